Source: an optimization exercise on an open RTL-to-GDS flow (aim: small area, a short achievable clock period and few clock cycles per item). Production flows keep margins and buffers that such runs may drop. RTL that was checked went through simulation tests only; none was proved equivalent to the original. The runs stand in the order in which they began. Some may have run side by side, so a run need not build on the results above it, and the first need not be the original design. Some runs may be left out. An edit can pass the tests and still lose a function that they never use. No functional check of the RTL was part of run 1. Power is estimated from default activity; no workload was simulated.

File: flow/run.sh
#!/bin/bash
# synth_recipe.tcl (not shown) runs the flow's synth.tcl, then flattens the netlist and writes it again
# the make line also repeats each setting of config.mk as NAME=value (left out here)
make -C /OpenROAD-flow-scripts/flow DESIGN_CONFIG=/design/flow/config.mk WORK_HOME=/design/flow/orfs CLKGATE_MAP_FILE= SYNTH_SCRIPT=/design/flow/synth_recipe.tcl finish
File: flow/config.mk
export PLATFORM = sky130hd
export DESIGN_NAME = vm_signed_divide_shift_alu
export DESIGN_NICKNAME = vm_signed_divide_shift_alu
export VERILOG_FILES = /design/flow/design.v
export SDC_FILE = /design/flow/constraint.sdc
export NUM_CORES = 4
export LEC_CHECK = 0
export CAP_MARGIN = 20
export CORE_MARGIN = 2
export CORE_UTILIZATION = 40
export SLEW_MARGIN = 20
File: flow/constraint.sdc
create_clock -name core_clock -period 13.5 [get_ports {clk}]
set_input_delay 2.7000 -clock core_clock [delete_from_list [all_inputs] [get_ports {clk}]]
set_output_delay 2.7000 -clock core_clock [all_outputs]
set_load 0.01 [all_outputs]
File: flow/design.v
`timescale 1ns / 1ps
package vmdiv_pkg;
  localparam int unsigned DataW = 32;
  localparam int unsigned BitsPerStage = 4;
  localparam int unsigned DivStages = DataW / BitsPerStage;
  typedef enum logic [2:0] {
    OP_DIV  = 3'd0,
    OP_MOD  = 3'd1,
    OP_SHL  = 3'd2,
    OP_SHRL = 3'd3,
    OP_SHRA = 3'd4,
    OP_SEXS = 3'd5,
    OP_SEXB = 3'd6,
    OP_NONE = 3'd7
  } op_t;
  typedef struct packed {
    logic [2:0]  mode;
    logic [31:0] operand_a;
    logic [31:0] operand_b;
  } req_t;
  typedef struct packed {
    logic [31:0] result;
    logic        divide_error;
  } rsp_t;
  typedef struct packed {
    logic        is_div;
    logic        is_mod;
    logic        neg_q;
    logic        neg_r;
    logic        dz;
    logic [31:0] quo;
    logic [31:0] rem;
    logic [31:0] dvs;
    logic [31:0] other;
  } dstate_t;
endpackage
`timescale 1ns / 1ps
module vmdiv_front (
  input  vmdiv_pkg::req_t    req,
  output vmdiv_pkg::dstate_t st
);
  logic [31:0] a, b, ma, mb, short_res;
  logic        bad;
  vmdiv_pkg::op_t         op;
  always_comb begin
    a  = req.operand_a;
    b  = req.operand_b;
    op = vmdiv_pkg::op_t'(req.mode);
    ma = a[31] ? 32'(-a) : a;
    mb = b[31] ? 32'(-b) : b;
    bad = b[31] || (b[30:5] != '0);
    unique case (op)
      vmdiv_pkg::OP_SHL:  short_res = bad ? '0 : (a << b[4:0]);
      vmdiv_pkg::OP_SHRL: short_res = bad ? '0 : (a >> b[4:0]);
      vmdiv_pkg::OP_SHRA: short_res = bad ? {32{a[31]}} : 32'($signed(a) >>> b[4:0]);
      vmdiv_pkg::OP_SEXS: short_res = {{16{a[15]}}, a[15:0]};
      vmdiv_pkg::OP_SEXB: short_res = {{24{a[7]}}, a[7:0]};
      default: short_res = '0;
    endcase
    st.is_div = (op == vmdiv_pkg::OP_DIV) || (op == vmdiv_pkg::OP_MOD);
    st.is_mod = (op == vmdiv_pkg::OP_MOD);
    st.neg_q  = (op == vmdiv_pkg::OP_DIV) && (a[31] ^ b[31]);
    st.neg_r  = (op == vmdiv_pkg::OP_MOD) && a[31];
    st.dz     = st.is_div && (b == '0);
    st.quo    = ma;
    st.rem    = '0;
    st.dvs    = mb;
    st.other  = short_res;
  end
endmodule
`timescale 1ns / 1ps
module vmdiv_div_step (
  input  vmdiv_pkg::dstate_t din,
  output vmdiv_pkg::dstate_t dout
);
  logic [32:0] r;
  logic [31:0] q;
  always_comb begin
    dout = din;
    r = {1'b0, din.rem};
    q = din.quo;
    for (int i = 0; i < vmdiv_pkg::BitsPerStage; i++) begin
      r = {r[31:0], q[31]};
      q = {q[30:0], 1'b0};
      if (r >= {1'b0, din.dvs}) begin
        r = r - {1'b0, din.dvs};
        q[0] = 1'b1;
      end
    end
    dout.rem = r[31:0];
    dout.quo = q;
  end
endmodule
`timescale 1ns / 1ps
module vm_signed_divide_shift_alu (
  input  logic        clk,
  input  logic        rst,
  input  logic        in_valid,
  output logic        in_ready,
  input  logic [2:0]  in_mode,
  input  logic [31:0] in_operand_a,
  input  logic [31:0] in_operand_b,
  output logic        out_valid,
  input  logic        out_ready,
  output logic [31:0] out_result,
  output logic        out_divide_error
);
  localparam int unsigned Depth = vmdiv_pkg::DivStages + 1;
  localparam int unsigned StW = 5 + 4 * 32;
  logic [Depth-1:0][StW-1:0] stage;
  logic [Depth-1:0]          vld;
  logic [Depth-1:0][StW-1:0] nxt;
  vmdiv_pkg::dstate_t        last;
  vmdiv_pkg::rsp_t       out_data;
  vmdiv_pkg::req_t       in_data;
  logic       out_vld;
  logic       adv;
  logic [31:0] fin;
  assign in_data.mode      = in_mode;
  assign in_data.operand_a = in_operand_a;
  assign in_data.operand_b = in_operand_b;
  assign adv = !out_vld || out_ready;
  assign in_ready = adv;
  vmdiv_front u_front (.req(in_data), .st(nxt[0]));
  for (genvar g = 1; g < Depth; g++) begin : g_div
    vmdiv_div_step u_step (.din(stage[g-1]), .dout(nxt[g]));
  end
  always_ff @(posedge clk) begin
    if (rst) begin
      out_vld <= 1'b0;
      for (int i = 0; i < Depth; i++) vld[i] <= 1'b0;
    end else if (adv) begin
      vld[0] <= in_valid;
      for (int i = 1; i < Depth; i++) vld[i] <= vld[i-1];
      out_vld <= vld[Depth-1];
    end
  end
  always_ff @(posedge clk) begin
    if (adv) begin
      for (int i = 0; i < Depth; i++) stage[i] <= nxt[i];
      out_data.result       <= fin;
      out_data.divide_error <= last.dz;
    end
  end
  assign last = stage[Depth-1];
  always_comb begin
    if (!last.is_div || last.dz) begin
      fin = last.other;
    end else if (last.is_mod) begin
      fin = last.neg_r ? 32'(-last.rem) : last.rem;
    end else begin
      fin = last.neg_q ? 32'(-last.quo) : last.quo;
    end
  end
  assign out_valid        = out_vld;
  assign out_result       = out_data.result;
  assign out_divide_error = out_data.divide_error;
endmodule
==> flow_summary.json, run 1 <==
{
  "status": "no timing/DRC/antenna violations",
  "cp_max_fo": 32,
  "grt_use_total_pct": 26.6,
  "final_common_cell": "edfxtp_1",
  "cp_top_family": "compound AO/OA/AOI/OAI gates",
  "synthAdderAreaFrac_pct": 12.8,
  "synth_comb_area_leader": "compound AO/OA/AOI/OAI gates",
  "maxSlewViolCount": 0,
  "dp_hpwl_um": 291000,
  "grt_max_degree": 182,
  "root_buffer": "clkbuf_16",
  "synthArstFlopShare_pct": 0,
  "avgSynthCellArea_um2": 9.42,
  "hold_class": "reg2reg",
  "final_cell_mix": "1166 x edfxtp_1, 988 x ha_1, 967 x a21oi_1, 866 x buf_4, 798 x nor2_1",
  "drc": 0,
  "fin_util_pct": 46.9,
  "synthDominantCellAreaShare_pct": 34.3,
  "ys_warn_count": 3,
  "areaGrowthSynthToFinish_pct": 16.6,
  "vias_per_cell": 5.78,
  "synthCells": 10834,
  "die_y_um": 509,
  "drtPass1Iterations": 6,
  "synth_top_area_cell": "edfxtp_1",
  "gp_congestion": 0.969,
  "hold_buffers": 0,
  "synth-simple-area-share_pct": 13.2,
  "setup_ws_ps": 554,
  "start_kind": "flop",
  "start_util_pct": 40.2,
  "ys_types": 100,
  "preCtsSetupSlack_ps": -269,
  "syn-cell-area_um2": 102000,
  "clock.fmax_mhz": 77.2,
  "cts_buffers": 142,
  "max_stage_delay_ps": 640,
  "crit_arrival_ps": 13520,
  "cts_sinks": 1176,
  "fin_skew_ps": 69.7,
  "path_common_cell": "a21oi_1",
  "via_count": 87699,
  "wl_per_cell_um": 23.6,
  "fin_crit_sh_pct": 95.9,
  "drive_gt1_share_pct": 16.3,
  "core.rowCount": 185,
  "synth-compound-area-share_pct": 20.2,
  "htree_levels": 4,
  "synthMuxAreaShare_pct": 8.18,
  "pin_count": 106,
  "setup_viol": 0,
  "worst_slew_pin_slew_ps": 1110,
  "clock_path_buffers": 3,
  "ant_nets": 0,
  "antenna_found_initial": 22,
  "die_area_um2": 259000,
  "grt_pass1_vias": 84810,
  "slowest_stage": "edfxtp_1",
  "slew_headroom_pct": 25.4,
  "synth_xor_xnor_area_share_pct": 7.72,
  "syn_nets": 11934,
  "ys_ff_latch": 1176,
  "worstSkewPairLatency_ps": 830,
  "drtIter0Drc": 7609,
  "finalWirelength_um": 358000,
  "critPathCaptureType": "flop",
  "cts_tree": "done",
  "die_w_um": 509,
  "ys.flop_type": "edfxtp_1",
  "core_area_um2": 254000,
  "grt_pass1_wl_um": 527000,
  "overflow": 0,
  "final_nets": 12798,
  "clkTransAtPathRegs_ps": 60,
  "crit_buf_inv": 8,
  "ys_seq_area_share_pct": 34.5,
  "min_period_ps": 12950,
  "setup.worst_path.class": "reg2reg",
  "finalHoldViolations": 0,
  "required_ps": 14070,
  "yosys-top-cells-area": "edfxtp_1 34%, ha_1 12%, mux2_2 6.5%",
  "drv_cap": 0,
  "port_buffers": 105,
  "synth_edf_count": 1166
}
through the flow:
| step | TNS, ps | cell area, um2 | instances | hold WS, ps |
|---|---|---|---|---|
| floorplan | 0 | 102000 | 10834 | 400 |
| global placement | -10370 | 113000 | 14874 | 400 |
| detailed placement | -11090 | 113000 | 14874 | 405 |
| CTS | 0 | 118000 | 15145 | 382 |
| global route | -72.9 | 119000 | 15182 | 392 |
| finish | 0 | 119000 | 15184 | 385 |
worst paths after layout:
path / endpoint / slack, ps / cells past startpoint / start
worst max register to register: stage[1001]$_DFFE_PP_ / 550 / 51 / stage[848]$_DFFE_PP_
worst max-delay path: stage[1001]$_DFFE_PP_ / 550 / 51 / stage[848]$_DFFE_PP_
worst min-delay path: stage[1084]$_DFFE_PP_ / 380 / 0 / stage[951]$_DFFE_PP_
worst min register to register: stage[1084]$_DFFE_PP_ / 380 / 0 / stage[951]$_DFFE_PP_
cells in the mapped netlist (25+ instances only):
library cell / count
a21oi_1: 982
o221ai_1: 25
nand2b_1: 167
nand3_1: 175
fa_1: 31
or3_1: 69
o31a_1: 29
buf_1: 38
nand2_1: 784
and3_1: 82
a211oi_1: 95
xnor2_1: 627
o21bai_1: 115
inv_1: 602
a31oi_1: 92
o211ai_1: 58
clkbuf_1: 207
nor4_1: 65
and2_1: 47
nand4_1: 148
nor3_1: 177
and4_1: 27
or2_2: 49
mux2i_1: 133
o31ai_1: 102
a21boi_0: 56
o21a_1: 148
nor2b_1: 131
buf_2: 37
ha_1: 998
edfxtp_1: 1166
nor2_1: 802
xor2_1: 273
o21ai_0: 758
o41ai_1: 33
or4_1: 33
a21o_1: 456
mux2_2: 591
worst reg2reg max path, delay by kind of cell (launching register included):
family | cells | cell delay [ps]
compound gates | 29 | 6880
buf+inv | 8 | 1560
mux | 3 | 1030
flops | 1 | 640
fa+ha+maj | 4 | 1360
simple gates | 7 | 1250
area by class of cell:
cell class                 instances  area (um2)
sequential                      1176       35200
fill                           23871      135000
timing repair buffer            1010        8260
antenna                            6        15.0
clock inverter                    97        1290
multi-input combinational       8757       64000
clock buffer                     161        3650
tap                             3366        4210
inverter                         611        2340
registers in the layout, indices dropped and copies added (netlist names):
signal / cells
out_data: 33
vld: 9
out_vld: 1
stage: 1133
metal layers:
layer	GRT usage, %	wire [um]	up-vias
li1	-	-	42263
met3	2.74	15800	590
met4	10.0	14800	10
met5	0	68	-
met2	45.3	170000	2481
met1	34.8	157000	42355
repair_timing:
| item | CTS | global route |
|---|---|---|
| pin swaps | 3 | 9 |
| setup buffers | 11 | 30 |
| hold endpoints to repair | 0 | 0 |
| endpoints found under the setup margin | 95 | 261 |
| resized for setup | 18 | 119 |
| cloned | 2 | 2 |
logic make-up after synthesis:
logic type,count (synthesis)
AO/OA/AOI/OAI,3258
XOR/XNOR,900
adder cells (fa/ha/maj),1029
buffers and inverters,903
flip-flops,1176
multiplexers,746
AND/OR/NAND/NOR,2822
Power of run 1 is not shown: default switching activity piles up to over one toggle a cycle in this logic, so the estimate is an artifact.
==> run 2, diff against run 1 <==
==> flow/design.v (replaced) <==
`timescale 1ns / 1ps
package vmdiv_pkg;
  localparam int unsigned DataW = 32;
  typedef enum logic [2:0] {
    OP_DIV  = 3'd0,
    OP_MOD  = 3'd1,
    OP_SHL  = 3'd2,
    OP_SHRL = 3'd3,
    OP_SHRA = 3'd4,
    OP_SEXS = 3'd5,
    OP_SEXB = 3'd6,
    OP_NONE = 3'd7
  } op_t;
  typedef enum logic [2:0] {
    S_IDLE = 3'd0,   
    S_LOAD = 3'd1,   
    S_NORM = 3'd2,   
    S_ITER = 3'd3,   
    S_DONE = 3'd4    
  } st_t;
endpackage
`timescale 1ns / 1ps
module vmdiv_front (
  input  logic [31:0] din,
  input  logic [4:0]  amt,
  input  logic        left,
  input  logic        fill,
  output logic [31:0] dout
);
  logic [31:0] x, y;
  always_comb begin
    for (int i = 0; i < 32; i++) x[i] = left ? din[31-i] : din[i];
    y = 32'($signed({fill, x}) >>> amt);
    for (int i = 0; i < 32; i++) dout[i] = left ? y[31-i] : y[i];
  end
endmodule
`timescale 1ns / 1ps
module vmdiv_div_step (
  input  logic [31:0] r,
  input  logic [31:0] d,
  input  logic        sa,
  output logic [31:0] t,
  output logic        take
);
  logic [32:0] diff;
  always_comb begin
    diff = {r[31], r} - {sa, d};
    t    = diff[31:0];
    take = sa ? (diff[32] || (diff == '0)) : !diff[32];
  end
endmodule
`timescale 1ns / 1ps
module vm_signed_divide_shift_alu (
  input  logic        clk,
  input  logic        rst,
  input  logic        in_valid,
  output logic        in_ready,
  input  logic [2:0]  in_mode,
  input  logic [31:0] in_operand_a,
  input  logic [31:0] in_operand_b,
  output logic        out_valid,
  input  logic        out_ready,
  output logic [31:0] out_result,
  output logic        out_divide_error
);
  vmdiv_pkg::st_t         st, st_n;
  logic [2:0]  md;
  logic [31:0] r_q, q_q, b_q;    
  logic        sa, qneg, dz;
  logic [4:0]  cnt;
  logic        rdy;
  logic [31:0] o_q;
  logic        oerr, ov, o2v, o2err;
  logic        ofree, accept, is_div, res_v, o2v_n, done_n;
  logic [31:0] res;
  logic        res_err;
  logic        norm, sh_left, sh_fill, bad;
  logic [31:0] sh_in, sh_out;
  logic [4:0]  sh_amt;
  assign norm    = (st == vmdiv_pkg::S_NORM);
  assign sh_in   = norm ? b_q : r_q;
  assign sh_left = norm || (md == vmdiv_pkg::OP_SHL);
  assign sh_amt  = norm ? cnt : q_q[4:0];
  assign sh_fill = !norm && (md == vmdiv_pkg::OP_SHRA) && r_q[31];
  assign bad     = q_q[31] || (q_q[30:5] != '0);
  vmdiv_front u_front (.din(sh_in), .amt(sh_amt), .left(sh_left), .fill(sh_fill), .dout(sh_out));
  logic [31:0] ua, ub, negq;
  logic [5:0]  lza, lzb;
  logic        pb, bz;
  logic [6:0]  dd;
  function automatic logic [5:0] lzc(input logic [31:0] v);
    lzc = 6'd32;
    for (int i = 0; i < 32; i++) if (v[i]) lzc = 6'(31 - i);
  endfunction
  assign ua   = r_q ^ {32{r_q[31]}};
  assign ub   = q_q ^ {32{q_q[31]}};
  assign lza  = lzc(ua);
  assign lzb  = lzc(ub);
  assign pb   = q_q[31] && ((~q_q[31:1] & q_q[30:0]) == '0);
  assign bz   = (q_q == '0);
  assign dd   = 7'(lzb) - 7'(lza) + 7'(r_q[31]) - 7'(pb);
  assign negq = 32'(-q_q);
  logic [31:0] t;
  logic        take;
  vmdiv_div_step u_step (.r(r_q), .d(b_q), .sa(sa), .t(t), .take(take));
  assign is_div = (md[2:1] == 2'b00);
  assign ofree  = !ov || out_ready;
  assign accept = in_valid && rdy;
  always_comb begin
    res     = '0;
    res_err = 1'b0;
    res_v   = 1'b0;
    unique case (st)
      vmdiv_pkg::S_LOAD: begin
        res_v = !o2v && !is_div;
        unique case (md)
          vmdiv_pkg::OP_SHL:  res = bad ? '0 : sh_out;
          vmdiv_pkg::OP_SHRL: res = bad ? '0 : sh_out;
          vmdiv_pkg::OP_SHRA: res = bad ? {32{r_q[31]}} : sh_out;
          vmdiv_pkg::OP_SEXS: res = {{16{r_q[15]}}, r_q[15:0]};
          vmdiv_pkg::OP_SEXB: res = {{24{r_q[7]}}, r_q[7:0]};
          default: res = '0;
        endcase
      end
      vmdiv_pkg::S_ITER: begin
        res_v = (cnt == '0);
        if (md[0])     res = take ? t : r_q;
        else if (qneg) res = take ? ~{q_q[30:0], 1'b0} : {negq[30:0], 1'b0};
        else           res = {q_q[30:0], take};
      end
      vmdiv_pkg::S_DONE: begin
        res_v   = 1'b1;
        res     = (md[0] && !dz) ? r_q : '0;
        res_err = dz;
      end
      default: ;
    endcase
  end
  always_comb begin
    st_n = st;
    unique case (st)
      vmdiv_pkg::S_LOAD: if (!o2v) st_n = !is_div ? vmdiv_pkg::S_IDLE : (bz || dd[6]) ? vmdiv_pkg::S_DONE : vmdiv_pkg::S_NORM;
      vmdiv_pkg::S_NORM: st_n = vmdiv_pkg::S_ITER;
      vmdiv_pkg::S_ITER: if (cnt == '0) st_n = vmdiv_pkg::S_IDLE;
      vmdiv_pkg::S_DONE: st_n = vmdiv_pkg::S_IDLE;
      default: ;
    endcase
    if (accept) st_n = vmdiv_pkg::S_LOAD;
  end
  assign o2v_n = o2v ? !ofree : (res_v && !ofree);
  always_comb begin
    unique case (st_n)
      vmdiv_pkg::S_IDLE, vmdiv_pkg::S_DONE: done_n = 1'b1;
      vmdiv_pkg::S_LOAD: done_n = accept ? (in_mode[2:1] != 2'b00) : !is_div;
      vmdiv_pkg::S_ITER: done_n = (st == vmdiv_pkg::S_NORM) ? (cnt == 5'd0) : (cnt == 5'd1);
      default: done_n = 1'b0;
    endcase
  end
  always_ff @(posedge clk) begin
    if (rst) begin
      st  <= vmdiv_pkg::S_IDLE;
      ov  <= 1'b0;
      o2v <= 1'b0;
      rdy <= 1'b1;
    end else begin
      st  <= st_n;
      o2v <= o2v_n;
      rdy <= !o2v_n && done_n;
      if (o2v ? ofree : (res_v && ofree)) ov <= 1'b1;
      else if (out_ready) ov <= 1'b0;
    end
  end
  always_ff @(posedge clk) begin
    unique case (st)
      vmdiv_pkg::S_LOAD: if (!o2v && is_div) begin
        sa   <= r_q[31];
        qneg <= !md[0] && (r_q[31] ^ q_q[31]);
        dz   <= bz;
        b_q  <= (r_q[31] ^ q_q[31]) ? negq : q_q;
        cnt  <= dd[4:0];
      end
      vmdiv_pkg::S_NORM: begin
        b_q <= sh_out;
        q_q <= '0;
      end
      vmdiv_pkg::S_ITER: begin
        if (take) r_q <= t;
        q_q <= {q_q[30:0], take};
        b_q <= {sa, b_q[31:1]};
        cnt <= cnt - 5'd1;
      end
      default: ;
    endcase
    if (accept) begin
      r_q <= in_operand_a;
      q_q <= in_operand_b;
      md  <= in_mode;
    end
    if (o2v) begin
      if (ofree) begin
        o_q  <= b_q;
        oerr <= o2err;
      end
    end else if (res_v) begin
      if (ofree) begin
        o_q  <= res;
        oerr <= res_err;
      end else begin
        b_q   <= res;
        o2err <= res_err;
      end
    end
  end
  assign in_ready         = rdy;
  assign out_valid        = ov;
  assign out_result       = o_q;
  assign out_divide_error = oerr;
endmodule
==> run 2 against run 1 <==
  * Clock skew fell by 52 ps
  * Still clean
  * Final cell count is 80% lower
  * Sequential cell count fell by 1029
  * Synthesized area down 83%
  * Setup slack improved by 5800 ps
==> flow_summary.json, run 2 <==
{
  "clock.fmax_mhz": 140,
  "postCtsSetupBuffers": 0,
  "synthMuxAreaShare_pct": 8.83,
  "slew_headroom_pct": 14.2,
  "finalHoldViolations": 0,
  "fillerInstances": 4611,
  "final_nets": 2517,
  "synthTopCellsByCount": "275 x nand2_1, 255 x nor2_1, 196 x a21oi_1",
  "fin_skew_ps": 17.7,
  "die_w_um": 215,
  "vias_per_cell": 7.08,
  "drv_cap": 0,
  "ys_ff_latch": 147,
  "core.rowCount": 77,
  "multi_input_area_um2": 12700,
  "fin_crit_sh_pct": 53.0,
  "clock_path_buffers": 2,
  "setup.worst_path.class": "reg2reg",
  "cts_buffers": 17,
  "synthDominantCellAreaShare_pct": 18.3,
  "ys_warn_count": 3,
  "yosys-top-cells-area": "edfxtp_1 18%, nand2_1 5.8%, a21oi_1 5.5%",
  "avgSynthCellArea_um2": 7.34,
  "tns_ps": 0,
  "synthCells": 2431,
  "required_ps": 13700,
  "hp-start": "o2err$_DFFE_PP_",
  "die_y_um": 215,
  "clkTransAtPathRegs_ps": 70,
  "drtIter0Drc": 3673,
  "final_cell_mix": "273 x nand2_1, 251 x nor2_1, 196 x a21oi_1, 173 x o21ai_0, 109 x edfxtp_1",
  "grt_use_total_pct": 42.3,
  "drtPass1Iterations": 9,
  "cts_tree": "done",
  "status": "no timing/DRC/antenna violations",
  "wl_per_cell_um": 33.4,
  "ys_seq_area_share_pct": 22.6,
  "hold_end": "oerr$_DFFE_PP_",
  "hold_depth": 1,
  "grt_pass1_vias": 19066,
  "grt_max_degree": 65,
  "synth_xor_xnor_area_share_pct": 2.90,
  "reg2reg_depth": 17,
  "root_buffer": "clkbuf_16",
  "cp_max_fo": 26,
  "areaGrowthSynthToFinish_pct": 11.5,
  "grt_pass1_wl_um": 141000,
  "synth_top_area_cell": "edfxtp_1",
  "critPathCaptureType": "flop",
  "finalWirelength_um": 100000,
  "min_period_ps": 7160,
  "crit_arrival_ps": 7360,
  "htree_levels": 4,
  "syn-cell-area_um2": 17800,
  "seqCellArea_um2": 4040,
  "worstSkewPairLatency_ps": 500,
  "ys_types": 92,
  "maxSlewViolCount": 0,
  "core_area_um2": 44100,
  "setup_viol": 0,
  "via_count": 21224,
  "r2r-end": "o_q[13]$_DFFE_PP_",
  "dp_hpwl_um": 75800,
  "cts_resized": 0,
  "overflow": 0,
  "reg2reg_from": "r_q[0]$_DFFE_PP_",
  "ys.flop_type": "edfxtp_1",
  "synth_comb_area_leader": "compound AO/OA/AOI/OAI gates",
  "drc": 0,
  "die_area_um2": 46300,
  "synthArstFlopShare_pct": 0,
  "drive_gt1_share_pct": 9.23,
  "yosysMostFrequentCell": "nand2_1",
  "start_util_pct": 40.4,
  "synthAdderAreaFrac_pct": 3.96,
  "hold_buffers": 0,
  "syn_nets": 2556,
  "start_kind": "flop",
  "rsz0062_at_grt": "no",
  "port_buffers": 105,
  "pin_count": 106,
  "synth-simple-area-share_pct": 22.6,
  "synth-compound-area-share_pct": 32.2,
  "ant_nets": 0,
  "worst_slew_pin_slew_ps": 1280,
  "antenna_found_initial": 5,
  "rrSetupSlack_ps": 6340,
  "hold_class": "reg2reg",
  "final_common_cell": "nand2_1",
  "synth_edf_count": 109,
  "gp_congestion": 1.09,
  "cts_sinks": 147
}
## run 2: critical path, stage by stage (launching register included)
cell	delay, ps
edfxtp_1	540
inv_1	170
ha_1	280
inv_1	80
fa_1	210
a21o_1	160
nand4_1	220
a311oi_2	600
o21ai_0	370
a211oi_1	800
o21ai_0	230
or4_4	570
or4b_1	620
buf_4	280
nand2_8	280
mux2_2	430
a2111oi_0	930
a21oi_1	70
## run 2: how the worst max path moves through the flow
| stage | start | endpoint | slack [ps] |
|---|---|---|---|
| CTS | r_q[0]$_DFFE_PP_ | o_q[13]$_DFFE_PP_ | 6680 |
| finish | r_q[0]$_DFFE_PP_ | o_q[13]$_DFFE_PP_ | 6340 |
| detailed placement | r_q[0]$_DFFE_PP_ | o_q[13]$_DFFE_PP_ | 6750 |
| global placement | r_q[0]$_DFFE_PP_ | o_q[18]$_DFFE_PP_ | 6350 |
| global route | r_q[0]$_DFFE_PP_ | o_q[13]$_DFFE_PP_ | 6220 |
| floorplan | out_ready | o_q[0]$_DFFE_PP_ | 7730 |
## run 2: area by class of cell
cell class              count  share of cell area, %
multi-input cells        1966                   63.7
flip-flops and latches    147                   20.3
repair buffers            168                   7.66
well taps                 592                   3.72
clock buffers              18                   2.16
inverters                  92                   1.74
clock inverters            14                  0.767
diodes                      2                 0.0251
## run 2: routing by layer
metal / track usage, % / routed length [um] / up-vias
met1: 56.1 / 39000 / 10169
met3: 12.3 / 12800 / 346
met4: 25.6 / 7190 / 2
met2: 60.4 / 41100 / 1630
li1: - / - / 9077
met5: 0 / 9 / -
## run 2: logic make-up after synthesis
family | count (synthesis)
compound gates | 853
xor+xnor | 59
fa+ha+maj | 54
buf+inv | 318
flops | 147
mux | 128
simple gates | 872
## run 2: stage by stage
| stage | instances | cell area [um2] | worst slack, ps | utilization [%] | hold slack [ps] |
|---|---|---|---|---|---|
| after floorplan | 2431 | 17800 | 7730 | - | 480 |
| after global placement | 2963 | 19300 | 6350 | 43.7 | 545 |
| after detailed placement | 2965 | 19300 | 6750 | 43.8 | 550 |
| after CTS | 2997 | 19900 | 6680 | 45.1 | 569 |
| after global routing | 2997 | 19900 | 6220 | 45.1 | 591 |
| final | 2999 | 19900 | 6340 | 45.1 | 567 |
Testbench counts for the RTL of run 2, summed over its fixed seeds: cycles 22,212, items 8,000.
Power of run 2 is not shown: the default activity estimate is doubtful for this run.
==> run 3, diff against run 2 <==
==> flow/design.v (replaced) <==
`timescale 1ns / 1ps
package vmdiv_pkg;
  localparam int unsigned DataW = 32;
  typedef enum logic [2:0] {
    OP_DIV  = 3'd0,
    OP_MOD  = 3'd1,
    OP_SHL  = 3'd2,
    OP_SHRL = 3'd3,
    OP_SHRA = 3'd4,
    OP_SEXS = 3'd5,
    OP_SEXB = 3'd6,
    OP_NONE = 3'd7
  } op_t;
  typedef enum logic [1:0] {
    S_IDLE = 2'd0,   
    S_OUT  = 2'd1,   
    S_NORM = 2'd2,   
    S_ITER = 2'd3    
  } st_t;
  function automatic logic [5:0] lzc(input logic [31:0] v);
    logic [15:0]     z1;
    logic [15:0]     n1;
    logic [7:0]      z2;
    logic [7:0][1:0] n2;
    logic [3:0]      z3;
    logic [3:0][2:0] n3;
    logic [1:0]      z4;
    logic [1:0][3:0] n4;
    for (int i = 0; i < 16; i++) begin
      z1[i] = !(v[2*i+1] || v[2*i]);
      n1[i] = !v[2*i+1];
    end
    for (int i = 0; i < 8; i++) begin
      z2[i] = z1[2*i+1] && z1[2*i];
      n2[i] = z1[2*i+1] ? {1'b1, n1[2*i]} : {1'b0, n1[2*i+1]};
    end
    for (int i = 0; i < 4; i++) begin
      z3[i] = z2[2*i+1] && z2[2*i];
      n3[i] = z2[2*i+1] ? {1'b1, n2[2*i]} : {1'b0, n2[2*i+1]};
    end
    for (int i = 0; i < 2; i++) begin
      z4[i] = z3[2*i+1] && z3[2*i];
      n4[i] = z3[2*i+1] ? {1'b1, n3[2*i]} : {1'b0, n3[2*i+1]};
    end
    if (z4[1] && z4[0]) lzc = 6'd32;
    else lzc = z4[1] ? {2'b01, n4[0]} : {2'b00, n4[1]};
  endfunction
endpackage
`timescale 1ns / 1ps
module vmdiv_front (
  input  logic [31:0] din,
  input  logic [4:0]  amt,
  input  logic        left,
  input  logic        fill,
  output logic [31:0] dout
);
  logic [31:0] x, y;
  always_comb begin
    for (int i = 0; i < 32; i++) x[i] = left ? din[31-i] : din[i];
    y = 32'($signed({fill, x}) >>> amt);
    for (int i = 0; i < 32; i++) dout[i] = left ? y[31-i] : y[i];
  end
endmodule
`timescale 1ns / 1ps
module vmdiv_div_step (
  input  logic [31:0] r,
  input  logic [31:0] d,
  input  logic        sa,
  output logic [31:0] t,
  output logic        take
);
  logic [32:0] diff;
  always_comb begin
    diff = {r[31], r} - {sa, d};
    t    = diff[31:0];
    take = sa ? (diff[32] || (diff == '0)) : !diff[32];
  end
endmodule
`timescale 1ns / 1ps
module vm_signed_divide_shift_alu (
  input  logic        clk,
  input  logic        rst,
  input  logic        in_valid,
  output logic        in_ready,
  input  logic [2:0]  in_mode,
  input  logic [31:0] in_operand_a,
  input  logic [31:0] in_operand_b,
  output logic        out_valid,
  input  logic        out_ready,
  output logic [31:0] out_result,
  output logic        out_divide_error
);
  vmdiv_pkg::st_t st, st_n;
  logic [2:0]  md;
  logic [31:0] r_q, q_q, b_q;    
  logic        sa, nb, dz, ee;   
  logic [4:0]  cnt;
  logic [5:0]  lza_q, lzb_q;     
  logic        pb_q;             
  logic        rdy;
  logic [31:0] o_q;
  logic        oerr, ov, o2v, o2err;
  logic        ofree, accept, is_div, in_div, res_v, o2v_n;
  logic [31:0] res;
  logic        res_err;
  assign is_div = (md[2:1] == 2'b00);
  assign in_div = (in_mode[2:1] == 2'b00);
  assign ofree  = !ov || out_ready;
  assign accept = in_valid && rdy;
  logic [5:0] lza, lzb;
  logic       pb, bz;
  logic [6:0] dd;
  assign lza = vmdiv_pkg::lzc(in_operand_a ^ {32{in_operand_a[31]}});
  assign lzb = vmdiv_pkg::lzc(in_operand_b ^ {32{in_operand_b[31]}});
  assign pb  = in_operand_b[31] && ((~in_operand_b[31:1] & in_operand_b[30:0]) == '0);
  assign bz  = (in_operand_b == '0);
  assign dd  = 7'(lzb_q) - 7'(lza_q) + 7'(sa) - 7'(pb_q);
  logic        norm, sh_left, sh_fill, bad;
  logic [31:0] negq, sh_in, sh_out;
  logic [4:0]  sh_amt;
  assign negq    = 32'(-q_q);
  assign norm    = (st == vmdiv_pkg::S_NORM);
  assign sh_in   = norm ? (nb ? negq : q_q) : r_q;
  assign sh_left = norm || (md == vmdiv_pkg::OP_SHL);
  assign sh_amt  = norm ? dd[4:0] : q_q[4:0];
  assign sh_fill = !norm && (md == vmdiv_pkg::OP_SHRA) && r_q[31];
  assign bad     = q_q[31] || (q_q[30:5] != '0);
  vmdiv_front u_front (.din(sh_in), .amt(sh_amt), .left(sh_left), .fill(sh_fill), .dout(sh_out));
  logic [31:0] t;
  logic        take;
  vmdiv_div_step u_step (.r(r_q), .d(b_q), .sa(sa), .t(t), .take(take));
  always_comb begin
    res     = '0;
    res_err = 1'b0;
    unique case (md)
      vmdiv_pkg::OP_DIV:  begin
        res     = (ee || dz) ? '0 : nb ? negq : q_q;
        res_err = dz;
      end
      vmdiv_pkg::OP_MOD:  begin
        res     = dz ? '0 : r_q;
        res_err = dz;
      end
      vmdiv_pkg::OP_SHL:  res = bad ? '0 : sh_out;
      vmdiv_pkg::OP_SHRL: res = bad ? '0 : sh_out;
      vmdiv_pkg::OP_SHRA: res = bad ? {32{r_q[31]}} : sh_out;
      vmdiv_pkg::OP_SEXS: res = {{16{r_q[15]}}, r_q[15:0]};
      vmdiv_pkg::OP_SEXB: res = {{24{r_q[7]}}, r_q[7:0]};
      default: res = '0;
    endcase
  end
  assign res_v = (st == vmdiv_pkg::S_OUT) && !o2v;
  always_comb begin
    st_n = st;
    unique case (st)
      vmdiv_pkg::S_OUT:  if (!o2v) st_n = vmdiv_pkg::S_IDLE;
      vmdiv_pkg::S_NORM: if (!o2v) st_n = dd[6] ? vmdiv_pkg::S_OUT : vmdiv_pkg::S_ITER;
      vmdiv_pkg::S_ITER: if (cnt == '0) st_n = vmdiv_pkg::S_OUT;
      default: ;
    endcase
    if (accept) st_n = (in_div && !bz) ? vmdiv_pkg::S_NORM : vmdiv_pkg::S_OUT;
  end
  assign o2v_n = o2v ? !ofree : (res_v && !ofree);
  always_ff @(posedge clk) begin
    if (rst) begin
      st  <= vmdiv_pkg::S_IDLE;
      ov  <= 1'b0;
      o2v <= 1'b0;
      rdy <= 1'b1;
    end else begin
      st  <= st_n;
      o2v <= o2v_n;
      rdy <= !o2v_n && (st_n == vmdiv_pkg::S_IDLE || st_n == vmdiv_pkg::S_OUT);
      if (o2v ? ofree : (res_v && ofree)) ov <= 1'b1;
      else if (out_ready) ov <= 1'b0;
    end
  end
  always_ff @(posedge clk) begin
    unique case (st)
      vmdiv_pkg::S_NORM: if (!o2v) begin
        b_q <= sh_out;
        q_q <= '0;
        cnt <= dd[4:0];
        ee  <= dd[6];
      end
      vmdiv_pkg::S_ITER: begin
        if (take) r_q <= t;
        q_q <= {q_q[30:0], take};
        b_q <= {sa, b_q[31:1]};
        cnt <= cnt - 5'd1;
      end
      default: ;
    endcase
    if (accept) begin
      r_q <= in_operand_a;
      q_q <= in_operand_b;
      md  <= in_mode;
      sa  <= in_operand_a[31];
      nb  <= in_operand_a[31] ^ in_operand_b[31];
      dz  <= bz;
      ee    <= bz;
      lza_q <= lza;
      lzb_q <= lzb;
      pb_q  <= pb;
    end
    if (o2v) begin
      if (ofree) begin
        o_q  <= b_q;
        oerr <= o2err;
      end
    end else if (res_v) begin
      if (ofree) begin
        o_q  <= res;
        oerr <= res_err;
      end else begin
        b_q   <= res;
        o2err <= res_err;
      end
    end
  end
  assign in_ready         = rdy;
  assign out_valid        = ov;
  assign out_result       = o_q;
  assign out_divide_error = oerr;
endmodule
==> flow/flow/run.sh (new file) <==
#!/bin/bash
# The standard layout (standard.sh, unchanged synthesis and steps), with
# ORFS's repair_timing steps (floorplan, CTS, global route) aiming for setup
# slack of SETUP_SLACK_MARGIN ns at the design's clock period, so that the
# achieved period shrinks. The clock, the SDC and every other setting are the standard flow's.
set -euo pipefail
export SETUP_SLACK_MARGIN=9
bash standard.sh > standard.log 2>&1
==> flow/standard.sh (new file) <==
#!/bin/bash
# synth_recipe.tcl (not shown) runs the flow's synth.tcl, then flattens the netlist and writes it again
# the make line also repeats each setting of config.mk as NAME=value (left out here)
make -C /OpenROAD-flow-scripts/flow DESIGN_CONFIG=/design/flow/config.mk WORK_HOME=/design/flow/orfs CLKGATE_MAP_FILE= SYNTH_SCRIPT=/design/flow/synth_recipe.tcl "${@:-finish}"
--- a/flow/config.mk
+++ b/flow/config.mk
@@ -5,7 +5,8 @@
 export SDC_FILE = /design/flow/constraint.sdc
 export NUM_CORES = 4
 export LEC_CHECK = 0
+export ABC_AREA = 1
 export CAP_MARGIN = 20
 export CORE_MARGIN = 2
-export CORE_UTILIZATION = 40
+export CORE_UTILIZATION = 55
 export SLEW_MARGIN = 20
removed: flow/run.sh
==> run 3 against run 2 <==
  * Still clean
  * Final cell count rose by 2.8%
  * Sequential share of layout area rose by 4.0 points
  * Critical path depth fell by 6
  * First-iteration DRC count fell by 9.4%
  * Core utilization rose by 18 points
  * Synthesized area fell by 8.8%
  * Critical endpoint is now lzb_q[2]$_SDFFCE_PP0P_
==> flow_summary.json, run 3 <==
{
  "rrSetupSlack_ps": 9140,
  "grt_util_met1_pct": 53.5,
  "drive_gt1_share_pct": 5.85,
  "cts_buffers": 17,
  "required_ps": 13700,
  "hold_buffers": 0,
  "critPathCaptureType": "flop",
  "yosysMostFrequentCell": "nand2_1",
  "final_cell_mix": "871 x nand2_1, 376 x nand3_1, 278 x inv_1, 190 x nor2_1, 157 x o21ai_0",
  "crit_buf_inv": 4,
  "setup.worst_path.class": "in2reg",
  "power_density_nw_per_um2": 174,
  "via_count": 19243,
  "vias_per_cell": 6.24,
  "grt_max_degree": 74,
  "synthMuxAreaShare_pct": 0.0615,
  "synth_edf_count": 123,
  "crit_chain": "clkdlybuf4s50_1 -> inv_1 -> ha_1 -> nor2_2 -> inv_1 -> nor2_2 -> nand2_2 -> nor2_2 -> inv_1 -> nor2_4 -> o32ai_1",
  "setup_ws_ps": 9060,
  "ys.flop_type": "edfxtp_1",
  "synthCells": 2645,
  "diodes": 0,
  "grt_use_total_pct": 42.8,
  "avgSynthCellArea_um2": 6.15,
  "hold_class": "reg2reg",
  "final_nets": 2811,
  "port_buffers": 105,
  "slew_headroom_pct": 24.5,
  "multi_input_area_um2": 10200,
  "preCtsSetupSlack_ps": 7490,
  "clock_path_buffers": 2,
  "seqCellArea_um2": 4430,
  "worst_slew_pin_slew_ps": 1130,
  "drv_cap": 0,
  "numPlacedInstances": 3039,
  "hp-start": "o2err$_DFFE_PP_",
  "reg2reg_from": "sa$_DFFE_PP_",
  "drc": 0,
  "synth-compound-area-share_pct": 15.0,
  "fillerInstances": 2715,
  "syn-cell-area_um2": 16300,
  "cts_sinks": 160,
  "hold_depth": 2,
  "syn_nets": 2769,
  "final_common_cell": "nand2_1",
  "slowest_stage": "clkdlybuf4s50_1",
  "cp_max_fo": 6,
  "start_kind": "primary input",
  "synthDominantCellAreaShare_pct": 22.7,
  "fin_skew_ps": 26.1,
  "grt_busiest_layer": "met2",
  "htree_levels": 4,
  "clock.fmax_mhz": 225,
  "maxSlewViolCount": 0,
  "finalHoldViolations": 0,
  "synth_xor_xnor_area_share_pct": 2.05,
  "yosys-top-cells-area": "edfxtp_1 23%, nand2_1 20%, nand3_1 12%",
  "die_area_um2": 31000,
  "cp_top_family": "buffers and inverters",
  "min_period_ps": 4440,
  "p_leak_nw": 8.59,
  "grt_pass1_vias": 17742,
  "root_buffer": "clkbuf_16",
  "tns_ps": 0,
  "worstSkewPairLatency_ps": 470,
  "core.rowCount": 62,
  "pin_count": 106,
  "synthAdderAreaFrac_pct": 4.26,
  "grt.met2_usage_pct": 65.8,
  "synth_top_area_cell": "edfxtp_1",
  "antenna_found_initial": 0,
  "synthTopCellsByCount": "875 x nand2_1, 376 x nand3_1, 285 x inv_1",
  "ys_types": 61,
  "ys_seq_area_share_pct": 27.3,
  "crit_arrival_ps": 4650,
  "finalWirelength_um": 66400,
  "drtIter0Drc": 3329,
  "die_y_um": 176,
  "status": "no timing/DRC/antenna violations",
  "clkTransAtPathRegs_ps": 70,
  "start_util_pct": 56.2,
  "wl_per_cell_um": 21.5,
  "areaGrowthSynthToFinish_pct": 12.5,
  "synth_comb_area_leader": "simple AND/OR/NAND/NOR gates",
  "synthArstFlopShare_pct": 0,
  "fin_cells": 3084,
  "gp_congestion": 1.07,
  "ys_warn_count": 3,
  "dp_hpwl_um": 51100,
  "setup_viol": 0,
  "cts_tree": "done",
  "ys_ff_latch": 160,
  "rsz0062_at_grt": "no",
  "r2r-end": "o_q[0]$_DFFE_PP_",
  "grt_util_met3_pct": 11.3,
  "die_w_um": 176,
  "core_area_um2": 28900,
  "synth-simple-area-share_pct": 41.0,
  "ir_drop_uv": 102,
  "reg2reg_depth": 18,
  "fin_crit_sh_pct": 32.9,
  "max_stage_delay_ps": 530,
  "grt_pass1_wl_um": 100000,
  "overflow": 0,
  "drtPass1Iterations": 8,
  "ant_nets": 0,
  "hold_end": "oerr$_DFFE_PP_"
}
-- run 3: cells by family after synthesis --
kind of cell,count (synthesis)
and+or+nand+nor,1565
adders and majority gates,53
AOI/OAI and AO/OA,413
DFF,160
xor gates and xnor gates,38
muxes,1
buffers and inverters,415
-- run 3: through the flow --
stage          area [um2]  hold WS [ps]  power (mW)  util, %
3_5_place_dp        17400           526        2.57     60.2
3_3_place_gp        17400           517        2.53     60.2
5_1_grt             18300           561        3.38     63.2
4_1_cts             18100           547        3.09     62.7
6_report            18300           547        3.18     63.2
2_1_floorplan       16300           495        2.01        -
-- run 3: worst max-delay path by stage --
stage,from,endpoint,slack (ps),cells after the start
detailed placement,in_operand_a[31],lza_q[1]$_SDFFCE_PP0P_,7490,12
floorplan,in_valid,r_q[0]$_DFFE_PP_,9010,4
global route,in_operand_b[30],lzb_q[2]$_SDFFCE_PP0P_,8990,11
global placement,in_operand_a[31],lza_q[1]$_SDFFCE_PP0P_,7570,12
finish,in_operand_b[30],lzb_q[2]$_SDFFCE_PP0P_,9060,11
CTS,in_operand_b[30],lzb_q[2]$_SDFFCE_PP0P_,9000,11
-- run 3: per-layer routing --
layer,wire [um],vias to the layer above
met5,0,-
met4,4920,0
met3,8360,310
met2,28600,1436
met1,24600,8616
li1,-,8881
-- run 3: power breakdown --
group / total, mW / switching [mW] / internal (mW)
logic: 1.83 / 1.23 / 0.599
clock network: 0.517 / 0.233 / 0.284
registers: 0.838 / 0.161 / 0.677
total: 3.18 / 1.62 / 1.56
-- run 3: layout make-up --
| class | count | share of cell area, % |
|---|---|---|
| multi-input cells | 2070 | 56.0 |
| flip-flops and latches | 160 | 24.2 |
| repair buffers | 138 | 7.43 |
| inverters | 297 | 6.23 |
| well taps | 384 | 2.63 |
| clock buffers | 20 | 2.62 |
| clock inverters | 12 | 0.725 |
| repair inverters | 3 | 0.123 |
-- run 3: what timing repair did --
item,CTS,global route
setup endpoints to repair,128,109
setup buffers,6,4
resized for setup,38,43
pin swaps,0,6
cloned,1,2
-- run 3: tightest hold or removal path, cell delays in order (launching register included) --
cell,delay (ps)
edfxtp_1,330
nand2_1,50
nand2_1,60
Testbench counts for the RTL of run 3, summed over its fixed seeds: cycles 21,996, items 8,000.
==> run 4, diff against run 3 <==
--- a/flow/design.v
+++ b/flow/design.v
@@ -69,11 +69,28 @@
   output logic [31:0] t,
   output logic        take
 );
-  logic [32:0] diff;
-  always_comb begin
-    diff = {r[31], r} - {sa, d};
-    t    = diff[31:0];
-    take = sa ? (diff[32] || (diff == '0)) : !diff[32];
+  logic [32:0] x, y, p, s;
+  logic [31:0] g, pp;
+  always_comb begin
+    x  = {r[31], r};
+    y  = ~{sa, d};
+    p  = x ^ y;
+    g  = x[31:0] & y[31:0];
+    pp = p[31:0];
+    g[0] = g[0] | pp[0];   
+    for (int l = 0; l < 5; l++)
+      for (int i = (2 << l) - 1; i < 32; i += (2 << l)) begin
+        g[i]  = g[i] | (pp[i] & g[i - (1 << l)]);
+        pp[i] = pp[i] & pp[i - (1 << l)];
+      end
+    for (int l = 3; l >= 0; l--)
+      for (int i = (2 << l) + (1 << l) - 1; i < 32; i += (2 << l)) begin
+        g[i]  = g[i] | (pp[i] & g[i - (1 << l)]);
+        pp[i] = pp[i] & pp[i - (1 << l)];
+      end
+    s    = p ^ {g, 1'b1};
+    t    = s[31:0];
+    take = sa ? (s[32] || (&p)) : !s[32];
   end
 endmodule
 `timescale 1ns / 1ps
@@ -96,7 +113,7 @@
   logic        sa, nb, dz, ee;   
   logic [4:0]  cnt;
   logic [5:0]  lza_q, lzb_q;     
-  logic        pb_q;             
+  logic        pa_q, pb_q;       
   logic        rdy;
   logic [31:0] o_q;
   logic        oerr, ov, o2v, o2err;
@@ -108,17 +125,26 @@
   assign ofree  = !ov || out_ready;
   assign accept = in_valid && rdy;
   logic [5:0] lza, lzb;
-  logic       pb, bz;
+  logic       pa, pb, bz;
   logic [6:0] dd;
   assign lza = vmdiv_pkg::lzc(in_operand_a ^ {32{in_operand_a[31]}});
   assign lzb = vmdiv_pkg::lzc(in_operand_b ^ {32{in_operand_b[31]}});
+  assign pa  = in_operand_a[31] && ((~in_operand_a[31:1] & in_operand_a[30:0]) == '0);
   assign pb  = in_operand_b[31] && ((~in_operand_b[31:1] & in_operand_b[30:0]) == '0);
   assign bz  = (in_operand_b == '0);
-  assign dd  = 7'(lzb_q) - 7'(lza_q) + 7'(sa) - 7'(pb_q);
+  assign dd  = 7'(lzb_q) - 7'(lza_q) + 7'(pa_q) - 7'(pb_q);
   logic        norm, sh_left, sh_fill, bad;
   logic [31:0] negq, sh_in, sh_out;
   logic [4:0]  sh_amt;
-  assign negq    = 32'(-q_q);
+  logic [31:0] qor;
+  always_comb begin
+    qor = q_q;
+    for (int l = 0; l < 5; l++)
+      for (int i = (2 << l) - 1; i < 32; i += (2 << l)) qor[i] = qor[i] | qor[i - (1 << l)];
+    for (int l = 3; l >= 0; l--)
+      for (int i = (2 << l) + (1 << l) - 1; i < 32; i += (2 << l)) qor[i] = qor[i] | qor[i - (1 << l)];
+  end
+  assign negq    = q_q ^ {qor[30:0], 1'b0};
   assign norm    = (st == vmdiv_pkg::S_NORM);
   assign sh_in   = norm ? (nb ? negq : q_q) : r_q;
   assign sh_left = norm || (md == vmdiv_pkg::OP_SHL);
@@ -201,6 +227,7 @@
       ee    <= bz;
       lza_q <= lza;
       lzb_q <= lzb;
+      pa_q  <= pa;
       pb_q  <= pb;
     end
     if (o2v) begin
--- a/flow/flow/run.sh
+++ b/flow/flow/run.sh
@@ -4,5 +4,5 @@
 # slack of SETUP_SLACK_MARGIN ns at the design's clock period, so that the
 # achieved period shrinks. The clock, the SDC and every other setting are the standard flow's.
 set -euo pipefail
-export SETUP_SLACK_MARGIN=9
+export SETUP_SLACK_MARGIN=9.5
 bash standard.sh > standard.log 2>&1
--- a/flow/config.mk
+++ b/flow/config.mk
@@ -8,5 +8,5 @@
 export ABC_AREA = 1
 export CAP_MARGIN = 20
 export CORE_MARGIN = 2
-export CORE_UTILIZATION = 55
+export CORE_UTILIZATION = 70
 export SLEW_MARGIN = 20
==> run 4 against run 3 <==
  * Synthesized cell count down 8.7%
  * The flow now stops in global routing
  * Synthesized area decreased by 4.4%
==> flow_summary.json, run 4 <==
{
  "syn-cell-area_um2": 15600,
  "grt_max_degree": 73,
  "gp_congestion": 1.22,
  "synthCells": 2414,
  "yosysMostFrequentCell": "nand2_1",
  "grt_use_total_pct": 112,
  "ys_warn_count": 3,
  "synthArstFlopShare_pct": 0,
  "hold_buffers": 0,
  "syn_nets": 2569,
  "yosys-top-cells-area": "edfxtp_1 24%, nand2_1 17%, nand3_1 16%",
  "synth_edf_count": 124,
  "die_w_um": 153,
  "postGrtWorstEndpoint": "o_q[31]$_DFFE_PP_/D",
  "ys_types": 54,
  "dp_hpwl_um": 44700,
  "haltStage": "global routing",
  "start_util_pct": 71.3,
  "root_buffer": "clkbuf_16",
  "worstEpCategory": "register data pin",
  "ys_seq_area_share_pct": 28.7,
  "core.rowCount": 54,
  "overflow": 3278,
  "status": "aborted with a tool error",
  "cts_sinks": 161,
  "pin_count": 106,
  "synthDominantCellAreaShare_pct": 23.9,
  "ys.flop_type": "edfxtp_1",
  "htree_levels": 4,
  "avgSynthCellArea_um2": 6.45,
  "cts_buffers": 17,
  "synthTopCellsByCount": "703 x nand2_1, 494 x nand3_1, 267 x inv_1",
  "clock_path_buffers": 2,
  "ys_ff_latch": 161,
  "die_y_um": 153,
  "error_line": "[ERROR GRT-0232] Routing congestion too high. Check the congestion heatmap in the GUI.",
  "port_buffers": 105,
  "synth_top_area_cell": "edfxtp_1"
}
==> run 4: what timing repair did <==
action | in CTS
resized for setup | 268
cloned | 3
setup buffers | 60
pin swaps | 56
setup endpoints to repair | 225
hold endpoints to repair | 0
==> run 4: how the worst max path moves through the flow <==
stage,from,to,slack [ps],cells past startpoint
detailed placement,in_operand_b[31],lzb_q[1]$_SDFFCE_PP0P_,7810,10
floorplan,in_operand_b[31],lzb_q[0]$_SDFFCE_PP0P_,9310,13
global placement,in_operand_b[31],lzb_q[0]$_SDFFCE_PP0P_,8020,12
CTS,q_q[0]$_DFFE_PP_,o_q[30]$_DFFE_PP_,9290,33
==> run 4: stage by stage <==
step	std cells	utilization (%)	worst slack (ps)	hold WS, ps	instance area [um2]
2_1_floorplan	2414	-	9310	495	15700
3_3_place_gp	2700	76.5	8020	520	16700
3_5_place_dp	2700	76.5	7810	520	16700
4_1_cts	2795	84.1	9290	528	18400
==> run 4: logic make-up after synthesis <==
family / synth area share (%)
and+or+nand+nor: 39.1
buffers and inverters: 10.1
AOI/OAI and AO/OA: 13.1
DFF: 28.7
adders and majority gates: 7.67
xor gates and xnor gates: 1.29
muxes: 0.0643
==> run 4: metal layers <==
| metal | track usage [%] | GRT overflow |
|---|---|---|
| met3 | 85.8 | 99 |
| met1 | 94.8 | 78 |
| met5 | 68.3 | 26 |
| met2 | 150 | 2398 |
| met4 | 126 | 677 |
Testbench counts for the RTL of run 4, summed over its fixed seeds: cycles 21,697, items 8,000.
==> run 5, diff against run 4 <==
==> flow/flow/run.sh (replaced) <==
#!/bin/bash
set -euo pipefail
export BUFFER_PORTS_ARGS="-buffer_cell sky130_fd_sc_hd__buf_1"
export SETUP_SLACK_MARGIN=9
bash standard.sh > standard.log 2>&1
--- a/flow/config.mk
+++ b/flow/config.mk
@@ -8,5 +8,5 @@
 export ABC_AREA = 1
 export CAP_MARGIN = 20
 export CORE_MARGIN = 2
-export CORE_UTILIZATION = 70
+export CORE_UTILIZATION = 55
 export SLEW_MARGIN = 20
==> run 5 against run 4 <==
  * Now clean on timing, DRC and antenna
  * Synthesized area is the same
  * Synthesized cell count is the same
==> flow_summary.json, run 5 <==
{
  "grt_max_degree": 94,
  "crit_arrival_ps": 4720,
  "rsz0062_at_grt": "yes",
  "fillerInstances": 2585,
  "ys_types": 54,
  "root_buffer": "clkbuf_16",
  "critPathCaptureType": "flop",
  "areaGrowthSynthToFinish_pct": 11.4,
  "seqCellArea_um2": 4470,
  "avgSynthCellArea_um2": 6.45,
  "clock.fmax_mhz": 225,
  "synthTopCellsByCount": "703 x nand2_1, 494 x nand3_1, 267 x inv_1",
  "synth_edf_count": 124,
  "start_util_pct": 55.9,
  "drive_gt1_share_pct": 7.97,
  "antenna_found_initial": 1,
  "min_period_ps": 4440,
  "drv_cap": 0,
  "final_nets": 2615,
  "ys_seq_area_share_pct": 28.7,
  "cts_buffers": 17,
  "power_density_nw_per_um2": 193,
  "cp_max_fo": 53,
  "maxSlewViolCount": 0,
  "setup_viol": 0,
  "fin_cells": 2851,
  "required_ps": 13780,
  "gp_congestion": 1.09,
  "die_area_um2": 29700,
  "fin_crit_sh_pct": 32.9,
  "synthArstFlopShare_pct": 0,
  "clock_path_buffers": 2,
  "htree_levels": 4,
  "pin_count": 106,
  "status": "no timing/DRC/antenna violations",
  "clkTransAtPathRegs_ps": 70,
  "final_cell_mix": "681 x nand2_1, 444 x nand3_1, 261 x inv_1, 146 x o21ai_0, 129 x nor2_1",
  "ant_nets": 0,
  "numPlacedInstances": 2803,
  "yosys-top-cells-area": "edfxtp_1 24%, nand2_1 17%, nand3_1 16%",
  "path_common_cell": "nand3_1",
  "cts_tree": "done",
  "hold_class": "reg2reg",
  "worst_slew_pin_slew_ps": 1200,
  "ys.flop_type": "edfxtp_1",
  "diodes": 0,
  "start_kind": "flop",
  "core_area_um2": 27900,
  "yosysMostFrequentCell": "nand2_1",
  "ys_warn_count": 3,
  "syn_nets": 2569,
  "finalHoldViolations": 0,
  "grt_pass1_wl_um": 96500,
  "vias_per_cell": 6.37,
  "die_y_um": 172,
  "final_common_cell": "nand2_1",
  "ys_ff_latch": 161,
  "cts_sinks": 161,
  "port_buffers": 105,
  "syn-cell-area_um2": 15600,
  "fin_skew_ps": 13.9,
  "grt_pass1_vias": 16401,
  "setup.worst_path.class": "reg2reg",
  "ir_drop_uv": 93.0,
  "drtIter0Drc": 3138,
  "synthCells": 2414,
  "p_leak_nw": 8.02,
  "via_count": 18158,
  "die_w_um": 172,
  "wl_per_cell_um": 23.0,
  "tns_ps": 0,
  "max_stage_delay_ps": 600,
  "core.rowCount": 61,
  "synth_top_area_cell": "edfxtp_1",
  "grt_use_total_pct": 44.1,
  "multi_input_area_um2": 10000,
  "overflow": 0,
  "synthDominantCellAreaShare_pct": 23.9,
  "finalWirelength_um": 65500,
  "crit_chain": "nand2_4 -> buf_4 -> nand2_1 -> o21ai_2 -> buf_4 -> inv_4 -> nand3_1 -> nand3_1 -> nand3_1 -> nand3_1 -> nand3_1 -> nand3_1 -> nand3_1 -> nand2_1 -> nand2_1 -> nand2_1 -> o21ai_1",
  "drc": 0,
  "dp_hpwl_um": 49600,
  "slew_headroom_pct": 17.7,
  "drtPass1Iterations": 8,
  "slowest_stage": "buf_4",
  "whs_ps": 557,
  "worstSkewPairLatency_ps": 470
}
-- run 5: cell counts after synthesis --
No cell type changed its count.
-- run 5: timing repair --
action | 4_1_cts | 5_1_grt
resized for setup | 15 | 115
setup buffers | 3 | 12
pin swaps | 1 | 24
cloned | 0 | 1
setup endpoints to repair | 46 | 73
hold buffers | 0 | 0
-- run 5: metrics by stage --
stage	utilization (%)	instance area [um2]	power [mW]	setup slack, ps
floorplan	-	15600	2.03	9120
global placement	57.8	16100	2.61	8570
detailed placement	57.8	16100	2.66	8510
CTS	60.1	16700	3.17	9020
global route	62.3	17300	3.52	8870
finish	62.3	17300	3.35	9060
-- run 5: logic make-up (layout without fill, tap and decap cells) --
| group | count (synthesis) | count (layout) | synth area share [%] |
|---|---|---|---|
| mux | 1 | 1 | 0.0643 |
| simple gates | 1403 | 1403 | 39.1 |
| buf+inv | 399 | 458 | 10.1 |
| fa+ha+maj | 84 | 84 | 7.67 |
| compound gates | 343 | 343 | 13.1 |
| flops | 161 | 161 | 28.7 |
| xor+xnor | 23 | 23 | 1.29 |
-- run 5: cell type report --
cell class              count  area share, %
well taps                 378           2.73
clock inverters            14          0.822
repair buffers            146           4.35
inverters                 280           6.24
flip-flops and latches    161           25.7
clock buffers              18           2.47
multi-input cells        1854           57.6
-- run 5: critical path, delay by kind of cell (launching register included) --
kind | cells | cell delay, ps
buf+inv | 3 | 1330
flops | 1 | 480
compound gates | 2 | 260
simple gates | 12 | 2100
-- run 5: final timing paths --
check / to / cells past startpoint / start / slack [ps]
max: o_q[19]$_DFFE_PP_ / 17 / st[1]$_SDFF_PP0_ / 9060
min: oerr$_DFFE_PP_ / 2 / o2err$_DFFE_PP_ / 560
max reg2reg: o_q[19]$_DFFE_PP_ / 17 / st[1]$_SDFF_PP0_ / 9060
min reg2reg: oerr$_DFFE_PP_ / 2 / o2err$_DFFE_PP_ / 560
-- run 5: routing by layer --
layer  wire, um  vias up  global-route usage, %
li1           -     8264                      -
met1      24300     8315                   56.3
met2      27600     1313                   65.5
met3       7860      264                   9.80
met4       5660        2                   32.5
met5          9        -                      0
-- run 5: power by group --
part | switching, mW | total [mW] | internal, mW
Combinational | 1.28 | 1.91 | 0.632
Clock | 0.229 | 0.489 | 0.260
Sequential | 0.229 | 0.945 | 0.717
==> run 6, diff against run 5 <==
==> flow/flow/run.sh (replaced) <==
#!/bin/bash
set -euo pipefail
export BUFFER_PORTS_ARGS="-buffer_cell sky130_fd_sc_hd__buf_1"
SETUP_SLACK_MARGIN=9.5 bash standard.sh cts > standard_cts.log 2>&1
SETUP_SLACK_MARGIN=8.8 bash standard.sh > standard.log 2>&1
==> run 6 against run 5 <==
  * Sequential share of layout area decreased by 0.83 points
  * Synthesized cell count is the same
  * First-iteration DRC count fell by 9.8%
  * Largest power group unchanged
  * Final area is 3.3% higher
  * Power grew 1.7%
  * Synthesized area is the same
  * Core utilization up 2.1 points
  * Final cell count is 1.5% higher
  * Critical path type is now in2reg
==> flow_summary.json, run 6 <==
{
  "p_leak_nw": 8.32,
  "antenna_found_initial": 3,
  "synthArstFlopShare_pct": 0,
  "synthDominantCellAreaShare_pct": 23.9,
  "critPathCaptureType": "flop",
  "reg2reg_depth": 32,
  "hold_depth": 2,
  "ant_nets": 0,
  "overflow": 0,
  "crit_arrival_ps": 4700,
  "drtPass1Iterations": 8,
  "avgSynthCellArea_um2": 6.45,
  "p_switching_mw": 1.74,
  "ys.flop_type": "edfxtp_1",
  "synthTopCellsByCount": "703 x nand2_1, 494 x nand3_1, 267 x inv_1",
  "pin_count": 106,
  "drive_gt1_share_pct": 10.6,
  "final_nets": 2658,
  "htree_levels": 4,
  "ys_ff_latch": 161,
  "hold_buffers": 0,
  "setup_viol": 0,
  "gp_congestion": 1.08,
  "met1Wirelength_um": 24500,
  "internal_power_mw": 1.66,
  "clock_path_buffers": 2,
  "vias_per_cell": 6.40,
  "fin_crit_sh_pct": 32.5,
  "final_common_cell": "nand2_1",
  "cts_sinks": 161,
  "port_buffers": 105,
  "clock.fmax_mhz": 228,
  "whs_ps": 543,
  "diodes": 0,
  "setup.worst_path.class": "in2reg",
  "routed.top_layer": "met5",
  "die_area_um2": 29700,
  "synth_edf_count": 124,
  "fin_cells": 2894,
  "yosysMostFrequentCell": "nand2_1",
  "clkPwrFrac_pct": 14.9,
  "finalWirelength_um": 65900,
  "drv_cap": 0,
  "rrSetupSlack_ps": 9220,
  "status": "no timing/DRC/antenna violations",
  "die_w_um": 172,
  "grt_max_degree": 105,
  "clkTransAtPathRegs_ps": 70,
  "met3_length_um": 8490,
  "core_area_um2": 27900,
  "die_y_um": 172,
  "placed_cell_area_um2": 16200,
  "finalInstanceArea_um2": 17900,
  "power_density_nw_per_um2": 190,
  "cts_tree": "done",
  "rsz0062_at_grt": "no",
  "maxSlewViolCount": 0,
  "grt_pass1_wl_um": 98800,
  "drtIter0Drc": 2830,
  "ys_seq_area_share_pct": 28.7,
  "hold_end": "oerr$_DFFE_PP_",
  "start_kind": "primary input",
  "worst_slew_pin_slew_ps": 1220,
  "finalHoldViolations": 0,
  "final_cell_mix": "685 x nand2_1, 454 x nand3_1, 252 x inv_1, 134 x o21ai_0, 124 x edfxtp_1",
  "core.rowCount": 61,
  "hp-start": "o2err$_DFFE_PP_",
  "wl_met2_um": 27300,
  "synthCells": 2414,
  "syn_nets": 2569,
  "areaGrowthSynthToFinish_pct": 15.1,
  "comb_power_share_pct": 56.9,
  "syn-cell-area_um2": 15600,
  "hold_class": "reg2reg",
  "ys_warn_count": 3,
  "cts_buffers": 17,
  "via_count": 18521,
  "ys_types": 54,
  "start_util_pct": 55.9,
  "yosys-top-cells-area": "edfxtp_1 24%, nand2_1 17%, nand3_1 16%",
  "dp_hpwl_um": 48600,
  "slew_headroom_pct": 18.6,
  "synth_top_area_cell": "edfxtp_1",
  "reg2reg_from": "q_q[1]$_DFFE_PP_",
  "tns_ps": 0,
  "grt_pass1_vias": 16743,
  "required_ps": 13820,
  "p_seq_share_pct": 28.2,
  "r2r-end": "o_q[2]$_DFFE_PP_",
  "numPlacedInstances": 2804,
  "cp_max_fo": 8,
  "worstSkewPairLatency_ps": 470,
  "grt_use_total_pct": 44.9,
  "swShare_pct": 51.1,
  "min_period_ps": 4380,
  "fin_skew_ps": 24.5,
  "drc": 0,
  "root_buffer": "clkbuf_16",
  "wl_per_cell_um": 22.8,
  "ir_drop_uv": 92.6
}
-- run 6: worst max-delay path by stage --
| stage | from | to | depth (start not counted) |
|---|---|---|---|
| floorplan | in_operand_b[31] | lzb_q[0]$_SDFFCE_PP0P_ | 13 |
| global placement | out_ready | b_q[28]$_DFF_P_ | 8 |
| detailed placement | out_ready | b_q[16]$_DFF_P_ | 7 |
| CTS | q_q[0]$_DFFE_PP_ | o_q[2]$_DFFE_PP_ | 32 |
| global route | q_q[1]$_DFFE_PP_ | o_q[30]$_DFFE_PP_ | 33 |
| finish | in_operand_b[31] | lzb_q[0]$_SDFFCE_PP0P_ | 15 |
-- run 6: logic make-up (layout without fill, tap and decap cells) --
kind of cell | count (synthesis) | after routing | synth area share (%)
DFF | 161 | 161 | 28.7
buffers and inverters | 399 | 501 | 10.1
xor gates and xnor gates | 23 | 23 | 1.29
muxes | 1 | 1 | 0.0643
and+or+nand+nor | 1403 | 1403 | 39.1
AOI/OAI and AO/OA | 343 | 343 | 13.1
adders and majority gates | 84 | 84 | 7.67
-- run 6: metal layers --
metal / track usage (%) / up-vias
li1: - / 8354
met1: 58.4 / 8491
met2: 66.4 / 1381
met3: 10.8 / 289
met4: 29.5 / 6
met5: 0 / -
-- run 6: worst max-delay path: stages --
cell,delay (ps)
buf_6,110
buf_16,140
buf_8,120
nor2_4,70
nand2_1,70
o21ai_2,70
inv_1,90
nor2_2,150
inv_2,50
nor3_2,230
inv_1,130
buf_4,150
nor3_1,340
a211oi_1,150
nor2_1,130
-- run 6: per-stage QoR --
| stage | total power, mW | setup WS (ps) | util (%) |
|---|---|---|---|
| after floorplan | 2.03 | 9310 | - |
| after global placement | 2.64 | 8650 | 58.2 |
| after detailed placement | 2.67 | 8610 | 58.2 |
| after CTS | 3.28 | 9270 | 64.3 |
| after global routing | 3.57 | 8850 | 64.3 |
| final | 3.40 | 9120 | 64.3 |
-- run 6: layout make-up --
class,count,area (um2)
Fill cell,2562,9940
Inverter,280,1100
Multi-Input combinational cell,1854,10100
Timing Repair inverter,1,7.51
Clock inverter,15,168
Clock buffer,17,425
Timing Repair Buffer,188,1190
Sequential cell,161,4460
Tap cell,378,473
-- run 6: repair_timing --
item / CTS / global route
gates resized for setup: 156 / 0
pin swaps: 47 / 1
setup buffers: 52 / 0
gates cloned: 5 / 0
setup endpoints to repair: 119 / 3
-- run 6: power by group through the flow --
stage	logic (mW)	clock network (mW)	registers, mW
final	1.94	0.507	0.959
after global routing	2.10	0.522	0.949
after CTS	1.85	0.503	0.932
after detailed placement	1.73	0	0.941
after global placement	1.70	0	0.938
after floorplan	1.21	0	0.816
==> run 7, diff against run 6 <==
--- a/flow/config.mk
+++ b/flow/config.mk
@@ -9,4 +9,5 @@
 export CAP_MARGIN = 20
 export CORE_MARGIN = 2
 export CORE_UTILIZATION = 55
+export CTS_BUF_LIST = sky130_fd_sc_hd__clkbuf_4 sky130_fd_sc_hd__clkbuf_8
 export SLEW_MARGIN = 20
==> run 7 against run 6 <==
  * Final cell count fell by 0.69%
  * Largest cell class unchanged
  * Setup slack improved by 110 ps
  * Critical path depth rose by 17
  * Die area did not move
  * Core utilization fell by 1.8 points
  * Clock skew fell by 1.4 ps
  * Sequential share of layout area rose by 0.72 points
  * Combinational power barely moved
  * Global-route usage fell by 0.70 points
  * Register-to-register slack barely moved
  * Synthesized area did not move
  * Still clean on timing, DRC and antenna
==> flow_summary.json, run 7 <==
{
  "cts_buffers": 17,
  "max_stage_delay_ps": 440,
  "via_count": 18186,
  "htree_levels": 4,
  "grt_pass1_vias": 16421,
  "path_common_cell": "nand2_1",
  "grt_pass1_wl_um": 97300,
  "synthMuxAreaShare_pct": 0.0643,
  "fin_crit_sh_pct": 31.7,
  "cp_max_fo": 3,
  "hp-start": "o2err$_DFFE_PP_",
  "avgSynthCellArea_um2": 6.45,
  "power_density_nw_per_um2": 187,
  "critPathCaptureType": "flop",
  "drv_cap": 0,
  "core_area_um2": 27900,
  "synthArstFlopShare_pct": 0,
  "wl_per_cell_um": 22.5,
  "antenna_found_initial": 1,
  "ys_seq_area_share_pct": 28.7,
  "drtIter0Drc": 2743,
  "die_area_um2": 29700,
  "fin_skew_ps": 23.2,
  "core.rowCount": 61,
  "r2r-end": "o_q[2]$_DFFE_PP_",
  "cp_top_family": "simple AND/OR/NAND/NOR gates",
  "finalWirelength_um": 64700,
  "ir_drop_uv": 81.6,
  "crit_arrival_ps": 4520,
  "ant_nets": 0,
  "final_common_cell": "nand2_1",
  "syn_nets": 2569,
  "grt_use_total_pct": 44.2,
  "overflow": 0,
  "ys.flop_type": "edfxtp_1",
  "clock.fmax_mhz": 234,
  "rsz0062_at_grt": "no",
  "hold_end": "oerr$_DFFE_PP_",
  "fillerInstances": 2640,
  "rrSetupSlack_ps": 9220,
  "yosysMostFrequentCell": "nand2_1",
  "cts_sinks": 161,
  "synth_edf_count": 124,
  "hold_buffers": 0,
  "synth_top_area_cell": "edfxtp_1",
  "reg2reg_depth": 32,
  "dp_hpwl_um": 48600,
  "areaGrowthSynthToFinish_pct": 11.9,
  "worstSkewPairLatency_ps": 510,
  "final_cell_mix": "689 x nand2_1, 469 x nand3_1, 256 x inv_1, 136 x o21ai_0, 124 x edfxtp_1",
  "hold_class": "reg2reg",
  "synthTopCellsByCount": "703 x nand2_1, 494 x nand3_1, 267 x inv_1",
  "synth_comb_area_leader": "simple AND/OR/NAND/NOR gates",
  "ys_ff_latch": 161,
  "crit_buf_inv": 4,
  "slew_headroom_pct": 20.3,
  "ys_warn_count": 3,
  "die_y_um": 172,
  "grt_max_degree": 105,
  "die_w_um": 172,
  "maxSlewViolCount": 0,
  "synthCells": 2414,
  "yosys-top-cells-area": "edfxtp_1 24%, nand2_1 17%, nand3_1 16%",
  "seqCellArea_um2": 4460,
  "finalHoldViolations": 0,
  "ys_types": 54,
  "finalInstanceArea_um2": 17400,
  "tns_ps": 0,
  "drive_gt1_share_pct": 8.77,
  "slowest_stage": "edfxtp_1",
  "synth_xor_xnor_area_share_pct": 1.29,
  "clkTransAtPathRegs_ps": 90,
  "hold_depth": 2,
  "synthAdderAreaFrac_pct": 7.67,
  "start_util_pct": 55.9,
  "synth-compound-area-share_pct": 13.1,
  "start_kind": "flop",
  "fin_util_pct": 62.5,
  "synth-simple-area-share_pct": 39.1,
  "multi_input_area_um2": 9970,
  "root_buffer": "clkbuf_8",
  "clock_path_buffers": 2,
  "vias_per_cell": 6.33,
  "placed_cell_area_um2": 16200,
  "cts_tree": "done",
  "reg2reg_from": "q_q[1]$_DFFE_PP_",
  "worst_slew_pin_slew_ps": 1190,
  "gp_congestion": 1.08,
  "final_nets": 2638,
  "min_period_ps": 4280,
  "diodes": 0,
  "pin_count": 106,
  "setup.worst_path.class": "reg2reg",
  "drtPass1Iterations": 7,
  "status": "no timing/DRC/antenna violations",
  "synthDominantCellAreaShare_pct": 23.9,
  "drc": 0,
  "setup_viol": 0,
  "p_leak_nw": 8.07,
  "syn-cell-area_um2": 15600,
  "required_ps": 13740,
  "port_buffers": 105
}
run 7: cell families (layout without fill, tap and decap cells):
family | Yosys count | in the layout
xor gates and xnor gates | 23 | 23
DFF | 161 | 161
and+or+nand+nor | 1403 | 1403
adders and majority gates | 84 | 84
AOI/OAI and AO/OA | 343 | 343
muxes | 1 | 1
buffers and inverters | 399 | 481
run 7: worst max-delay path by stage:
stage / start / to / cells past startpoint
after global routing: q_q[0]$_DFFE_PP_ / o_q[30]$_DFFE_PP_ / 33
after detailed placement: out_ready / b_q[16]$_DFF_P_ / 7
after CTS: q_q[0]$_DFFE_PP_ / o_q[2]$_DFFE_PP_ / 32
final: q_q[1]$_DFFE_PP_ / o_q[2]$_DFFE_PP_ / 32
after global placement: out_ready / b_q[28]$_DFF_P_ / 8
after floorplan: in_operand_b[31] / lzb_q[0]$_SDFFCE_PP0P_ / 13
run 7: stage by stage:
| step | power, mW | setup slack [ps] | hold WS [ps] | cells |
|---|---|---|---|---|
| global route | 3.42 | 8860 | 582 | 2874 |
| detailed placement | 2.67 | 8610 | 528 | 2804 |
| finish | 3.25 | 9220 | 549 | 2874 |
| global placement | 2.64 | 8650 | 515 | 2804 |
| CTS | 3.14 | 9270 | 550 | 2873 |
| floorplan | 2.03 | 9310 | 495 | 2414 |
run 7: layer usage:
| metal | up-vias | wire (um) | global-route usage [%] |
|---|---|---|---|
| li1 | 8325 | - | - |
| met1 | 8340 | 24600 | 58.1 |
| met2 | 1266 | 27100 | 65.2 |
| met3 | 255 | 7890 | 9.86 |
| met4 | 0 | 5150 | 29.0 |
| met5 | - | 0 | 0 |
run 7: cell type report:
class,instances,area share (%)
clock inverter,15,0.963
multi-input combinational,1854,57.2
sequential,161,25.6
timing repair buffer,168,5.76
clock buffer,17,1.34
inverter,280,6.29
tap,378,2.72
timing repair inverter,1,0.0431
run 7: power by group:
group	internal [mW]	switching, mW	total [mW]
registers	0.716	0.241	0.957
clock network	0.181	0.199	0.380
logic	0.649	1.27	1.92
run 7: worst reg2reg max path, delay by kind of cell, from the launching register on:
family | cells | cell delay, ps
buffers and inverters | 4 | 300
flip-flops | 1 | 440
adder cells (fa/ha/maj) | 2 | 310
AND/OR/NAND/NOR | 26 | 2990
run 7: timing repair:
action | 4_1_cts | 5_1_grt
cloned | 4 | 0
resized for setup | 117 | 0
pin swaps | 29 | 1
setup endpoints to repair | 96 | 1
setup buffers | 33 | 0
==> run 8, diff against run 7 <==
==> flow/flow/run.sh (replaced) <==
#!/bin/bash
set -euo pipefail
export BUFFER_PORTS_ARGS="-buffer_cell sky130_fd_sc_hd__buf_1"
export SETUP_SLACK_MARGIN=9
bash standard.sh > standard.log 2>&1
--- a/flow/config.mk
+++ b/flow/config.mk
@@ -8,6 +8,6 @@
 export ABC_AREA = 1
 export CAP_MARGIN = 20
 export CORE_MARGIN = 2
-export CORE_UTILIZATION = 55
+export CORE_UTILIZATION = 60
 export CTS_BUF_LIST = sky130_fd_sc_hd__clkbuf_4 sky130_fd_sc_hd__clkbuf_8
 export SLEW_MARGIN = 20
==> run 8 against run 7 <==
  * Still clean on timing, DRC and antenna
  * Non-clock buffer count down 21
  * Combinational power down 2%
  * Die area is 8.1% lower
  * First-iteration DRC count rose by 13%
  * Setup slack worse by 120 ps
  * Synthesized area stayed put
  * Hold slack better by 5.0 ps
  * Final area is 2.5% lower
  * Maximum frequency fell by 2.6%
  * Critical endpoint is now o_q[1]$_DFFE_PP_
  * Largest power group unchanged
==> flow_summary.json, run 8 <==
{
  "status": "no timing/DRC/antenna violations",
  "setup.worst_path.class": "reg2reg",
  "clock.fmax_mhz": 228,
  "avgSynthCellArea_um2": 6.45,
  "synthTopCellsByCount": "703 x nand2_1, 494 x nand3_1, 267 x inv_1",
  "synthArstFlopShare_pct": 0,
  "synthCells": 2414,
  "hold_class": "reg2reg",
  "setup_viol": 0,
  "clock_path_buffers": 2,
  "cts_sinks": 161,
  "ys_ff_latch": 161,
  "cts_tree": "done",
  "hold_buffers": 0,
  "vias_per_cell": 6.50,
  "core.rowCount": 58,
  "drtIter0Drc": 3100,
  "rsz0062_at_grt": "yes",
  "htree_levels": 4,
  "ir_drop_uv": 101,
  "drtPass1Iterations": 7,
  "finalHoldViolations": 0,
  "ant_nets": 0,
  "yosysMostFrequentCell": "nand2_1",
  "clkTransAtPathRegs_ps": 110,
  "crit_arrival_ps": 4630,
  "yosys-top-cells-area": "edfxtp_1 24%, nand2_1 17%, nand3_1 16%",
  "start_kind": "flop",
  "tns_ps": 0,
  "grt_max_degree": 99,
  "ys.flop_type": "edfxtp_1",
  "setup_ws_ps": 9110,
  "worstSkewPairLatency_ps": 490,
  "die_w_um": 165,
  "via_count": 18240,
  "worst_slew_pin_slew_ps": 1270,
  "ys_warn_count": 3,
  "min_period_ps": 4390,
  "drc": 0,
  "power_density_nw_per_um2": 188,
  "preCtsSetupSlack_ps": 8010,
  "antenna_found_initial": 2,
  "finalWirelength_um": 62500,
  "required_ps": 13730,
  "drv_cap": 0,
  "critPathCaptureType": "flop",
  "root_buffer": "clkbuf_8",
  "final_common_cell": "nand2_1",
  "drive_gt1_share_pct": 7.11,
  "overflow": 0,
  "slew_headroom_pct": 13.1,
  "grt_use_total_pct": 45.1,
  "max_stage_delay_ps": 430,
  "final_cell_mix": "686 x nand2_1, 461 x nand3_1, 262 x inv_1, 145 x o21ai_0, 131 x nor2_1",
  "ys_seq_area_share_pct": 28.7,
  "ys_types": 54,
  "path_common_cell": "nand2_1",
  "synthDominantCellAreaShare_pct": 23.9,
  "grt_pass1_wl_um": 92000,
  "die_area_um2": 27200,
  "core_area_um2": 25300,
  "final_nets": 2616,
  "fin_util_pct": 67.0,
  "cts_buffers": 17,
  "slowest_stage": "edfxtp_1",
  "gp_congestion": 1.11,
  "areaGrowthSynthToFinish_pct": 9.09,
  "start_util_pct": 61.4,
  "p_leak_nw": 7.91,
  "syn_nets": 2569,
  "wl_per_cell_um": 22.3,
  "fin_skew_ps": 22.9,
  "synth_top_area_cell": "edfxtp_1",
  "pin_count": 106,
  "grt_pass1_vias": 16107,
  "syn-cell-area_um2": 15600,
  "dp_hpwl_um": 47500,
  "port_buffers": 105,
  "cp_max_fo": 3,
  "maxSlewViolCount": 0,
  "die_y_um": 165,
  "fin_crit_sh_pct": 32.6,
  "synth_edf_count": 124
}
==> run 8: critical path: cells and delay by family (launching register included) <==
family | cells | cell delay [ps]
flip-flops | 1 | 430
AND/OR/NAND/NOR | 25 | 2860
adder cells (fa/ha/maj) | 2 | 460
AO/OA/AOI/OAI | 1 | 80
buffers and inverters | 3 | 300
==> run 8: per-stage QoR <==
stage	area (um2)	hold WS [ps]	power [mW]	instances
after detailed placement	16000	523	2.64	2756
after floorplan	15600	495	2.03	2414
after CTS	16500	549	3.02	2788
after global placement	16000	520	2.59	2756
after global routing	17000	595	3.36	2804
final	17000	554	3.20	2806
==> run 8: power breakdown <==
group	internal (mW)	leakage [nW]	switching, mW
sequential	0.716	1.52	0.232
clock	0.157	0.201	0.217
combinational	0.628	6.18	1.25
total	1.50	7.91	1.70
==> run 8: repair_timing <==
item	in CTS	in global routing
setup buffers	0	14
hold endpoints to repair	0	0
pin swaps	0	18
gates cloned	0	1
resized for setup	9	92
setup endpoints to repair	33	73
==> run 8: kinds of logic (layout without fill, tap and decap cells) <==
logic type,count (synthesis),count (layout),synth area share (%)
fa+ha+maj,84,84,7.67
compound gates,343,343,13.1
simple gates,1403,1403,39.1
flops,161,161,28.7
xor+xnor,23,23,1.29
other cells,0,2,0
mux,1,1,0.0643
buf+inv,399,459,10.1
==> run 8: final timing paths <==
path,start,slack [ps],end,depth (start not counted)
hold / removal,o2err$_DFFE_PP_,550,oerr$_DFFE_PP_,2
hold reg to reg,o2err$_DFFE_PP_,550,oerr$_DFFE_PP_,2
setup reg to reg,q_q[1]$_DFFE_PP_,9110,o_q[1]$_DFFE_PP_,31
setup / recovery,q_q[1]$_DFFE_PP_,9110,o_q[1]$_DFFE_PP_,31
==> run 8: cell type report <==
| cell class | count | area, um2 |
|---|---|---|
| multi-input combinational | 1854 | 9870 |
| timing repair buffer | 147 | 759 |
| inverter | 280 | 1070 |
| clock inverter | 14 | 149 |
| sequential | 161 | 4460 |
| tap | 330 | 413 |
| fill | 2304 | 8350 |
| clock buffer | 18 | 248 |
| antenna | 2 | 5.00 |
==> run 8: metal layers <==
metal	wire length, um	up-vias	share of wire, %	global-route usage [%]
met1	22600	8348	36	58.2
met3	8480	273	14	11.8
met2	26200	1344	42	66.8
met4	5190	0	8.3	29.5
met5	0	-	0	0
li1	-	8275	-	-
==> run 9, diff against run 8 <==
==> flow/run.sh (new file) <==
#!/bin/bash
# synth_recipe.tcl (not shown) runs the flow's synth.tcl, then flattens the netlist and writes it again
# the make line also repeats each setting of config.mk as NAME=value (left out here)
make -C /OpenROAD-flow-scripts/flow DESIGN_CONFIG=/design/flow/config.mk WORK_HOME=/design/flow/orfs CLKGATE_MAP_FILE= SYNTH_SCRIPT=/design/flow/synth_recipe.tcl finish
--- a/flow/config.mk
+++ b/flow/config.mk
@@ -8,6 +8,7 @@
 export ABC_AREA = 1
 export CAP_MARGIN = 20
 export CORE_MARGIN = 2
-export CORE_UTILIZATION = 60
+export CORE_UTILIZATION = 55
 export CTS_BUF_LIST = sky130_fd_sc_hd__clkbuf_4 sky130_fd_sc_hd__clkbuf_8
+export SETUP_SLACK_MARGIN = 5
 export SLEW_MARGIN = 20
removed: flow/flow/run.sh
removed: flow/standard.sh
==> run 9 against run 8 <==
  * Via count is 1.0% lower
  * Synthesized cell count is the same
  * Final area up 1.1%
  * Maximum frequency down 19%
  * Hold slack gained 27 ps
  * Critical path depth decreased by 21
  * Core utilization decreased by 5.4 points
  * Global-route usage fell by 2.0 points
  * Synthesized area stayed put
  * First-iteration DRC count down 4.8%
  * Non-clock buffer count shrank 19
  * Largest power group unchanged
  * Highest routed layer is now met5
==> flow_summary.json, run 9 <==
{
  "antenna_found_initial": 2,
  "preCtsSetupSlack_ps": 7540,
  "dp_hpwl_um": 49200,
  "p_leak_nw": 8.01,
  "postCtsSetupBuffers": 0,
  "diodes": 0,
  "comb_power_share_pct": 58.3,
  "cts_sinks": 161,
  "clkPwrFrac_pct": 11.9,
  "synthCells": 2414,
  "synth_top_area_cell": "edfxtp_1",
  "ant_nets": 0,
  "rsz0062_at_grt": "no",
  "required_ps": 13730,
  "grt_use_total_pct": 43.1,
  "gp_congestion": 1.07,
  "drc": 0,
  "ir_drop_uv": 90.2,
  "ys.flop_type": "edfxtp_1",
  "cts_buffers": 17,
  "final_nets": 2597,
  "die_y_um": 172,
  "slowest_stage": "clkdlybuf4s50_1",
  "tns_ps": 0,
  "multi_input_area_um2": 9530,
  "ys_seq_area_share_pct": 28.7,
  "ys_warn_count": 3,
  "swShare_pct": 53.0,
  "core.rowCount": 61,
  "setup_ws_ps": 8070,
  "synthArstFlopShare_pct": 0,
  "max_stage_delay_ps": 1160,
  "setup_viol": 0,
  "slew_headroom_pct": 17.5,
  "clkTransAtPathRegs_ps": 120,
  "hold_buffers": 0,
  "finalHoldViolations": 0,
  "vias_per_cell": 6.37,
  "clock.fmax_mhz": 184,
  "setup.worst_path.class": "in2reg",
  "drive_gt1_share_pct": 3.58,
  "hold_class": "reg2reg",
  "synth_edf_count": 124,
  "critPathCaptureType": "flop",
  "p_switching_mw": 1.66,
  "port_buffers": 105,
  "clock_path_buffers": 2,
  "finalInstanceArea_um2": 17200,
  "finalPower_mw": 3.14,
  "syn_nets": 2569,
  "maxSlewViolCount": 0,
  "die_w_um": 172,
  "cts_resized": 0,
  "wl_per_cell_um": 22.6,
  "crit_arrival_ps": 5660,
  "p_seq_share_pct": 29.8,
  "overflow": 0,
  "min_period_ps": 5430,
  "final_cell_mix": "702 x nand2_1, 494 x nand3_1, 266 x inv_1, 150 x o21ai_0, 133 x nor2_1",
  "worst_slew_pin_slew_ps": 1210,
  "fin_crit_sh_pct": 40.2,
  "drv_cap": 0,
  "final_common_cell": "nand2_1",
  "pin_count": 106,
  "root_buffer": "clkbuf_8",
  "power_density_nw_per_um2": 183,
  "areaGrowthSynthToFinish_pct": 10.3,
  "ys_types": 54,
  "worstSkewPairLatency_ps": 510,
  "syn-cell-area_um2": 15600,
  "placed_cell_area_um2": 16700,
  "status": "no timing/DRC/antenna violations",
  "seqCellArea_um2": 4460,
  "yosysMostFrequentCell": "nand2_1",
  "synthTopCellsByCount": "703 x nand2_1, 494 x nand3_1, 267 x inv_1",
  "cp_max_fo": 30,
  "start_kind": "primary input",
  "cts_tree": "done",
  "synthDominantCellAreaShare_pct": 23.9,
  "grt_max_degree": 100,
  "finalWirelength_um": 64100,
  "fin_skew_ps": 26.7,
  "crit_chain": "clkdlybuf4s50_1 -> nand2_1 -> o21ai_0 -> inv_1 -> nor2_1 -> nand2_1 -> nor4_1 -> inv_1 -> nor2_1 -> a211oi_1",
  "avgSynthCellArea_um2": 6.45,
  "drtPass1Iterations": 9,
  "internal_power_mw": 1.48,
  "ys_ff_latch": 161,
  "grt_pass1_vias": 16282,
  "die_area_um2": 29700,
  "start_util_pct": 55.9,
  "htree_levels": 4,
  "drtIter0Drc": 2951,
  "via_count": 18049,
  "fillerInstances": 2632,
  "grt_pass1_wl_um": 94600,
  "core_area_um2": 27900,
  "yosys-top-cells-area": "edfxtp_1 24%, nand2_1 17%, nand3_1 16%"
}
[run 9: changes by cell type in the layout (fill, tap and decap cells not counted), sizes merged]
| cell | change |
|---|---|
| buf | -123 |
| bufinv | -1 |
| clkbuf | -2 |
| clkdlybuf4s50 | +105 |
| clkinv | +1 |
| clkinvlp | -2 |
| diode | -2 |
| inv | +3 |
[run 9: layout make-up]
type,instances,share of cell area (%)
timing repair buffer,128,7.13
multi-input combinational,1854,55.6
sequential,161,26.0
tap,378,2.76
clock buffer,17,1.36
clock inverter,15,1.04
inverter,280,6.13
[run 9: routing by layer]
| layer | GRT usage (%) | routed length, um | part of all wire (%) |
|---|---|---|---|
| met1 | 55.3 | 24000 | 37 |
| met3 | 8.88 | 7560 | 12 |
| met5 | 0 | 12 | 0.019 |
| met4 | 31.2 | 5530 | 8.6 |
| met2 | 64.6 | 27000 | 42 |
[run 9: path summary, 6_finish.rpt]
kind	startpoint	to	slack [ps]	depth (start not counted)
worst max-delay path	in_operand_b[31]	lzb_q[3]$_SDFFCE_PP0P_	8070	10
worst max register to register	q_q[0]$_DFFE_PP_	o_q[3]$_DFFE_PP_	8440	31
worst min-delay path	o2err$_DFFE_PP_	oerr$_DFFE_PP_	580	2
worst min register to register	o2err$_DFFE_PP_	oerr$_DFFE_PP_	580	2
[run 9: power groups by stage]
stage               registers [mW]  clock network, mW  logic [mW]
CTS                          0.916              0.370        1.75
finish                       0.935              0.373        1.83
global placement             0.924                  0        1.69
global route                 0.928              0.387        2.00
floorplan                    0.817                  0        1.21
detailed placement           0.927                  0        1.72
[run 9: worst max-delay path, delay by kind of cell]
| kind | cells | cell delay [ps] |
|---|---|---|
| AND/OR/NAND/NOR | 5 | 1260 |
| buffers and inverters | 3 | 1370 |
| AO/OA/AOI/OAI | 2 | 310 |
[run 9: through the flow]
| stage | utilization (%) | hold slack, ps | std cells |
|---|---|---|---|
| floorplan | - | 495 | 2414 |
| global route | 61.6 | 618 | 2833 |
| global placement | 60.1 | 516 | 2801 |
| detailed placement | 60.1 | 552 | 2801 |
| finish | 61.6 | 581 | 2833 |
| CTS | 61.6 | 591 | 2833 |
[run 9: logic make-up after synthesis]
logic type | Yosys count | synth area share [%]
buf+inv | 399 | 10.1
flops | 161 | 28.7
mux | 1 | 0.0643
simple gates | 1403 | 39.1
fa+ha+maj | 84 | 7.67
compound gates | 343 | 13.1
xor+xnor | 23 | 1.29

[separate check: timing with driven ports]
The results above use ideal ports. As a check the final layouts listed here were re-extracted and re-timed, cells and wires unchanged. Step 1 sets driving cells, clkbuf_16 on the clock port and buf_2 on the other inputs (assumed; they add their load-dependent delay and slew). Step 2 adds t to the input delays and takes it off the output delays; t is the mean of the earliest and latest rising clock arrival at the registers after step 1. Input paths then give back, and output paths get back, about the clock's delay inside the block. Three values: ideal ports, drivers, drivers and shift; two values: the first two.
| run | shift t [ns] | setup slack, ns | hold WS [ns] | clock arrival spread, ns |
|---|---|---|---|---|
| run 1 | 0.902 | 0.554 / 0.554 / 0.554 | 0.385 / 0.385 / 0.385 | 0.098 / 0.098 |
| run 2 | 0.546 | 6.343 / 6.343 / 6.343 | 0.567 / 0.567 / 0.567 | 0.018 / 0.017 |
| run 3 | 0.512 | 9.057 / 9.089 / 8.577 | 0.547 / 0.547 / 0.547 | 0.026 / 0.027 |
| run 5 | 0.520 | 9.059 / 9.059 / 8.671 | 0.557 / 0.557 / 0.557 | 0.014 / 0.014 |
| run 6 | 0.510 | 9.115 / 9.141 / 8.631 | 0.543 / 0.543 / 0.543 | 0.025 / 0.024 |
| run 7 | 0.544 | 9.222 / 9.222 / 8.850 | 0.549 / 0.549 / 0.549 | 0.023 / 0.023 |
| run 8 | 0.526 | 9.106 / 9.106 / 8.696 | 0.554 / 0.554 / 0.554 | 0.025 / 0.026 |
| run 9 | 0.551 | 8.069 / 8.095 / 7.544 | 0.581 / 0.581 / 0.581 | 0.026 / 0.027 |
After both steps every run listed still meets setup and hold. For run 9, which loses most, drivers alone change the setup slack by +0.026 ns; drivers and shift together by -0.525 ns.
